Background: an optimization exercise with open tools, aiming at small area. Do not read the settings as production practice.
Where RTL was checked, it was by simulation tests only, not by an equivalence proof against the original.
The runs stand in the order in which they began. Some may have run side by side, so a run need not build on the results above it, and the first need not be the original design.
The series may have gaps, and a smaller design here may also do less where the tests do not look.
No functional check of the RTL was part of run 1.
Power and IR drop assume default switching activity. No driver is modelled on the clock port, so clocking that relies on it looks cheaper here than on a real chip.

===== flow/constraint.sdc =====
create_clock -name core_clock -period 5.0 [get_ports {clk}]
set_input_delay 1.0000 -clock core_clock [delete_from_list [all_inputs] [get_ports {clk}]]
set_output_delay 1.0000 -clock core_clock [all_outputs]
set_load 0.01 [all_outputs]

===== flow/run.sh =====
#!/bin/bash
# synth_recipe.tcl (not shown) runs the flow's synth.tcl, then flattens the netlist and writes it again
# the make line also repeats each setting of config.mk as NAME=value (left out here)
make -C /OpenROAD-flow-scripts/flow DESIGN_CONFIG=/design/flow/config.mk WORK_HOME=/design/flow/orfs CLKGATE_MAP_FILE= SYNTH_SCRIPT=/design/flow/synth_recipe.tcl finish

===== flow/design.v =====
`default_nettype none
module rnd_refill_buffer #(
  parameter int RND   = 680,
  parameter int DEPTH = 2
) (
  input  logic                         clk,
  input  logic                         nrst,
  input  logic                         flush,
  input  logic                         in_valid,
  output logic                         in_ready,
  input  logic [RND-1:0]               in_rnd,
  output logic                         out_valid,
  input  logic                         out_ready,
  output logic [RND-1:0]               out_rnd,
  output logic [$clog2(DEPTH+1)-1:0]   level,
  output logic [7:0]                   starve_cnt
);
  localparam int c_LVL_W = $clog2(DEPTH+1);
  localparam int c_PTR_W = $clog2(DEPTH);
  localparam logic [c_LVL_W-1:0] c_FULL    = c_LVL_W'(DEPTH);
  localparam logic [c_LVL_W-1:0] c_LVL_ONE = c_LVL_W'(1);
  localparam logic [c_PTR_W-1:0] c_LAST    = c_PTR_W'(DEPTH-1);
  localparam logic [c_PTR_W-1:0] c_PTR_ONE = c_PTR_W'(1);
  typedef enum logic [0:0] {
    PRIME = 1'b0,
    RUN   = 1'b1
  } state_t;
  state_t               r_state;
  logic [RND-1:0]       r_mem [DEPTH];
  logic [c_PTR_W-1:0]   r_wr_ptr;
  logic [c_PTR_W-1:0]   r_rd_ptr;
  logic [c_LVL_W-1:0]   r_level;
  logic                 r_out_valid;
  logic [7:0]           r_starve_cnt;
  logic                 w_space;
  logic                 w_push;
  logic                 w_pop;
  logic [c_LVL_W-1:0]   w_level_nxt;
  function automatic logic [c_PTR_W-1:0] f_next_ptr(input logic [c_PTR_W-1:0] p);
    f_next_ptr = (p == c_LAST) ? '0 : p + c_PTR_ONE;
  endfunction
  assign w_space  = (r_level < c_FULL) && !flush;
  assign in_ready = nrst && w_space;
  assign w_push   = in_valid && w_space;
  assign w_pop    = r_out_valid && out_ready && !flush;
  always_comb begin
    w_level_nxt = r_level;
    if (flush)
      w_level_nxt = '0;
    else if (w_push && !w_pop)
      w_level_nxt = r_level + c_LVL_ONE;
    else if (!w_push && w_pop)
      w_level_nxt = r_level - c_LVL_ONE;
  end
  always_ff @(posedge clk or negedge nrst) begin
    if (!nrst) begin
      for (int i = 0; i < DEPTH; i++)
        r_mem[i] <= '0;
      r_wr_ptr <= '0;
      r_rd_ptr <= '0;
      r_level  <= '0;
    end else if (flush) begin
      r_wr_ptr <= '0;
      r_rd_ptr <= '0;
      r_level  <= '0;
    end else begin
      if (w_push) begin
        r_mem[r_wr_ptr] <= in_rnd;
        r_wr_ptr        <= f_next_ptr(r_wr_ptr);
      end
      if (w_pop)
        r_rd_ptr <= f_next_ptr(r_rd_ptr);
      r_level <= w_level_nxt;
    end
  end
  always_ff @(posedge clk or negedge nrst) begin
    if (!nrst) begin
      r_state     <= PRIME;
      r_out_valid <= 1'b0;
    end else if (flush) begin
      r_state     <= PRIME;
      r_out_valid <= 1'b0;
    end else begin
      case (r_state)
        PRIME: begin
          if (w_level_nxt == c_FULL) begin
            r_state     <= RUN;
            r_out_valid <= 1'b1;
          end else begin
            r_out_valid <= 1'b0;
          end
        end
        RUN: begin
          if (w_level_nxt == '0) begin
            r_state     <= PRIME;
            r_out_valid <= 1'b0;
          end else begin
            r_out_valid <= 1'b1;
          end
        end
        default: begin
          r_state     <= PRIME;
          r_out_valid <= 1'b0;
        end
      endcase
    end
  end
  always_ff @(posedge clk or negedge nrst) begin
    if (!nrst)
      r_starve_cnt <= '0;
    else if (out_ready && !r_out_valid && !flush && (r_starve_cnt != 8'hFF))
      r_starve_cnt <= r_starve_cnt + 8'd1;
  end
  assign out_valid  = r_out_valid;
  assign out_rnd    = r_mem[r_rd_ptr];
  assign level      = r_level;
  assign starve_cnt = r_starve_cnt;
endmodule
`default_nettype wire

===== flow/config.mk =====
export PLATFORM = sky130hd
export DESIGN_NAME = rnd_refill_buffer
export DESIGN_NICKNAME = rnd_refill_buffer
export VERILOG_FILES = /design/flow/design.v
export SDC_FILE = /design/flow/constraint.sdc
export NUM_CORES = 4
export LEC_CHECK = 0
export CAP_MARGIN = 20
export CORE_AREA = 10 10 410 410
export DIE_AREA = 0 0 420 420
export SLEW_MARGIN = 20

==> flow_summary_export.csv, run 1 <==
group,metric,value,unit
place,place_ws,1170,ps
cells_and_area,fin_util,50.6,%
timing,drv_slew,0,
routing,drc,0,
synth,ys_warn_count,2,
timing,final.setup.tns,0,ps
cts,cts_root_buffer,"clkbuf_16",
setup_path,cp_slowest_cell,"dfrtp_4",
place,routabilityCongestion,0.880,
setup_path,cp.required,4000,ps
timing,fin_ws,726,ps
floorplanning,start_util,37.1,%
setup_path,arrival,3270,ps
place,io_buffer_count,1376,
cells_and_area,num-nets-final,5753,
hold_path,hp-class,"primary input to asynchronous set/reset pin",
floorplanning,fp.dieW,420,µm
cts,clkSlewWorstSetupHoldPaths,60,ps
cts,cts.sinks,1373,
routing,viasPerCell,5.07,
synth,seq_area_frac_synth,58.3,%
floorplanning,ioPinCount,1377,
grt,grt_use_total,23.3,%
timing,period_needed,4270,ps
setup_path,critPathBufInv,3,
grt,antenna_found_initial,108,
synth,synth_edf_count,0,
grt,overflow,0,
cts,h-tree-depth,4,
timing,tightest_slew,1100,ps
cts,ctsResizeCount,0,
place,placed_cells,6981,
cells_and_area,final_common_cell,"mux2_2",
cts,holdBufCountCts,0,
synth,synth_top_flop_cell,"dfrtp_1",
job,cap_viol_max_count,0,
pwr,irDropWorstVdd,369,µV
routing,firstDrtPassIters,4,
synth,netlist_instances,3698,
cells_and_area,areaGrowthSynthToFinish,36.4,%
cts,numCtsBuffers,156,
timing,finalCritPeriodShare,85.5,%
routing,vias,37000,
setup_path,critical-path-top-delay-family,"buffers and inverters",
timing,slew_headroom,26.7,%
synth,synth_area,58900,µm²
cells_and_area,instances_no_fill,7295,
routing,first_iter_violations,1892,
floorplanning,fp-row-count,146,
grt,grt_pass1_wl,299,mm
outcome,outcome,"complete, no violations",
routing,wl_per_cell,29.3,µm
cells_and_area,drive_gt1_share,41.7,%
timing,clock_skew,27.9,ps
setup_path,crit_type,"flip-flop to output pin",
setup_path,cp_common_cell,"buf_12",
synth,avgSynthCellArea,15.9,µm²
floorplanning,core,159000,µm²
setup_path,end_kind,"output pin",
routing,detail-route-antenna-nets,0,
timing,rsz0062_at_grt,"false",
setup_path,start_kind,"flip-flop",
place,hpwlAfterDp,162,mm
pwr,power_density,643,nW/µm²
cts,clock_latency,780,ps
setup_path,worstPathMaxFanout,43,
cells_and_area,most-common-layout-cells,"mux2_2, clkdlybuf4s50_1, dfrtp_1",
synth,ys_ff_latch,1373,
timing,finalSetupViolations,0,
pwr,leakage,32.5,nW
synth,ys_types,35,
grt,grt_max_degree,171,
synth,async_flop_share,100,%
setup_path,cp_cell_sequence,"buf_12 > buf_12 > mux2_2 > clkdlybuf4s50_1",
timing,timing.hold.ws,107,ps
timing,fmax,0.234,GHz
setup_path,critPathMaxStageDelay,820,ps
floorplanning,dieArea,176000,µm²
floorplanning,die_h,420,µm
grt,first_global_vias,39300,
synth,synth_nets,4384,
routing,wl,214,mm
cts,clock_path_buffers,3,
cts,post_cts_buffers,0,
timing,hold_viol,0,
cts,cts_tree,"done",
## layer usage
metal / wire [µm] / GRT usage (%)
met1: 79900 / 26.2
met2: 107000 / 39.9
met3: 18300 / 9.03
met4: 7950 / 8.71
met5: 398 / 0
## worst paths after layout
check | startpoint | endpoint | slack, ps | cells past startpoint
max in group asynchronous | nrst | r_mem[0][431] | 2610 | 3
worst max register to register | r_level[1] | r_mem[0][78] | 2510 | 4
worst min register to register | r_mem[0][397] | r_mem[0][397] | 480 | 1
worst min-delay path | nrst | r_mem[1][652] | 110 | 1
worst max-delay path | r_rd_ptr | out_rnd[282] | 730 | 4
min in group core_clock | r_mem[0][397] | r_mem[0][397] | 480 | 1
## state kept, by name (all words and copies together), names as in the netlist
| register | cells |
|---|---|
| r_rd_ptr | 1 |
| r_starve_cnt | 8 |
| r_state | 1 |
| r_wr_ptr | 1 |
| r_level | 2 |
| r_mem | 1360 |
## Yosys cell counts (2+ instances only)
cell type / n / area, µm²
buf_2: 117 / 586
o21ai_0: 5 / 25.0
nor3_1: 2 / 10.0
nand2_1: 4 / 15.0
nor2_1: 4 / 15.0
a21oi_1: 2 / 10.0
o21bai_1: 2 / 15.0
xnor2_1: 3 / 26.3
mux2_1: 200 / 2250
mux2_2: 1843 / 20800
nor2b_1: 4 / 25.0
dfrtp_1: 1373 / 34400
inv_1: 3 / 11.3
clkbuf_1: 67 / 251
nand3_1: 3 / 15.0
nand4_1: 3 / 18.8
buf_4: 45 / 338
## cell families (layout without fill, tap and decap cells)
group / Yosys count / count (layout) / share of synthesized area, %
fa+ha+maj: 1 / 1 / 0.0212
compound gates: 15 / 15 / 0.159
buf+inv: 232 / 1724 / 2.01
xor+xnor: 5 / 5 / 0.0998
simple gates: 29 / 29 / 0.325
other cells: 0 / 33 / 0
mux: 2043 / 2043 / 39.1
flops: 1373 / 1373 / 58.3
## area by class of cell
cell class	count	area, µm²
flip-flops and latches	1373	34400
diodes	33	82.6
repair buffers	1440	14700
clock inverters	38	397
inverters	3	11.3
fillers	13600	78400
multi-input cells	2093	23400
well taps	2072	2590
clock buffers	243	4830
## through the flow
stage / total power [mW] / area [µm²]
5_1_grt: 54.2 / 80300
2_1_floorplan: 28.9 / 58900
6_report: 51.6 / 80400
4_1_cts: 52.3 / 80300
3_5_place_dp: 40.4 / 75100
3_3_place_gp: 40.1 / 75100
## power by group
| group | total (mW) | internal (mW) | switching (mW) | leakage [nW] |
|---|---|---|---|---|
| clock network | 11.6 | 6.80 | 4.76 | 2.59 |
| registers | 18.9 | 16.4 | 2.49 | 16.3 |
| logic | 21.2 | 12.2 | 9.03 | 13.6 |
| total | 51.6 | 35.4 | 16.3 | 32.5 |
==> run 2: changes to the inputs <==
==> flow/design.v (replaced) <==
`default_nettype none
module rnd_refill_buffer #(
  parameter int RND   = 680,
  parameter int DEPTH = 2
) (
  input  logic                         clk,
  input  logic                         nrst,
  input  logic                         flush,
  input  logic                         in_valid,
  output logic                         in_ready,
  input  logic [RND-1:0]               in_rnd,
  output logic                         out_valid,
  input  logic                         out_ready,
  output logic [RND-1:0]               out_rnd,
  output logic [$clog2(DEPTH+1)-1:0]   level,
  output logic [7:0]                   starve_cnt
);
  logic [RND-1:0] r_head;
  logic [RND-1:0] r_tail;
  logic [RND-1:0] w_tail_nxt;
  logic [1:0]     r_level;
  logic           r_out_valid;
  logic [7:0]     r_starve_cnt;
  logic           w_space;
  logic           w_push;
  logic           w_pop;
  logic           w_ld_tail;
  logic           w_ld_head;
  logic [1:0]     w_level_nxt;
  assign w_space  = !r_level[1] && !flush;
  assign in_ready = nrst && w_space;
  assign w_push   = in_valid && w_space;
  assign w_pop    = r_out_valid && out_ready && !flush;
  assign w_ld_tail = in_valid && !r_level[1];
  assign w_ld_head = (r_out_valid && out_ready) || (r_level == 2'd0);
  assign w_tail_nxt = w_ld_tail ? in_rnd : r_tail;
  always_ff @(posedge clk) begin
    r_tail <= w_tail_nxt;
    if (w_ld_head)
      r_head <= w_tail_nxt;
  end
  always_comb begin
    w_level_nxt = r_level;
    if (flush)
      w_level_nxt = 2'd0;
    else if (w_push && !w_pop)
      w_level_nxt = r_level + 2'd1;
    else if (!w_push && w_pop)
      w_level_nxt = r_level - 2'd1;
  end
  always_ff @(posedge clk or negedge nrst) begin
    if (!nrst) begin
      r_level     <= 2'd0;
      r_out_valid <= 1'b0;
    end else begin
      r_level <= w_level_nxt;
      if (flush)
        r_out_valid <= 1'b0;
      else if (r_out_valid)
        r_out_valid <= (w_level_nxt != 2'd0);
      else
        r_out_valid <= (w_level_nxt == 2'd2);
    end
  end
  always_ff @(posedge clk or negedge nrst) begin
    if (!nrst)
      r_starve_cnt <= '0;
    else if (out_ready && !r_out_valid && !flush && (r_starve_cnt != 8'hFF))
      r_starve_cnt <= r_starve_cnt + 8'd1;
  end
  assign out_valid  = r_out_valid;
  assign out_rnd    = r_head;
  assign level      = r_level;
  assign starve_cnt = r_starve_cnt;
endmodule
`default_nettype wire
==> flow/flow/run.sh (new file) <==
#!/bin/bash
set -euo pipefail
cd "$(dirname "$0")/.."
export BUFFER_PORTS_ARGS="-buffer_cell sky130_fd_sc_hd__buf_1"
bash standard.sh > standard_flow.log 2>&1 || { tail -50 standard_flow.log; exit 1; }
tail -5 standard_flow.log
==> flow/standard.sh (new file) <==
#!/bin/bash
# synth_recipe.tcl (not shown) runs the flow's synth.tcl, then flattens the netlist and writes it again
# the make line also repeats each setting of config.mk as NAME=value (left out here)
make -C /OpenROAD-flow-scripts/flow DESIGN_CONFIG=/design/flow/config.mk WORK_HOME=/design/flow/orfs CLKGATE_MAP_FILE= SYNTH_SCRIPT=/design/flow/synth_recipe.tcl "${@:-finish}"
--- a/flow/config.mk
+++ b/flow/config.mk
@@ -7,2 +7,3 @@
 export LEC_CHECK = 0
+export ABC_AREA = 1
 export CAP_MARGIN = 20
removed: flow/run.sh
==> flow_summary_export.csv, run 2 <==
group,metric,value,unit
outcome,outcome,"complete, no violations",
cts,cts_root_buffer,"clkbuf_16",
floorplanning,fp.dieW,420,µm
cts,clock_path_buffers,3,
cts,clkSlewWorstSetupHoldPaths,60,ps
setup_path,critPathMaxStageDelay,710,ps
cells_and_area,nFillCells,15300,
grt,first_global_vias,25200,
cells_and_area,final_common_cell,"buf_1",
setup_path,crit_type,"flip-flop to flip-flop",
cells_and_area,drive_gt1_share,24.9,%
routing,first_iter_violations,2373,
setup_path,end_kind,"flip-flop",
routing,wl,167,mm
cells_and_area,seq_area,34300,µm²
routing,vias,25600,
synth,synth_nets,2889,
synth,synth_area,43100,µm²
pwr,leakage,20.5,nW
synth,synth_edf_count,680,
setup_path,cp_slowest_cell,"buf_4",
grt,grt_pass1_wl,215,mm
timing,period_needed,2780,ps
grt,grt_use_total,17.7,%
synth,synthTopCellsByArea,"edfxtp_1, dfxtp_1, mux2_2, mux2_4, buf_2",
synth,avgSynthCellArea,19.6,µm²
cts,clock_latency,770,ps
floorplanning,ioPinCount,1377,
timing,final.setup.tns,0,ps
grt,antenna_found_initial,84,
grt,grt_max_degree,103,
synth,async_flop_share,0.802,%
place,place_ws,1640,ps
job,cap_viol_max_count,0,
cts,ctsResizeCount,0,
routing,wl_per_cell,28.2,µm
setup_path,cp_cell_sequence,"inv_2 > nand2_8 > buf_4 > mux2_2",
floorplanning,start_util,27.2,%
pwr,irDropWorstVdd,345,µV
timing,rsz0062_at_grt,"false",
cts,cts.sinks,1371,
synth,ys_warn_count,1,
setup_path,cp.required,5460,ps
synth,synth_top_cell_area_share,47.3,%
cells_and_area,num-nets-final,4383,
routing,firstDrtPassIters,5,
synth,ys_ff_latch,1371,
floorplanning,fp-row-count,146,
synth,synth_top_flop_cell,"edfxtp_1",
cells_and_area,multi_input_area,8370,µm²
timing,finalSetupViolations,0,
place,hpwlAfterDp,134,mm
grt,overflow,0,
cells_and_area,areaGrowthSynthToFinish,30.0,%
synth,ys_types,19,
cts,cts_tree,"done",
timing,hold_viol,0,
timing,clock_skew,58.2,ps
synth,synth_top_area_cell,"edfxtp_1",
floorplanning,die_h,420,µm
setup_path,arrival,3240,ps
floorplanning,core,159000,µm²
hold_path,hp-class,"primary input to asynchronous set/reset pin",
pwr,power_density,560,nW/µm²
timing,fmax,0.359,GHz
synth,seq_area_frac_synth,79.5,%
timing,fin_ws,2220,ps
floorplanning,dieArea,176000,µm²
routing,viasPerCell,4.33,
routing,drc,0,
synth,netlist_instances,2202,
cells_and_area,top_regs,"r_head: 680 flops, r_tail: 680 flops, r_starve_cnt: 8 flops",
cts,h-tree-depth,4,
timing,tightest_slew,938,ps
place,routabilityCongestion,0.906,
place,io_buffer_count,1376,
cts,numCtsBuffers,147,
cts,post_cts_buffers,0,
setup_path,start_kind,"flip-flop",
setup_path,worstPathMaxFanout,77,
cts,holdBufCountCts,0,
cells_and_area,most-common-layout-cells,"buf_1, edfxtp_1, dfxtp_1",
timing,slew_headroom,37.5,%
timing,drv_slew,0,
timing,finalCritPeriodShare,55.7,%
synth,yosys-top-cells-count,"dfxtp_1, edfxtp_1, mux2_2",
routing,detail-route-antenna-nets,0,
[run 2: changes by cell type after synthesis, moves of 44 or more]
cell | before | now
buf_2 | 117 | 63
buf_4 | 45 | 1
clkbuf_1 | 67 | 0
dfrtp_1 | 1373 | 11
dfxtp_1 | 0 | 680
edfxtp_1 | 0 | 680
mux2_1 | 200 | 0
mux2_2 | 1843 | 580
mux2_4 | 0 | 100
[run 2: worst paths after layout]
kind | startpoint | to | slack [ps] | depth (start not counted)
worst max-delay path | r_level[1] | r_head[559] | 2220 | 4
worst min-delay path | nrst | r_level[0] | 230 | 2
worst max register to register | r_level[1] | r_head[559] | 2220 | 4
worst min register to register | r_tail[583] | r_tail[583] | 470 | 1
max in group asynchronous | nrst | r_starve_cnt[0] | 4510 | 2
min in group core_clock | in_rnd[201] | r_tail[201] | 450 | 2
[run 2: stage by stage]
stage | cells | util, % | instance area, µm² | hold WS [ps] | power (mW)
floorplan | 2202 | - | 43200 | 444 | 17.8
global placement | 5619 | 32.1 | 51000 | 451 | 20.4
detailed placement | 5619 | 32.1 | 51000 | 455 | 20.5
CTS | 5893 | 35.3 | 56100 | 140 | 31.7
global route | 5902 | 35.3 | 56100 | 175 | 32.6
finish | 5906 | 35.3 | 56100 | 227 | 31.4
[run 2: routing by layer]
metal  share of wire [%]  vias to the layer above  GRT usage [%]
met5               0.031                        -              0
met4                 2.0                       10           4.47
met3                  11                      279           7.38
met2                  49                     1323           29.5
met1                  38                    12900           21.2
li1                    -                    11100              -
[run 2: worst max-delay path: cells and delay by family, from the launching register on]
kind          cells  cell delay [ps]
mux               1              430
buf+inv           2              830
flops             1              440
simple gates      1              590
[run 2: kinds of logic (layout without fill, tap and decap cells)]
| logic type | count (synthesis) | count (layout) | share of synthesized area (%) |
|---|---|---|---|
| AO/OA/AOI/OAI | 1 | 1 | 0.0116 |
| multiplexers | 680 | 680 | 18.6 |
| adder cells (fa/ha/maj) | 2 | 2 | 0.0580 |
| buffers and inverters | 86 | 1705 | 1.13 |
| flip-flops | 1371 | 1371 | 79.5 |
| other | 0 | 13 | 0 |
| XOR/XNOR | 5 | 5 | 0.102 |
| AND/OR/NAND/NOR | 57 | 57 | 0.542 |
[run 2: power by group]
part	leakage, nW	internal, mW	switching [mW]
registers	12.8	14.5	1.07
clock network	2.44	6.46	4.68
logic	5.25	1.64	3.04
total	20.5	22.6	8.79
[run 2: cell type report]
cell class | count | share of cell area [%]
sequential | 1371 | 61.2
clock buffer | 222 | 7.56
clock inverter | 52 | 1.51
antenna | 13 | 0.0580
timing repair buffer | 1420 | 10.1
inverter | 11 | 0.0736
multi-input combinational | 745 | 14.9
tap | 2072 | 4.62
==> run 3: changes to the inputs <==
==> flow/run.sh (new file) <==
#!/bin/bash
# synth_recipe.tcl (not shown) runs the flow's synth.tcl, then flattens the netlist and writes it again
# the make line also repeats each setting of config.mk as NAME=value (left out here)
make -C /OpenROAD-flow-scripts/flow DESIGN_CONFIG=/design/flow/config.mk WORK_HOME=/design/flow/orfs CLKGATE_MAP_FILE= SYNTH_SCRIPT=/design/flow/synth_recipe.tcl finish
--- a/flow/config.mk
+++ b/flow/config.mk
@@ -7,3 +7,2 @@
 export LEC_CHECK = 0
-export ABC_AREA = 1
 export CAP_MARGIN = 20
removed: flow/flow/run.sh
removed: flow/standard.sh
==> flow_summary_export.csv, run 3 <==
group,metric,value,unit
pwr,pwr-share-seq,43.8,%
synth,avgSynthCellArea,19.7,µm²
routing,met3WireLength,21.9,mm
routing,vias,24900,
setup_path,end_kind,"output pin",
grt,first_global_vias,25200,
floorplanning,core,159000,µm²
cells_and_area,fin_area,64500,µm²
floorplanning,fp.dieW,420,µm
synth,ys_types,32,
synth,ys_warn_count,1,
outcome,outcome,"complete, no violations",
setup_path,rr_endpoint,"r_head[137]",
place,routabilityCongestion,0.911,
grt,overflow,0,
pwr,p_int,30.2,mW
cts,ctsResizeCount,0,
cts,cts_tree,"done",
cts,clock_latency,770,ps
grt,grt_pass1_wl,214,mm
routing,detail-route-antenna-nets,0,
setup_path,cp_slowest_cell,"clkdlybuf4s50_1",
hold_path,hold_end,"r_tail[99]",
timing,clock_skew,22.7,ps
synth,synth_top_area_cell,"edfxtp_1",
place,io_buffer_count,1376,
synth,ys_ff_latch,1371,
cells_and_area,nFillCells,14500,
cts,holdBufCountCts,0,
cts,clock_path_buffers,3,
pwr,netSwitchingPower,12.9,mW
floorplanning,start_util,27.0,%
pwr,power_density,668,nW/µm²
synth,netlist_instances,2177,
place,placed_cells,5600,
pwr,irDropWorstVdd,380,µV
floorplanning,die_h,420,µm
timing,finalCritPeriodShare,73.6,%
floorplanning,dieArea,176000,µm²
timing,slew_headroom,49.3,%
setup_path,start_kind,"primary input",
synth,synthTopCellsByArea,"edfxtp_1, dfxtp_1, mux2_2, buf_4, dfrtp_1",
routing,firstDrtPassIters,5,
setup_path,crit_type,"primary input to output pin",
cts,post_cts_buffers,0,
place,placed_cell_area,59400,µm²
timing,finalSetupViolations,0,
pwr,pwr-share-comb,30.3,%
setup_path,worstRegToRegCells,3,
cells_and_area,num-nets-final,4366,
cts,h-tree-depth,4,
setup_path,reg2reg_slack,2500,ps
setup_path,worstPathMaxFanout,12,
cells_and_area,drive_gt1_share,25.3,%
routing,top_layer_used,"met5",
hold_path,hp-start,"r_tail[99]",
place,place_ws,1310,ps
timing,timing.hold.ws,468,ps
routing,drc,0,
synth,async_flop_share,0.802,%
pwr,power,43.1,mW
timing,hold_viol,0,
synth,synth_top_cell_area_share,47.6,%
job,cap_viol_max_count,0,
grt,grt_use_total,17.7,%
synth,synth_area,42900,µm²
pwr,p_sw_share,30.0,%
setup_path,critPathMaxStageDelay,600,ps
synth,yosys-top-cells-count,"mux2_2, dfxtp_1, edfxtp_1",
timing,fmax,0.272,GHz
synth,seq_area_frac_synth,80.0,%
routing,wl,165,mm
timing,final.setup.tns,0,ps
pwr,clkPwrFrac,25.9,%
synth,synth_nets,2864,
cells_and_area,final_common_cell,"clkdlybuf4s50_1",
setup_path,cp.required,4000,ps
pwr,leakage,23.7,nW
setup_path,cp_cell_sequence,"clkdlybuf4s50_1 > buf_4 > nor3b_1 > clkdlybuf4s50_1",
cts,cts_root_buffer,"clkbuf_16",
cts,clkSlewWorstSetupHoldPaths,50,ps
routing,wl_per_cell,27.9,µm
timing,period_needed,3680,ps
cells_and_area,most-common-layout-cells,"clkdlybuf4s50_1, mux2_2, edfxtp_1, dfxtp_1, clkbuf_16",
routing,wl_met2,78.8,mm
setup_path,critical-path-top-delay-family,"buffers and inverters",
setup_path,cp_common_cell,"clkdlybuf4s50_1",
grt,grt_max_degree,64,
setup_path,r2r_start,"r_level[1]",
cells_and_area,instances_no_fill,5926,
cts,numCtsBuffers,149,
hold_path,whs_path_depth,1,
place,hpwlAfterDp,132,mm
synth,synth_top_flop_cell,"edfxtp_1",
timing,drv_slew,0,
timing,rsz0062_at_grt,"false",
timing,tightest_slew,760,ps
setup_path,arrival,2680,ps
routing,met1_length,58.7,mm
setup_path,critPathBufInv,3,
cells_and_area,top_regs,"r_head: 680 flops, r_tail: 680 flops, r_starve_cnt: 8 flops",
floorplanning,fp-row-count,146,
hold_path,hp-class,"flip-flop to flip-flop",
floorplanning,ioPinCount,1377,
cells_and_area,fin_util,40.6,%
routing,viasPerCell,4.21,
synth,synth_edf_count,680,
cells_and_area,areaGrowthSynthToFinish,50.4,%
routing,first_iter_violations,1788,
synth,synthMostInstantiatedCell,"mux2_2",
cts,cts.sinks,1371,
timing,fin_ws,1320,ps
grt,antenna_found_initial,83,
[run 3: final cells by class]
cell class,count,area (µm²),share of cell area (%)
flip-flops and latches,1371,34300,53.2
multi-input cells,726,8010,12.4
well taps,2072,2590,4.02
repair buffers,1428,14400,22.4
diodes,46,115,0.179
clock inverters,63,790,1.22
inverters,3,11.3,0.0175
clock buffers,217,4230,6.56
[run 3: cell families (layout without fill, tap and decap cells)]
family | count (synthesis) | in the layout | share of synthesized area (%)
mux | 682 | 682 | 17.9
compound gates | 13 | 13 | 0.236
xor+xnor | 6 | 6 | 0.123
simple gates | 23 | 23 | 0.289
buf+inv | 80 | 1711 | 1.35
fa+ha+maj | 2 | 2 | 0.0584
other cells | 0 | 46 | 0
flops | 1371 | 1371 | 80.0
[run 3: power by group through the flow]
stage / clock, mW / combinational (mW) / sequential, mW
CTS: 11.5 / 13.3 / 18.9
global route: 11.9 / 13.8 / 19.2
floorplan: 0 / 2.94 / 19.7
global placement: 0 / 13.1 / 19.0
finish: 11.2 / 13.0 / 18.9
detailed placement: 0 / 13.2 / 19.0
[run 3: worst register-to-register path, stage by stage, from the launching register on]
cell and delay [ps]:
dfrtp_1 490, nand2b_4 540, buf_4 740, mux2_2 490
[run 3: how the worst max path moves through the flow]
stage,from,to,slack (ps),cells after the start
2_1_floorplan,out_ready,r_head[0],-1370,3
3_3_place_gp,nrst,in_ready,1180,4
3_5_place_dp,nrst,in_ready,1310,4
4_1_cts,nrst,in_ready,1310,4
5_1_grt,nrst,in_ready,1300,4
6_report,nrst,in_ready,1320,4
[run 3: per-layer routing]
| metal | global-route usage, % | vias to the layer above |
|---|---|---|
| li1 | - | 11100 |
| met1 | 19.0 | 12300 |
| met2 | 27.9 | 1202 |
| met3 | 10.2 | 280 |
| met4 | 8.37 | 8 |
| met5 | 0.601 | - |
==> run 4: changes to the inputs <==
==> flow/flow/run.sh (new file) <==
#!/bin/bash
# The standard layout with three changes in how the layout is made:
#  - the synthesised netlist's mux2_2/mux2_4 cells are swapped for mux2_1
#    (same function and pins, smaller drive; repair_design fixes any slew);
#  - every input and output port is buffered with buf_1 instead of the
#    buffer buffer_ports picks by default;
#  - CTS without dummy loads and with larger sink clusters.
set -euo pipefail
cd "$(dirname "$0")/.."
RES=orfs/results/$FLOW_PLATFORM/rnd_refill_buffer/base
export BUFFER_PORTS_ARGS="-buffer_cell sky130_fd_sc_hd__buf_1"
export CTS_ARGS="${CTS_ARGS_OVERRIDE:--sink_clustering_enable -repair_clock_nets -dont_use_dummy_load -sink_clustering_size 20 -sink_clustering_max_diameter 100}"
bash standard.sh "$PWD/$RES/1_2_yosys.v" > flow_synth.log 2>&1 || { tail -50 flow_synth.log; exit 1; }
sed -i -E 's/\bsky130_fd_sc_hd__mux2_(2|4|8)\b/sky130_fd_sc_hd__mux2_1/' "$RES/1_2_yosys.v"
bash standard.sh > flow_layout.log 2>&1 || { tail -50 flow_layout.log; exit 1; }
tail -5 flow_layout.log
==> flow/standard.sh (new file) <==
#!/bin/bash
# synth_recipe.tcl (not shown) runs the flow's synth.tcl, then flattens the netlist and writes it again
# the make line also repeats each setting of config.mk as NAME=value (left out here)
make -C /OpenROAD-flow-scripts/flow DESIGN_CONFIG=/design/flow/config.mk WORK_HOME=/design/flow/orfs CLKGATE_MAP_FILE= SYNTH_SCRIPT=/design/flow/synth_recipe.tcl "${@:-finish}"
--- a/flow/config.mk
+++ b/flow/config.mk
@@ -7,2 +7,3 @@
 export LEC_CHECK = 0
+export ABC_AREA = 1
 export CAP_MARGIN = 20
removed: flow/run.sh
==> flow_summary_export.csv, run 4 <==
group,metric,value,unit
synth,synth_comb_area_leader,"multiplexers",
timing,clock_skew,68.6,ps
synth,synth_top_flop_cell,"edfxtp_1",
pwr,leakage,18.6,nW
synth,avgSynthCellArea,19.4,µm²
grt,overflow,0,
cts,clock_path_buffers,3,
cells_and_area,num-nets-final,4306,
setup_path,start_kind,"primary input",
grt,top_usage_layer,"met2",
synth,seq_area_frac_synth,79.5,%
synth,synth_compound_area_share,0.0116,%
synth,synth_fa_ha_area_share,0.0580,%
cts,clock_latency,690,ps
grt,antenna_found_initial,91,
pwr,irDropWorstVdd,304,µV
cells_and_area,final_common_cell,"buf_1",
synth,yosys_area,43100,µm²
job,cap_viol_max_count,0,
cts,cts.sinks,1371,
grt,use_met2,26.1,%
timing,slew_headroom,43.6,%
cells_and_area,fin_area,52600,µm²
cells_and_area,areaGrowthSynthToFinish,23.1,%
cts,clkSlewWorstSetupHoldPaths,80,ps
synth,netlist_instances,2202,
grt,grt_pass1_wl,208,mm
timing,final.setup.tns,0,ps
floorplanning,ioPinCount,1377,
routing,vias,24800,
setup_path,rr_endpoint,"r_head[129]",
synth,ys_warn_count,1,
cells_and_area,drive_gt1_share,3.23,%
grt,grt_max_degree,97,
setup_path,reg2reg_slack,2430,ps
floorplanning,die_h,420,µm
grt,use_met1,20.0,%
synth,synth_top_cell_area_share,47.3,%
cts,post_cts_buffers,0,
routing,firstDrtPassIters,5,
synth,synth_mux_area_share,18.6,%
routing,wl,161,mm
routing,detail-route-antenna-nets,0,
synth,async_flop_share,0.802,%
setup_path,endpoint,"in_ready",
routing,drc,0,
timing,finalCritPeriodShare,59.5,%
floorplanning,dieArea,176000,µm²
cells_and_area,nFillCells,15600,
synth,synth_area,42800,µm²
synth,yosys-top-cells-count,"dfxtp_1, edfxtp_1, mux2_2",
cts,cts_root_buffer,"clkbuf_16",
pwr,power,26.3,mW
routing,wl_per_cell,28.2,µm
routing,first_iter_violations,2118,
setup_path,critical_path.startpoint,"nrst",
cts,holdBufCountCts,0,
setup_path,worstRegToRegCells,5,
place,routabilityCongestion,0.902,
place,place_ws,1740,ps
timing,hold_viol,0,
setup_path,arrival,1970,ps
place,placed_cell_area,50500,µm²
place,io_buffer_count,1376,
setup_path,end_kind,"output pin",
setup_path,crit_type,"primary input to output pin",
timing,fin_ws,2030,ps
setup_path,cp.required,4000,ps
timing,rsz0062_at_grt,"false",
synth,synth_edf_count,680,
outcome,outcome,"complete, no violations",
synth,synth_top_area_cell,"edfxtp_1",
timing,fmax,0.336,GHz
place,hpwlAfterDp,130,mm
cts,h-tree-depth,3,
timing,period_needed,2970,ps
hold_path,hp-class,"primary input to asynchronous set/reset pin",
setup_path,worstPathMaxFanout,12,
grt,grt_use_total,17.1,%
floorplanning,fp.dieW,420,µm
timing,finalSetupViolations,0,
synth,ys_types,19,
synth,yosys.area_share.simple,0.542,%
timing,drv_slew,0,
floorplanning,core,159000,µm²
cells_and_area,top_regs,"r_head: 680 flops, r_tail: 680 flops, r_starve_cnt: 8 flops",
timing,timing.hold.ws,383,ps
pwr,power_density,499,nW/µm²
floorplanning,start_util,26.9,%
routing,viasPerCell,4.32,
timing,tightest_slew,845,ps
grt,first_global_vias,24500,
cts,numCtsBuffers,81,
grt,use_met3,8.38,%
floorplanning,fp-row-count,146,
cts,cts_tree,"done",
synth,ys_ff_latch,1371,
synth,synthTopCellsByArea,"edfxtp_1, dfxtp_1, mux2_2, mux2_4, buf_2",
synth,synth_xor_xnor_area_share,0.102,%
cells_and_area,most-common-layout-cells,"buf_1, mux2_1, edfxtp_1, dfxtp_1, clkbuf_16",
setup_path,r2r_start,"r_level[1]",
synth,synth_nets,2889,
cts,ctsResizeCount,0,
-- run 4: cell count changes after synthesis, sizes merged, moves of 3 or more --
cell	change
nand2	+32
nor2	+4
nand3	+5
a21oi	-3
inv	+8
-- run 4: cells by family (layout without fill, tap and decap cells) --
kind of cell / Yosys count / in the layout
simple gates: 57 / 57
xor+xnor: 5 / 5
other cells: 0 / 40
buf+inv: 86 / 1501
fa+ha+maj: 2 / 2
mux: 680 / 680
compound gates: 1 / 1
flops: 1371 / 1371
-- run 4: worst min path at each step --
stage / end / slack [ps] / depth (start not counted)
detailed placement: r_tail[383] / 450 / 1
global route: r_level[0] / 370 / 1
global placement: r_tail[173] / 440 / 1
floorplan: r_tail[0] / 430 / 1
finish: r_level[0] / 380 / 1
CTS: r_level[0] / 320 / 1
-- run 4: per-layer routing --
metal	wire (µm)	vias to the layer above
met3	20600	260
met1	60100	12300
li1	-	10900
met4	5980	16
met2	74700	1268
met5	108	-
-- run 4: metrics by stage --
| step | instances | utilization [%] |
|---|---|---|
| 2_1_floorplan | 2202 | - |
| 3_3_place_gp | 5608 | 31.8 |
| 3_5_place_dp | 5608 | 31.8 |
| 4_1_cts | 5689 | 33.1 |
| 5_1_grt | 5721 | 33.1 |
| 6_report | 5729 | 33.2 |
-- run 4: cell type report --
cell class / instances / area (µm²) / area share [%]
inverters: 11 / 41.3 / 0.0785
clock buffers: 81 / 2030 / 3.85
repair buffers: 1409 / 5560 / 10.6
diodes: 40 / 100 / 0.190
multi-input cells: 745 / 8000 / 15.2
flip-flops and latches: 1371 / 34300 / 65.2
well taps: 2072 / 2590 / 4.93
-- run 4: worst max-delay path, cell delays in order --
cell and delay (ps):
buf_1 570, nand2_1 110, nor2_1 110, buf_1 180
-- run 4: where the power goes --
group	switching [mW]	internal, mW	leakage [nW]
sequential	0.946	14.5	12.8
combinational	3.11	1.31	4.81
clock	3.56	2.88	0.998
total	7.62	18.7	18.6
==> run 5: changes to the inputs <==
--- a/flow/design.v
+++ b/flow/design.v
@@ -33,3 +33,3 @@
   assign w_pop    = r_out_valid && out_ready && !flush;
-  assign w_ld_tail = in_valid && !r_level[1];
+  assign w_ld_tail = !r_level[1];
   assign w_ld_head = (r_out_valid && out_ready) || (r_level == 2'd0);
--- a/flow/flow/run.sh
+++ b/flow/flow/run.sh
@@ -11,3 +11,3 @@
 export BUFFER_PORTS_ARGS="-buffer_cell sky130_fd_sc_hd__buf_1"
-export CTS_ARGS="${CTS_ARGS_OVERRIDE:--sink_clustering_enable -repair_clock_nets -dont_use_dummy_load -sink_clustering_size 20 -sink_clustering_max_diameter 100}"
+export CTS_ARGS="-sink_clustering_enable -repair_clock_nets -dont_use_dummy_load -sink_clustering_size 30 -sink_clustering_max_diameter 100"
 bash standard.sh "$PWD/$RES/1_2_yosys.v" > flow_synth.log 2>&1 || { tail -50 flow_synth.log; exit 1; }
==> flow_summary_export.csv, run 5 <==
group,metric,value,unit
job,cap_viol_max_count,0,
timing,finalCritPeriodShare,61.8,%
routing,met3WireLength,14.3,mm
grt,overflow,0,
routing,firstDrtPassIters,5,
timing,final.setup.tns,0,ps
synth,async_flop_share,0.802,%
timing,tightest_slew,1320,ps
floorplanning,ioPinCount,1377,
timing,rsz0062_at_grt,"false",
floorplanning,core,159000,µm²
cells_and_area,final_common_cell,"nand2_1",
floorplanning,fp.dieW,420,µm
synth,synth_top_cell_area_share,47.3,%
grt,grt_max_degree,189,
setup_path,cp_slowest_cell,"buf_4",
setup_path,cp_cell_sequence,"buf_12 > buf_4 > buf_4 > nand2_1 > nand2_1",
cells_and_area,multi_input_area,7990,µm²
routing,first_iter_violations,2932,
setup_path,worstPathMaxFanout,142,
routing,viasPerCell,4.26,
synth,synth_area,43200,µm²
floorplanning,dieArea,176000,µm²
place,routabilityCongestion,0.931,
synth,synthTopCellsByArea,"edfxtp_1, dfxtp_1, nand2_1, buf_2, buf_4",
floorplanning,fp-row-count,146,
setup_path,cp.required,5520,ps
setup_path,end_kind,"flip-flop",
hold_path,hp-class,"primary input to asynchronous set/reset pin",
cells_and_area,seq_area,34300,µm²
synth,netlist_instances,3637,
pwr,irDropWorstVdd,360,µV
timing,timing.hold.ws,340,ps
cts,holdBufCountCts,0,
cts,cts_tree,"done",
synth,synth_edf_count,680,
cts,ctsResizeCount,0,
cts,post_cts_buffers,0,
timing,period_needed,3090,ps
setup_path,crit_type,"flip-flop to flip-flop",
place,io_buffer_count,1376,
routing,vias,30000,
setup_path,critical-path-top-delay-family,"buffers and inverters",
synth,synth_top_area_cell,"edfxtp_1",
outcome,outcome,"complete, no violations",
routing,met1_length,59.9,mm
timing,finalSetupViolations,0,
synth,synth_nets,4324,
timing,fmax,0.323,GHz
pwr,leakage,21.4,nW
place,hpwlAfterDp,121,mm
synth,seq_area_frac_synth,79.4,%
routing,detail-route-antenna-nets,0,
cts,clkSlewWorstSetupHoldPaths,120,ps
cells_and_area,num-nets-final,5644,
setup_path,start_kind,"flip-flop",
cells_and_area,top_regs,"r_head: 680 flops, r_tail: 680 flops, r_starve_cnt: 8 flops",
synth,ys_warn_count,1,
setup_path,critPathBufInv,3,
cts,clock_path_buffers,3,
floorplanning,die_h,420,µm
timing,slew_headroom,12.0,%
grt,antenna_found_initial,42,
routing,top_layer_used,"met5",
timing,hold_viol,0,
synth,ys_ff_latch,1371,
timing,clock_skew,53.7,ps
synth,synth_top_flop_cell,"edfxtp_1",
setup_path,r2r_start,"r_level[1]",
synth,yosys-top-cells-count,"nand2_1, dfxtp_1, edfxtp_1",
grt,grt_pass1_wl,214,mm
grt,grt_use_total,16.5,%
pwr,power_density,472,nW/µm²
cells_and_area,nFillCells,16300,
routing,wl_per_cell,22.4,µm
cells_and_area,fin_util,32.7,%
routing,wl_met2,78.8,mm
floorplanning,start_util,27.2,%
setup_path,critical_path.startpoint,"r_level[1]",
cts,cts.sinks,1371,
cells_and_area,drive_gt1_share,2.04,%
cells_and_area,most-common-layout-cells,"nand2_1, buf_1, edfxtp_1, dfxtp_1, clkbuf_16",
cts,h-tree-depth,2,
cts,cts_root_buffer,"clkbuf_16",
setup_path,critPathMaxStageDelay,880,ps
routing,drc,0,
routing,wl,157,mm
synth,ys_types,21,
synth,synthMostInstantiatedCell,"nand2_1",
setup_path,arrival,3610,ps
cts,clock_latency,700,ps
cells_and_area,areaGrowthSynthToFinish,20.3,%
synth,avgSynthCellArea,11.9,µm²
timing,drv_slew,0,
grt,first_global_vias,29300,
cts,numCtsBuffers,56,
[run 5: area by class of cell]
| cell class | count | area share [%] |
|---|---|---|
| flip-flops and latches | 1371 | 66.0 |
| multi-input cells | 2104 | 15.4 |
| repair buffers | 1413 | 10.8 |
| well taps | 2072 | 4.99 |
| clock buffers | 56 | 2.70 |
| inverters | 11 | 0.0987 |
| diodes | 15 | 0.0722 |
[run 5: path summary, 6_finish.rpt]
path                       slack (ps)  cells after the start         endpoint
max in group asynchronous        4080                      1       r_level[1]
hold reg to reg                   450                      2      r_tail[496]
min in group core_clock           450                      2      r_tail[496]
setup / recovery                 1910                      5      r_head[216]
hold / removal                    340                      1  r_starve_cnt[7]
setup reg to reg                 1910                      5      r_head[216]
[run 5: cells by family (layout without fill, tap and decap cells)]
logic type | count (synthesis) | after routing | share of synthesized area [%]
AOI/OAI and AO/OA | 2 | 2 | 0.0231
xor gates and xnor gates | 5 | 5 | 0.101
buffers and inverters | 162 | 1480 | 2.12
other | 0 | 15 | 0
and+or+nand+nor | 2095 | 2095 | 18.3
DFF | 1371 | 1371 | 79.4
adders and majority gates | 2 | 2 | 0.0579
[run 5: report_power, final]
| group | internal [mW] | switching (mW) |
|---|---|---|
| logic | 1.04 | 3.31 |
| registers | 14.2 | 0.734 |
| clock network | 2.01 | 3.30 |
| total | 17.2 | 7.34 |
[run 5: layer usage]
metal	vias up	track usage, %
li1	14200	-
met5	-	0
met1	14400	19.7
met3	197	4.91
met4	6	4.75
met2	1187	28.5
[run 5: worst reg2reg max path: stages, from the launching register on]
cell	delay, ps
dfrtp_4	470
buf_12	500
buf_4	780
buf_4	890
nand2_1	180
nand2_1	150
[run 5: per-stage QoR]
| step | instance area [µm²] | worst slack, ps | instances | power (mW) |
|---|---|---|---|---|
| floorplan | 43200 | 760 | 3637 | 17.1 |
| global placement | 50500 | 1860 | 6971 | 19.5 |
| detailed placement | 50500 | 1780 | 6971 | 19.6 |
| CTS | 51900 | 1770 | 7027 | 24.8 |
| global route | 52000 | 1600 | 7039 | 25.6 |
| finish | 52000 | 1910 | 7042 | 24.6 |
==> run 6: changes to the inputs <==
--- a/flow/flow/run.sh
+++ b/flow/flow/run.sh
@@ -11,3 +11,3 @@
 export BUFFER_PORTS_ARGS="-buffer_cell sky130_fd_sc_hd__buf_1"
-export CTS_ARGS="-sink_clustering_enable -repair_clock_nets -dont_use_dummy_load -sink_clustering_size 30 -sink_clustering_max_diameter 100"
+export CTS_ARGS="-sink_clustering_enable -repair_clock_nets -dont_use_dummy_load -sink_clustering_size 25 -sink_clustering_max_diameter 100"
 bash standard.sh "$PWD/$RES/1_2_yosys.v" > flow_synth.log 2>&1 || { tail -50 flow_synth.log; exit 1; }
==> flow_summary_export.csv, run 6 <==
group,metric,value,unit
outcome,outcome,"complete, no violations",
routing,wl,158,mm
setup_path,cp.required,5510,ps
timing,slew_headroom,16.8,%
setup_path,reg2reg_slack,1880,ps
timing,clock_skew,75.5,ps
cells_and_area,final_common_cell,"nand2_1",
pwr,leakage,21.6,nW
routing,viasPerCell,4.24,
synth,ys_warn_count,1,
cts,cts_root_buffer,"clkbuf_16",
job,cap_viol_max_count,0,
grt,overflow,0,
synth,synthTopCellsByArea,"edfxtp_1, dfxtp_1, nand2_1, buf_2, buf_4",
cts,h-tree-depth,3,
setup_path,arrival,3630,ps
floorplanning,start_util,27.2,%
pwr,power_density,480,nW/µm²
setup_path,crit_type,"flip-flop to flip-flop",
setup_path,cp_cell_sequence,"buf_12 > buf_4 > buf_4 > nand2_1 > nand2_1",
cts,clock_path_buffers,3,
place,routabilityCongestion,0.931,
cts,numCtsBuffers,68,
cts,clock_latency,660,ps
cts,post_cts_buffers,0,
cells_and_area,top_regs,"r_head: 680 flops, r_tail: 680 flops, r_starve_cnt: 8 flops",
cells_and_area,fin_util,32.9,%
synth,avgSynthCellArea,11.9,µm²
synth,synth_top_area_cell,"edfxtp_1",
floorplanning,fp.dieW,420,µm
timing,fmax,0.320,GHz
floorplanning,die_h,420,µm
timing,finalCritPeriodShare,62.5,%
cts,ctsResizeCount,0,
routing,drc,0,
pwr,p_int,17.7,mW
setup_path,critPathBufInv,3,
setup_path,start_kind,"flip-flop",
timing,tightest_slew,1250,ps
grt,grt_max_degree,189,
cts,cts.sinks,1371,
pwr,p_sw_share,29.6,%
grt,antenna_found_initial,44,
pwr,clkPwrFrac,23.3,%
cts,clkSlewWorstSetupHoldPaths,100,ps
setup_path,end_kind,"flip-flop",
timing,finalSetupViolations,0,
synth,ys_ff_latch,1371,
synth,synth_top_cell_area_share,47.3,%
routing,first_iter_violations,2780,
place,io_buffer_count,1376,
synth,netlist_instances,3637,
pwr,pwr-share-comb,17.3,%
floorplanning,core,159000,µm²
setup_path,cp_slowest_cell,"buf_4",
pwr,pwr-share-seq,59.4,%
cells_and_area,drive_gt1_share,2.28,%
pwr,netSwitchingPower,7.43,mW
synth,seq_area_frac_synth,79.4,%
setup_path,rr_endpoint,"r_head[216]",
floorplanning,dieArea,176000,µm²
timing,hold_viol,0,
routing,firstDrtPassIters,5,
setup_path,worstPathMaxFanout,142,
synth,synth_top_flop_cell,"edfxtp_1",
timing,rsz0062_at_grt,"false",
synth,yosys-top-cells-count,"nand2_1, dfxtp_1, edfxtp_1",
cts,cts_tree,"done",
timing,drv_slew,0,
synth,synth_nets,4324,
synth,ys_types,21,
setup_path,critPathMaxStageDelay,880,ps
routing,detail-route-antenna-nets,0,
hold_path,hp-class,"primary input to asynchronous set/reset pin",
grt,grt_use_total,16.6,%
cells_and_area,areaGrowthSynthToFinish,21.0,%
routing,wl_per_cell,22.4,µm
synth,synthMostInstantiatedCell,"nand2_1",
cts,holdBufCountCts,0,
synth,synth_area,43200,µm²
cells_and_area,num-nets-final,5656,
routing,vias,29900,
pwr,irDropWorstVdd,362,µV
cells_and_area,most-common-layout-cells,"nand2_1, buf_1, edfxtp_1, dfxtp_1, clkbuf_16",
floorplanning,fp-row-count,146,
place,hpwlAfterDp,121,mm
timing,period_needed,3120,ps
timing,final.setup.tns,0,ps
floorplanning,ioPinCount,1377,
setup_path,worstRegToRegCells,5,
synth,async_flop_share,0.802,%
setup_path,r2r_start,"r_level[1]",
synth,synth_edf_count,680,
grt,first_global_vias,29400,
setup_path,critical-path-top-delay-family,"buffers and inverters",
grt,grt_pass1_wl,214,mm
==> run 6: cell types whose count changed in the layout (fill, tap and decap cells not counted) <==
cell       delta
clkbuf_16    +12
diode_2       +3
==> run 6: routing by layer <==
metal | vias up | share of wire, % | track usage, %
met5 | - | 0.018 | 0
met1 | 14300 | 38 | 19.7
met2 | 1173 | 50 | 28.5
li1 | 14200 | - | -
met3 | 198 | 8.8 | 5.24
met4 | 4 | 2.9 | 5.16
==> run 6: worst max path at each step <==
stage	start	endpoint	slack [ps]	depth (start not counted)
2_1_floorplan	r_level[1]	r_head[0]	760	7
3_3_place_gp	r_level[1]	r_head[251]	1860	5
3_5_place_dp	r_level[1]	r_head[216]	1780	5
4_1_cts	r_level[1]	r_head[216]	1750	5
5_1_grt	r_level[1]	r_head[224]	1580	5
6_report	r_level[1]	r_head[216]	1880	5
==> run 6: metrics by stage <==
stage / hold WS (ps) / cells / cell area, µm² / setup WS, ps / total power [mW]
finish: 343 / 7057 / 52300 / 1880 / 25.1
CTS: 285 / 7039 / 52200 / 1750 / 25.4
floorplan: 418 / 3637 / 43200 / 760 / 17.1
global placement: 428 / 6971 / 50500 / 1860 / 19.5
detailed placement: 433 / 6971 / 50500 / 1780 / 19.6
global route: 321 / 7054 / 52300 / 1580 / 26.2
==> run 6: kinds of logic after synthesis <==
family	synth area share, %
buf+inv	2.12
fa+ha+maj	0.0579
simple gates	18.3
flops	79.4
xor+xnor	0.101
compound gates	0.0231
==> run 6: power groups by stage <==
| stage | Sequential, mW | Clock (mW) | Combinational [mW] |
|---|---|---|---|
| after global routing | 15.1 | 6.40 | 4.71 |
| after CTS | 14.9 | 6.05 | 4.42 |
| after global placement | 15.1 | 0 | 4.35 |
| final | 14.9 | 5.84 | 4.34 |
| after detailed placement | 15.2 | 0 | 4.40 |
| after floorplan | 15.7 | 0 | 1.44 |
==> run 6: cell type report <==
class | count | area (µm²)
well taps | 2072 | 2590
repair buffers | 1413 | 5590
flip-flops and latches | 1371 | 34300
multi-input cells | 2104 | 7990
fillers | 16200 | 106000
clock buffers | 68 | 1700
diodes | 18 | 45.0
inverters | 11 | 51.3
==> run 7: changes to the inputs <==
--- a/flow/design.v
+++ b/flow/design.v
@@ -18,5 +18,5 @@
   logic [RND-1:0] r_head;
-  logic [RND-1:0] r_tail;
-  logic [RND-1:0] w_tail_nxt;
   logic [1:0]     r_level;
+  logic           r_open;        
+  logic           r_empty;       
   logic           r_out_valid;
@@ -26,4 +26,7 @@
   logic           w_pop;
-  logic           w_ld_tail;
-  logic           w_ld_head;
+  logic           w_take;
+  logic           w_tail_in;
+  logic           w_tail_keep;
+  logic           w_head_ld;
+  logic           w_head_keep;
   logic [1:0]     w_level_nxt;
@@ -33,10 +36,18 @@
   assign w_pop    = r_out_valid && out_ready && !flush;
-  assign w_ld_tail = !r_level[1];
-  assign w_ld_head = (r_out_valid && out_ready) || (r_level == 2'd0);
-  assign w_tail_nxt = w_ld_tail ? in_rnd : r_tail;
-  always_ff @(posedge clk) begin
-    r_tail <= w_tail_nxt;
-    if (w_ld_head)
-      r_head <= w_tail_nxt;
-  end
+  assign w_take      = r_out_valid && out_ready;
+  assign w_tail_in   = r_open;
+  assign w_tail_keep = r_level[1];
+  assign w_head_ld   = w_take || r_empty;
+  assign w_head_keep = !w_take && (r_level != 2'd0);
+  rnd_refill_buffer_dp #(
+    .RND (RND)
+  ) u_dp (
+    .clk       (clk),
+    .in_rnd    (in_rnd),
+    .tail_in   (w_tail_in),
+    .tail_keep (w_tail_keep),
+    .head_ld   (w_head_ld),
+    .head_keep (w_head_keep),
+    .head      (r_head)
+  );
   always_comb begin
@@ -53,2 +64,4 @@
       r_level     <= 2'd0;
+      r_open      <= 1'b1;
+      r_empty     <= 1'b1;
       r_out_valid <= 1'b0;
@@ -56,2 +69,4 @@
       r_level <= w_level_nxt;
+      r_open  <= !w_level_nxt[1];
+      r_empty <= (w_level_nxt == 2'd0);
       if (flush)
@@ -75,2 +90,25 @@
 endmodule
+module rnd_refill_buffer_dp #(
+  parameter int RND = 680
+) (
+  input  logic           clk,
+  input  logic [RND-1:0] in_rnd,
+  input  logic           tail_in,
+  input  logic           tail_keep,
+  input  logic           head_ld,
+  input  logic           head_keep,
+  output logic [RND-1:0] head
+);
+  logic [RND-1:0] r_head;
+  logic [RND-1:0] r_tail;
+  logic [RND-1:0] w_tail_nxt;
+  logic [RND-1:0] w_head_nxt;
+  assign w_tail_nxt = (in_rnd & {RND{tail_in}}) | (r_tail & {RND{tail_keep}});
+  assign w_head_nxt = (w_tail_nxt & {RND{head_ld}}) | (r_head & {RND{head_keep}});
+  always_ff @(posedge clk) begin
+    r_tail <= w_tail_nxt;
+    r_head <= w_head_nxt;
+  end
+  assign head = r_head;
+endmodule
 `default_nettype wire
--- a/flow/flow/run.sh
+++ b/flow/flow/run.sh
@@ -2,4 +2,5 @@
 # The standard layout with three changes in how the layout is made:
-#  - the synthesised netlist's mux2_2/mux2_4 cells are swapped for mux2_1
-#    (same function and pins, smaller drive; repair_design fixes any slew);
+#  - after the standard synthesis, flow/remap.py remaps combinational cells
+#    of the netlist: NAND2-NAND2 AND-OR triples become one a22o_1, and mux2
+#    cells of any drive become mux2_1 (registers are left untouched);
 #  - every input and output port is buffered with buf_1 instead of the
@@ -13,3 +14,4 @@
 bash standard.sh "$PWD/$RES/1_2_yosys.v" > flow_synth.log 2>&1 || { tail -50 flow_synth.log; exit 1; }
-sed -i -E 's/\bsky130_fd_sc_hd__mux2_(2|4|8)\b/sky130_fd_sc_hd__mux2_1/' "$RES/1_2_yosys.v"
+cp "$RES/1_2_yosys.v" "$RES/1_2_yosys.standard.v"
+python3 flow/remap.py "$RES/1_2_yosys.v" > flow_remap.log 2>&1 || { cat flow_remap.log; exit 1; }
 bash standard.sh > flow_layout.log 2>&1 || { tail -50 flow_layout.log; exit 1; }
==> flow/flow/remap.py (new file) <==
#!/usr/bin/env python3
"""Post-synthesis cell remapping of a Yosys gate-level netlist (in place).

Only combinational cells change; every register keeps its name and cell.
  * NAND2(NAND2(a, b), NAND2(c, d)), where both inner NAND2s drive nothing
    else, becomes one a22o_1: (a & b) | (c & d).
  * mux2 cells of any drive strength become mux2_1 (same function and pins).
"""
import re
import sys
from collections import Counter

P = "sky130_fd_sc_hd__"
path = sys.argv[1]
text = open(path).read()

cell_re = re.compile(r"^  (" + P + r"\w+) (\S+) \((.*?)\n  \);\n", re.M | re.S)
pin_re = re.compile(r"\.(\w+)\(([^()]*?(?:\[\d+\])?\s?)\)")


def pins_of(body):
    """Pin -> net as written (an escaped name keeps its closing space)."""
    return {m.group(1): m.group(2) for m in pin_re.finditer(body)}


cells = []
for m in cell_re.finditer(text):
    cells.append({"type": m.group(1), "name": m.group(2), "span": m.span(),
                  "pins": pins_of(m.group(3))})

OUT_PINS = {"X", "Y", "Q", "Q_N", "HI", "LO", "COUT", "SUM"}
driver = {}
uses = Counter()
for i, c in enumerate(cells):
    for p, n in c["pins"].items():
        n = n.strip()
        if p in OUT_PINS:
            driver[n] = i
        else:
            uses[n] += 1
# Nets read by assign statements, and the module's outputs, count as extra uses.
for line in re.findall(r"^\s*assign (.*);$", text, re.M):
    for tok in re.findall(r"\\\S+ |[A-Za-z_][\w$]*(?:\[\d+\])?", line):
        uses[tok.strip()] += 1
outputs = set()
for decl in re.findall(r"^\s*output (.*);$", text, re.M):
    outputs.update(re.findall(r"[A-Za-z_][\w$]*", re.sub(r"\[[^]]*\]", "", decl)))
for n in list(driver):
    if n.split("[")[0] in outputs:
        uses[n] += 1

is_nand2 = lambda c: re.fullmatch(P + r"nand2_\d+", c["type"]) is not None
drop = set()
new = {}
for i, c in enumerate(cells):
    if not is_nand2(c) or i in drop:
        continue
    ins = [c["pins"][p].strip() for p in "AB"]
    inner = [driver.get(n) for n in ins]
    if any(j is None or j in drop or j in new or j == i or not is_nand2(cells[j])
           for j in inner):
        continue
    if inner[0] == inner[1] or any(uses[n] != 1 for n in ins):
        continue
    a, b = (cells[inner[0]]["pins"][p] for p in "AB")
    d, e = (cells[inner[1]]["pins"][p] for p in "AB")
    drop.update(inner)
    new[i] = (f"  {P}a22o_1 {c['name']} (\n    .A1({a}),\n    .A2({b}),\n"
              f"    .B1({d}),\n    .B2({e}),\n    .X({c['pins']['Y']})\n  );\n")

out = []
pos = 0
for i, c in enumerate(cells):
    s, t = c["span"]
    out.append(text[pos:s])
    if i in drop:
        pass
    elif i in new:
        out.append(new[i])
    else:
        out.append(re.sub(r"^  " + P + r"mux2_\d+ ", "  " + P + "mux2_1 ",
                          text[s:t]))
    pos = t
out.append(text[pos:])
open(path, "w").write("".join(out))
print(f"remap: {len(new)} NAND2 triples -> a22o_1")
--- a/flow/config.mk
+++ b/flow/config.mk
@@ -12 +12,2 @@
 export SLEW_MARGIN = 20
+export SYNTH_HIERARCHICAL = 1
==> flow_summary_export.csv, run 7 <==
group,metric,value,unit
outcome,outcome,"complete, no violations",
grt,overflow,0,
setup_path,start_kind,"primary input",
synth,synth_nets,3792,
routing,firstDrtPassIters,5,
synth,netlist_instances,3105,
routing,wl,191,mm
setup_path,r2r_start,"r_level[1]",
timing,finalCritPeriodShare,62.6,%
floorplanning,ioPinCount,1377,
cells_and_area,fin_util,31.5,%
floorplanning,dieArea,176000,µm²
timing,tightest_slew,1050,ps
floorplanning,core,159000,µm²
routing,detail-route-antenna-nets,0,
cells_and_area,drive_gt1_share,3.19,%
synth,synth_area,41700,µm²
cells_and_area,fin_area,50000,µm²
routing,drc,0,
timing,hold_viol,0,
cts,cts_root_buffer,"clkbuf_16",
grt,grt_max_degree,177,
setup_path,rr_endpoint,"u_dp.r_head[580]",
hold_path,hp-class,"primary input to asynchronous set/reset pin",
setup_path,cp_slowest_cell,"buf_1",
pwr,power_density,568,nW/µm²
cells_and_area,nFillCells,16400,
timing,finalSetupViolations,0,
cells_and_area,top_regs,"u_dp.r_head: 680 flops, u_dp.r_tail: 680 flops, r_starve_cnt: 8 flops",
synth,ys_warn_count,8,
setup_path,worstPathMaxFanout,14,
place,hpwlAfterDp,146,mm
floorplanning,fp-row-count,146,
synth,avgSynthCellArea,13.4,µm²
setup_path,critPathMaxStageDelay,650,ps
setup_path,worstRegToRegCells,4,
floorplanning,die_h,420,µm
place,placed_cell_area,48300,µm²
grt,antenna_found_initial,46,
cts,ctsResizeCount,0,
setup_path,cp_common_cell,"buf_1",
setup_path,cp.required,4000,ps
routing,vias,32500,
pwr,leakage,20.7,nW
pwr,power,28.4,mW
cells_and_area,num-nets-final,4990,
cts,clock_path_buffers,3,
cells_and_area,final_common_cell,"buf_1",
timing,clock_skew,83.1,ps
place,io_buffer_count,1376,
setup_path,cp_cell_sequence,"buf_1 > nor3b_1 > buf_1",
floorplanning,fp.dieW,420,µm
routing,first_iter_violations,4112,
setup_path,arrival,2130,ps
floorplanning,start_util,26.3,%
setup_path,reg2reg_slack,2170,ps
setup_path,critical-path-top-delay-family,"buffers and inverters",
cts,holdBufCountCts,0,
cts,cts_tree,"done",
setup_path,critPathBufInv,2,
pwr,irDropWorstVdd,270,µV
cts,numCtsBuffers,67,
setup_path,crit_type,"primary input to output pin",
routing,viasPerCell,5.10,
timing,timing.hold.ws,451,ps
cts,post_cts_buffers,0,
cts,clock_latency,670,ps
grt,first_global_vias,30400,
job,cap_viol_max_count,0,
routing,wl_per_cell,29.9,µm
place,routabilityCongestion,0.956,
setup_path,end_kind,"output pin",
timing,rsz0062_at_grt,"false",
cts,h-tree-depth,3,
cts,cts.sinks,1373,
timing,slew_headroom,30.2,%
grt,grt_use_total,19.9,%
timing,drv_slew,0,
cts,clkSlewWorstSetupHoldPaths,100,ps
timing,period_needed,3130,ps
cells_and_area,areaGrowthSynthToFinish,19.8,%
timing,fmax,0.319,GHz
grt,grt_pass1_wl,254,mm
cells_and_area,most-common-layout-cells,"buf_1, a22o_1, dfxtp_1",
timing,final.setup.tns,0,ps
==> run 7: worst reg2reg max path, cell delays in order, from the launching register on <==
cell and delay [ps]:
dfrtp_4 840, buf_12 570, buf_4 940, a22o_1 290, a22o_1 140
==> run 7: per-stage QoR <==
step	std cells	setup WS (ps)
finish	6383	1870
global route	6381	1730
CTS	6373	1820
detailed placement	6306	1830
global placement	6306	1850
floorplan	3105	2680
==> run 7: cell type report <==
cell class                 count  area (µm²)  share of cell area (%)
antenna                       10        25.0                  0.0501
inverter                      13        51.3                   0.103
timing repair buffer        1434        5800                    11.6
clock buffer                  67        1680                    3.35
multi-input combinational   1414       12300                    24.6
tap                         2072        2590                    5.19
sequential                  1373       27600                    55.1
==> run 7: worst max-delay path by stage <==
| stage | start | to | slack [ps] | cells past startpoint |
|---|---|---|---|---|
| final | nrst | in_ready | 1870 | 3 |
| after global routing | nrst | in_ready | 1730 | 3 |
| after CTS | nrst | in_ready | 1820 | 3 |
| after detailed placement | nrst | in_ready | 1830 | 3 |
| after global placement | nrst | in_ready | 1850 | 3 |
| after floorplan | flush | in_ready | 2680 | 1 |
==> run 7: where the power goes <==
| group | internal, mW | switching [mW] | leakage, nW | total [mW] |
|---|---|---|---|---|
| clock | 2.41 | 3.52 | 0.826 | 5.93 |
| sequential | 13.4 | 1.43 | 11.6 | 14.9 |
| combinational | 2.68 | 4.90 | 8.25 | 7.59 |
==> run 7: per-layer routing <==
metal / share of wire, % / wire length [µm] / vias up / track usage, %
met2: 45 / 85700 / 1671 / 30.3
met1: 42 / 81000 / 16400 / 27.1
li1: - / - / 14300 / -
met3: 10 / 19500 / 226 / 6.45
met4: 2.4 / 4500 / 18 / 5.21
met5: 0.065 / 124 / - / 0
==> run 8: changes to the inputs <==
==> flow/design.v (replaced) <==
`default_nettype none
module rnd_refill_buffer #(
  parameter int RND   = 680,
  parameter int DEPTH = 2
) (
  input  logic                         clk,
  input  logic                         nrst,
  input  logic                         flush,
  input  logic                         in_valid,
  output logic                         in_ready,
  input  logic [RND-1:0]               in_rnd,
  output logic                         out_valid,
  input  logic                         out_ready,
  output logic [RND-1:0]               out_rnd,
  output logic [$clog2(DEPTH+1)-1:0]   level,
  output logic [7:0]                   starve_cnt
);
  logic [RND-1:0] r_head;
  logic [RND-1:0] r_tail;
  logic [RND-1:0] w_tail_nxt;
  logic [1:0]     r_level;
  logic           r_out_valid;
  logic [7:0]     r_starve_cnt;
  logic           w_space;
  logic           w_push;
  logic           w_pop;
  logic           w_ld_tail;
  logic           w_ld_head;
  logic [1:0]     w_level_nxt;
  assign w_space  = !r_level[1] && !flush;
  assign in_ready = nrst && w_space;
  assign w_push   = in_valid && w_space;
  assign w_pop    = r_out_valid && out_ready && !flush;
  assign w_ld_tail = !r_level[1];
  assign w_ld_head = (r_out_valid && out_ready) || (r_level == 2'd0);
  assign w_tail_nxt = w_ld_tail ? in_rnd : r_tail;
  always_ff @(posedge clk) begin
    r_tail <= w_tail_nxt;
    if (w_ld_head)
      r_head <= w_tail_nxt;
  end
  always_comb begin
    w_level_nxt = r_level;
    if (flush)
      w_level_nxt = 2'd0;
    else if (w_push && !w_pop)
      w_level_nxt = r_level + 2'd1;
    else if (!w_push && w_pop)
      w_level_nxt = r_level - 2'd1;
  end
  always_ff @(posedge clk or negedge nrst) begin
    if (!nrst) begin
      r_level     <= 2'd0;
      r_out_valid <= 1'b0;
    end else begin
      r_level <= w_level_nxt;
      if (flush)
        r_out_valid <= 1'b0;
      else if (r_out_valid)
        r_out_valid <= (w_level_nxt != 2'd0);
      else
        r_out_valid <= (w_level_nxt == 2'd2);
    end
  end
  always_ff @(posedge clk or negedge nrst) begin
    if (!nrst)
      r_starve_cnt <= '0;
    else if (out_ready && !r_out_valid && !flush && (r_starve_cnt != 8'hFF))
      r_starve_cnt <= r_starve_cnt + 8'd1;
  end
  assign out_valid  = r_out_valid;
  assign out_rnd    = r_head;
  assign level      = r_level;
  assign starve_cnt = r_starve_cnt;
endmodule
`default_nettype wire
--- a/flow/config.mk
+++ b/flow/config.mk
@@ -12,2 +12 @@
 export SLEW_MARGIN = 20
-export SYNTH_HIERARCHICAL = 1
==> flow_summary_export.csv, run 8 <==
group,metric,value,unit
outcome,outcome,"complete, no violations",
routing,wl,162,mm
routing,wl_per_cell,28.5,µm
routing,firstDrtPassIters,5,
cts,post_cts_buffers,0,
timing,final.setup.tns,0,ps
synth,netlist_instances,2269,
synth,avgSynthCellArea,18.3,µm²
cts,ctsResizeCount,0,
pwr,irDropWorstVdd,337,µV
setup_path,end_kind,"output pin",
timing,fmax,0.305,GHz
cts,cts.sinks,1371,
grt,grt_use_total,17.1,%
job,cap_viol_max_count,0,
place,hpwlAfterDp,126,mm
cells_and_area,areaGrowthSynthToFinish,21.9,%
floorplanning,fp-row-count,146,
synth,synth_area,41500,µm²
floorplanning,core,159000,µm²
timing,rsz0062_at_grt,"false",
setup_path,worstRegToRegCells,5,
timing,hold_viol,0,
floorplanning,dieArea,176000,µm²
synth,synth_nets,2956,
setup_path,critPathMaxStageDelay,720,ps
cells_and_area,top_regs,"r_head: 680 flops, r_tail: 680 flops, r_starve_cnt: 8 flops",
setup_path,cp_slowest_cell,"dfrtp_4",
routing,vias,26100,
timing,tightest_slew,1100,ps
cts,h-tree-depth,3,
timing,finalCritPeriodShare,65.6,%
place,place_ws,1790,ps
cts,cts_root_buffer,"clkbuf_16",
setup_path,arrival,2280,ps
cts,clock_path_buffers,3,
cells_and_area,fin_util,31.8,%
grt,antenna_found_initial,60,
timing,clock_skew,89.6,ps
synth,ys_warn_count,1,
setup_path,start_kind,"flip-flop",
grt,first_global_vias,25400,
cells_and_area,drive_gt1_share,3.19,%
cts,holdBufCountCts,0,
floorplanning,die_h,420,µm
place,routabilityCongestion,0.934,
timing,fin_ws,1720,ps
setup_path,critPathBufInv,2,
grt,overflow,0,
cts,cts_tree,"done",
setup_path,cp.required,4000,ps
cells_and_area,final_common_cell,"buf_1",
grt,grt_pass1_wl,213,mm
routing,detail-route-antenna-nets,0,
routing,first_iter_violations,2574,
pwr,power_density,501,nW/µm²
routing,drc,0,
setup_path,worstPathMaxFanout,53,
setup_path,critical-path-top-delay-family,"buffers and inverters",
floorplanning,ioPinCount,1377,
timing,slew_headroom,26.9,%
timing,drv_slew,0,
setup_path,crit_type,"flip-flop to output pin",
grt,grt_max_degree,163,
floorplanning,fp.dieW,420,µm
place,io_buffer_count,1376,
hold_path,hp-class,"primary input to asynchronous set/reset pin",
timing,finalSetupViolations,0,
cts,clock_latency,700,ps
setup_path,cp_cell_sequence,"buf_4 > nor3b_1 > buf_1",
cells_and_area,num-nets-final,4290,
cts,clkSlewWorstSetupHoldPaths,90,ps
routing,viasPerCell,4.60,
cts,numCtsBuffers,68,
setup_path,cp.depth,3,
floorplanning,start_util,26.1,%
cells_and_area,most-common-layout-cells,"buf_1, a22o_1, edfxtp_1, dfxtp_1, clkbuf_16",
timing,timing.hold.ws,435,ps
pwr,leakage,18.0,nW
timing,period_needed,3280,ps
run 8: stage by stage:
| stage | area, µm² | power, mW | cells |
|---|---|---|---|
| after global routing | 50600 | 26.3 | 5683 |
| after global placement | 48800 | 19.7 | 5605 |
| after detailed placement | 48800 | 19.8 | 5605 |
| after floorplan | 41500 | 17.2 | 2269 |
| after CTS | 50500 | 25.6 | 5673 |
| final | 50600 | 25.3 | 5683 |
run 8: area by class of cell:
cell class,count,area (µm²)
multi-input combinational,736,6280
fill,15800,108000
sequential,1371,34300
antenna,10,25.0
tap,2072,2590
clock buffer,68,1700
inverter,11,51.3
timing repair buffer,1415,5600
run 8: per-layer routing:
metal / track usage, % / part of all wire [%] / up-vias
li1: - / - / 11500
met2: 28.8 / 49 / 1356
met4: 5.69 / 3.3 / 10
met5: 0 / 0.036 / -
met1: 19.8 / 37 / 13000
met3: 6.58 / 11 / 227
run 8: power breakdown:
| part | internal [mW] | switching, mW | total (mW) |
|---|---|---|---|
| sequential | 14.2 | 0.883 | 15.1 |
| clock | 2.44 | 3.40 | 5.84 |
| combinational | 1.30 | 3.12 | 4.42 |
| total | 17.9 | 7.40 | 25.3 |
run 8: final timing paths:
path / start / endpoint / slack [ps]
max reg2reg: r_level[1] / r_head[91] / 1790
max in group asynchronous: nrst / r_level[1] / 3990
min: nrst / r_level[1] / 430
min in group core_clock: r_tail[298] / r_tail[298] / 470
max: r_level[1] / in_ready / 1720
min reg2reg: r_tail[298] / r_tail[298] / 470
run 8: worst reg2reg max path: stages, from the launching register on:
cell and delay, ps:
dfrtp_4 670, inv_8 460, ha_1 340, inv_1 90, nand2_8 590, buf_4 670
==> run 9: changes to the inputs <==
--- a/flow/design.v
+++ b/flow/design.v
@@ -18,4 +18,2 @@
   logic [RND-1:0] r_head;
-  logic [RND-1:0] r_tail;
-  logic [RND-1:0] w_tail_nxt;
   logic [1:0]     r_level;
@@ -26,4 +24,7 @@
   logic           w_pop;
-  logic           w_ld_tail;
-  logic           w_ld_head;
+  logic           w_take;
+  logic           w_tail_in;
+  logic           w_tail_keep;
+  logic           w_head_ld;
+  logic           w_head_keep;
   logic [1:0]     w_level_nxt;
@@ -33,10 +34,18 @@
   assign w_pop    = r_out_valid && out_ready && !flush;
-  assign w_ld_tail = !r_level[1];
-  assign w_ld_head = (r_out_valid && out_ready) || (r_level == 2'd0);
-  assign w_tail_nxt = w_ld_tail ? in_rnd : r_tail;
-  always_ff @(posedge clk) begin
-    r_tail <= w_tail_nxt;
-    if (w_ld_head)
-      r_head <= w_tail_nxt;
-  end
+  assign w_take      = r_out_valid && out_ready;
+  assign w_tail_keep = r_level[1];
+  assign w_tail_in   = !w_tail_keep;
+  assign w_head_ld   = w_take || (r_level == 2'd0);
+  assign w_head_keep = !w_head_ld;
+  rnd_refill_buffer_dp #(
+    .RND (RND)
+  ) u_dp (
+    .clk       (clk),
+    .in_rnd    (in_rnd),
+    .tail_in   (w_tail_in),
+    .tail_keep (w_tail_keep),
+    .head_ld   (w_head_ld),
+    .head_keep (w_head_keep),
+    .head      (r_head)
+  );
   always_comb begin
@@ -75,2 +84,25 @@
 endmodule
+module rnd_refill_buffer_dp #(
+  parameter int RND = 680
+) (
+  input  logic           clk,
+  input  logic [RND-1:0] in_rnd,
+  input  logic           tail_in,
+  input  logic           tail_keep,
+  input  logic           head_ld,
+  input  logic           head_keep,
+  output logic [RND-1:0] head
+);
+  logic [RND-1:0] r_head;
+  logic [RND-1:0] r_tail;
+  logic [RND-1:0] w_tail_nxt;
+  logic [RND-1:0] w_head_nxt;
+  assign w_tail_nxt = (in_rnd & {RND{tail_in}}) | (r_tail & {RND{tail_keep}});
+  assign w_head_nxt = (w_tail_nxt & {RND{head_ld}}) | (r_head & {RND{head_keep}});
+  always_ff @(posedge clk) begin
+    r_tail <= w_tail_nxt;
+    r_head <= w_head_nxt;
+  end
+  assign head = r_head;
+endmodule
 `default_nettype wire
--- a/flow/config.mk
+++ b/flow/config.mk
@@ -12 +12,2 @@
 export SLEW_MARGIN = 20
+export SYNTH_HIERARCHICAL = 1
==> flow_summary_export.csv, run 9 <==
group,metric,value,unit
setup_path,worstPathMaxFanout,173,
cells_and_area,fin_util,31.4,%
routing,first_iter_violations,3568,
pwr,netSwitchingPower,9.66,mW
pwr,power_density,561,nW/µm²
cts,cts_tree,"done",
timing,rsz0062_at_grt,"false",
place,io_buffer_count,1376,
routing,wl,194,mm
floorplanning,fp-row-count,146,
setup_path,cp.required,5590,ps
setup_path,end_kind,"flip-flop",
setup_path,arrival,3740,ps
timing,clock_skew,77.7,ps
cells_and_area,nFillCells,16300,
pwr,pwr-share-comb,25.9,%
routing,wl_met2,85.8,mm
cts,numCtsBuffers,68,
timing,fmax,0.318,GHz
timing,finalCritPeriodShare,63.0,%
synth,synth_nets,3791,
floorplanning,dieArea,176000,µm²
routing,firstDrtPassIters,5,
routing,met1_length,80.2,mm
floorplanning,start_util,26.3,%
pwr,irDropWorstVdd,317,µV
timing,timing.hold.ws,343,ps
timing,final.setup.tns,0,ps
cts,holdBufCountCts,0,
grt,first_global_vias,30200,
cells_and_area,final_common_cell,"buf_1",
floorplanning,die_h,420,µm
floorplanning,fp.dieW,420,µm
hold_path,hp-class,"primary input to asynchronous set/reset pin",
grt,grt_max_degree,184,
timing,drv_slew,0,
routing,vias,32300,
routing,top_layer_used,"met5",
cts,clock_path_buffers,3,
place,routabilityCongestion,0.941,
timing,tightest_slew,1140,ps
floorplanning,core,159000,µm²
synth,netlist_instances,3104,
timing,period_needed,3150,ps
pwr,p_int,18.3,mW
grt,antenna_found_initial,68,
pwr,p_sw_share,34.6,%
cells_and_area,top_regs,"u_dp.r_head: 680 flops, u_dp.r_tail: 680 flops, r_starve_cnt: 8 flops",
pwr,pwr-share-seq,52.7,%
cells_and_area,drive_gt1_share,2.87,%
pwr,leakage,20.6,nW
grt,overflow,0,
routing,drc,0,
synth,ys_warn_count,8,
place,hpwlAfterDp,147,mm
cells_and_area,num-nets-final,4968,
grt,grt_pass1_wl,256,mm
outcome,outcome,"complete, no violations",
setup_path,start_kind,"flip-flop",
cts,clkSlewWorstSetupHoldPaths,100,ps
job,cap_viol_max_count,0,
grt,grt_use_total,20.2,%
cts,h-tree-depth,3,
floorplanning,ioPinCount,1377,
timing,finalSetupViolations,0,
synth,synth_area,41700,µm²
routing,wl_per_cell,30.3,µm
synth,avgSynthCellArea,13.4,µm²
cts,cts_root_buffer,"clkbuf_16",
cts,post_cts_buffers,0,
timing,slew_headroom,23.9,%
timing,hold_viol,0,
routing,met3WireLength,22.3,mm
setup_path,crit_type,"flip-flop to flip-flop",
cts,cts.sinks,1371,
routing,viasPerCell,5.07,
cts,ctsResizeCount,0,
routing,detail-route-antenna-nets,0,
cts,clock_latency,680,ps
cells_and_area,most-common-layout-cells,"buf_1, a22o_1, dfxtp_1",
pwr,clkPwrFrac,21.3,%
cells_and_area,areaGrowthSynthToFinish,19.6,%
-- run 9: worst paths after layout --
path | slack (ps) | to | from | cells past startpoint
worst max-delay path | 1850 | u_dp.r_head[65] | r_level[1] | 5
worst min-delay path | 340 | r_starve_cnt[7] | nrst | 1
worst max register to register | 1850 | u_dp.r_head[65] | r_level[1] | 5
worst min register to register | 470 | u_dp.r_head[7] | u_dp.r_head[7] | 1
max in group asynchronous | 4120 | r_level[1] | nrst | 1
min in group core_clock | 470 | u_dp.r_head[7] | u_dp.r_head[7] | 1
-- run 9: layout make-up --
type | instances | area [µm²] | area share [%]
diodes | 31 | 77.6 | 0.156
clock buffers | 68 | 1700 | 3.41
inverters | 12 | 62.6 | 0.126
multi-input cells | 1416 | 12300 | 24.6
flip-flops and latches | 1371 | 27500 | 55.2
well taps | 2072 | 2590 | 5.20
repair buffers | 1412 | 5620 | 11.3
-- run 9: power by group through the flow --
stage | combinational, mW | sequential [mW] | clock, mW
floorplan | 3.19 | 15.2 | 0
global placement | 7.17 | 14.8 | 0
detailed placement | 7.20 | 14.9 | 0
CTS | 7.24 | 14.7 | 6.11
global route | 7.66 | 14.9 | 6.46
finish | 7.25 | 14.7 | 5.96
-- run 9: critical path, stage by stage, from the launching register on --
cell and delay (ps):
dfrtp_4 550, inv_8 500, buf_12 600, buf_4 610, a22o_1 280, a22o_1 160
-- run 9: layer usage --
metal	up-vias	track usage (%)
met5	-	0
met4	6	6.02
met3	268	8.40
met2	1716	30.2
met1	16100	26.5
li1	14200	-
-- run 9: metrics by stage --
stage / instances / worst slack, ps / total power, mW / cell area, µm²
global route: 6369 / 1710 / 29.0 / 49800
floorplan: 3104 / 2680 / 18.4 / 41700
global placement: 6283 / 1900 / 22.0 / 48000
detailed placement: 6283 / 1910 / 22.1 / 48000
CTS: 6351 / 1770 / 28.0 / 49800
finish: 6382 / 1850 / 27.9 / 49800
==> run 10: changes to the inputs <==
--- a/flow/config.mk
+++ b/flow/config.mk
@@ -8,6 +8,6 @@
 export ABC_AREA = 1
-export CAP_MARGIN = 20
+export CAP_MARGIN = 0
 export CORE_AREA = 10 10 410 410
 export DIE_AREA = 0 0 420 420
-export SLEW_MARGIN = 20
+export SLEW_MARGIN = 0
 export SYNTH_HIERARCHICAL = 1
==> flow_summary_export.csv, run 10 <==
group,metric,value,unit
routing,wl_per_cell,30.3,µm
setup_path,critical_path.startpoint,"r_level[1]",
timing,drv_slew,0,
setup_path,end_kind,"flip-flop",
cts,clkSlewWorstSetupHoldPaths,100,ps
routing,vias,32300,
synth,ys_warn_count,8,
cts,numCtsBuffers,68,
routing,wl,194,mm
cts,cts_root_buffer,"clkbuf_16",
routing,drc,0,
timing,finalSetupViolations,0,
pwr,leakage,20.6,nW
grt,first_global_vias,30200,
floorplanning,ioPinCount,1377,
setup_path,crit_type,"flip-flop to flip-flop",
timing,slew_headroom,23.9,%
pwr,power_density,561,nW/µm²
routing,firstDrtPassIters,5,
routing,detail-route-antenna-nets,0,
synth,avgSynthCellArea,13.4,µm²
setup_path,critPathMaxStageDelay,610,ps
cells_and_area,drive_gt1_share,2.87,%
timing,clock_skew,77.7,ps
synth,synth_nets,3791,
routing,first_iter_violations,3568,
setup_path,worstPathMaxFanout,173,
cts,cts.sinks,1371,
grt,use_met3,8.40,%
grt,grt_max_degree,184,
cts,post_cts_buffers,0,
cells_and_area,most-common-layout-cells,"buf_1, a22o_1, dfxtp_1",
setup_path,worstRegToRegCells,5,
timing,rsz0062_at_grt,"false",
synth,netlist_instances,3104,
grt,use_met1,26.5,%
floorplanning,fp-row-count,146,
pwr,irDropWorstVdd,317,µV
cts,ctsResizeCount,0,
setup_path,cp.required,5590,ps
place,hpwlAfterDp,147,mm
grt,use_met2,30.2,%
outcome,outcome,"complete, no violations",
setup_path,start_kind,"flip-flop",
routing,viasPerCell,5.07,
timing,final.setup.tns,0,ps
setup_path,arrival,3740,ps
cts,clock_latency,680,ps
grt,grt_pass1_wl,256,mm
cts,holdBufCountCts,0,
floorplanning,fp.dieW,420,µm
cts,h-tree-depth,3,
cts,cts_tree,"done",
grt,overflow,0,
floorplanning,core,159000,µm²
timing,hold_viol,0,
timing,fmax,0.318,GHz
grt,grt_use_total,20.2,%
cells_and_area,top_regs,"u_dp.r_head: 680 flops, u_dp.r_tail: 680 flops, r_starve_cnt: 8 flops",
grt,antenna_found_initial,68,
floorplanning,dieArea,176000,µm²
cells_and_area,final_common_cell,"buf_1",
pwr,power,27.9,mW
timing,finalCritPeriodShare,63.0,%
setup_path,cp_common_cell,"a22o_1",
timing,period_needed,3150,ps
place,io_buffer_count,1376,
cells_and_area,num-nets-final,4968,
floorplanning,die_h,420,µm
cells_and_area,areaGrowthSynthToFinish,19.6,%
setup_path,cp_slowest_cell,"buf_4",
grt,top_usage_layer,"met2",
cts,clock_path_buffers,3,
timing,tightest_slew,1140,ps
synth,synth_area,41700,µm²
floorplanning,start_util,26.3,%
setup_path,r2r_start,"r_level[1]",
hold_path,hp-class,"primary input to asynchronous set/reset pin",
place,routabilityCongestion,0.941,
job,cap_viol_max_count,0,
setup_path,cp_cell_sequence,"inv_8 > buf_12 > buf_4 > a22o_1 > a22o_1",
run 10: cell counts in the layout (fill, tap and decap cells not counted):
No cell type changed its count.
run 10: worst max-delay path: cells and delay by family, from the launching register on:
| family | cells | cell delay [ps] |
|---|---|---|
| compound gates | 2 | 440 |
| buf+inv | 3 | 1710 |
| flops | 1 | 550 |
run 10: layout make-up:
type / count / area [µm²]
antenna: 31 / 77.6
fill: 16300 / 109000
tap: 2072 / 2590
sequential: 1371 / 27500
multi-input combinational: 1416 / 12300
inverter: 12 / 62.6
timing repair buffer: 1412 / 5620
clock buffer: 68 / 1700
run 10: worst paths after layout:
check / end / slack (ps)
setup / recovery: u_dp.r_head[65] / 1850
hold / removal: r_starve_cnt[7] / 340
setup reg to reg: u_dp.r_head[65] / 1850
hold reg to reg: u_dp.r_head[7] / 470
max in group asynchronous: r_level[1] / 4120
min in group core_clock: u_dp.r_head[7] / 470
run 10: where the power goes:
group	leakage [nW]	internal, mW	total (mW)	switching [mW]
combinational	8.12	2.53	7.25	4.72
sequential	11.6	13.3	14.7	1.43
clock	0.838	2.45	5.96	3.52
run 10: metrics by stage:
stage	std cells	instance area, µm²	setup slack, ps	util (%)	hold WS, ps
after CTS	6351	49800	1770	31.3	295
after detailed placement	6283	48000	1910	30.3	453
after floorplan	3104	41700	2680	-	449
after global routing	6369	49800	1710	31.4	318
after global placement	6283	48000	1900	30.3	453
final	6382	49800	1850	31.4	343
run 10: layer usage:
layer  vias to the layer above  part of all wire (%)  routed length [µm]
li1                      14200                     -                   -
met1                     16100                    41               80200
met2                      1716                    44               85800
met3                       268                    11               22300
met4                         6                   2.7                5300
met5                         -                 0.018                  34
==> run 11: changes to the inputs <==
--- a/flow/flow/run.sh
+++ b/flow/flow/run.sh
@@ -12,3 +12,3 @@
 export BUFFER_PORTS_ARGS="-buffer_cell sky130_fd_sc_hd__buf_1"
-export CTS_ARGS="-sink_clustering_enable -repair_clock_nets -dont_use_dummy_load -sink_clustering_size 25 -sink_clustering_max_diameter 100"
+export CTS_ARGS="-sink_clustering_enable -repair_clock_nets -dont_use_dummy_load -sink_clustering_size 30 -sink_clustering_max_diameter 100"
 bash standard.sh "$PWD/$RES/1_2_yosys.v" > flow_synth.log 2>&1 || { tail -50 flow_synth.log; exit 1; }
==> flow_summary_export.csv, run 11 <==
group,metric,value,unit
routing,first_iter_violations,3413,
cts,holdBufCountCts,0,
setup_path,cp.required,5640,ps
place,io_buffer_count,1376,
setup_path,worstPathMaxFanout,173,
timing,fmax,0.319,GHz
cts,post_cts_buffers,0,
timing,slew_headroom,12.7,%
timing,finalCritPeriodShare,62.7,%
cells_and_area,num-nets-final,4957,
cells_and_area,drive_gt1_share,2.62,%
cts,clkSlewWorstSetupHoldPaths,110,ps
cells_and_area,most-common-layout-cells,"buf_1, a22o_1, dfxtp_1",
cells_and_area,areaGrowthSynthToFinish,18.9,%
cts,cts.sinks,1371,
pwr,irDropWorstVdd,332,µV
floorplanning,die_h,420,µm
cts,h-tree-depth,2,
timing,finalSetupViolations,0,
floorplanning,core,159000,µm²
floorplanning,dieArea,176000,µm²
place,placed_cell_area,48000,µm²
place,routabilityCongestion,0.941,
grt,grt_use_total,20.1,%
grt,first_global_vias,30100,
routing,wl_per_cell,30.3,µm
synth,netlist_instances,3104,
hold_path,hp-class,"primary input to asynchronous set/reset pin",
timing,clock_skew,88.1,ps
setup_path,start_kind,"flip-flop",
routing,wl,193,mm
setup_path,arrival,3780,ps
pwr,power_density,554,nW/µm²
timing,timing.hold.ws,322,ps
cells_and_area,top_regs,"u_dp.r_head: 680 flops, u_dp.r_tail: 680 flops, r_starve_cnt: 8 flops",
cts,cts_tree,"done",
grt,antenna_found_initial,68,
timing,hold_viol,0,
place,place_ws,1910,ps
grt,overflow,0,
grt,grt_max_degree,184,
timing,drv_slew,0,
routing,viasPerCell,5.05,
cells_and_area,fin_area,49500,µm²
synth,synth_area,41700,µm²
cts,clock_path_buffers,3,
grt,grt_pass1_wl,255,mm
pwr,leakage,20.4,nW
timing,rsz0062_at_grt,"false",
floorplanning,fp-row-count,146,
synth,ys_warn_count,8,
setup_path,crit_type,"flip-flop to flip-flop",
cells_and_area,fin_util,31.2,%
outcome,outcome,"complete, no violations",
floorplanning,ioPinCount,1377,
floorplanning,start_util,26.3,%
cts,numCtsBuffers,57,
place,hpwlAfterDp,147,mm
synth,avgSynthCellArea,13.4,µm²
routing,drc,0,
timing,period_needed,3140,ps
floorplanning,fp.dieW,420,µm
cts,cts_root_buffer,"clkbuf_16",
timing,tightest_slew,1310,ps
routing,vias,32100,
timing,final.setup.tns,0,ps
synth,synth_nets,3791,
cts,clock_latency,700,ps
routing,firstDrtPassIters,5,
timing,fin_ws,1860,ps
setup_path,end_kind,"flip-flop",
cells_and_area,final_common_cell,"buf_1",
setup_path,worstRegToRegCells,5,
job,cap_viol_max_count,0,
cts,ctsResizeCount,0,
routing,detail-route-antenna-nets,0,
cells_and_area,nFillCells,16300,
## run 11: cell types whose count changed in the layout (fill, tap and decap cells not counted), sizes merged
cell | before | now
clkbuf | 68 | 57
diode | 31 | 29
## run 11: critical path, cell delays in order (launching register included)
cell and delay, ps:
dfrtp_4 550, inv_8 500, buf_12 600, buf_4 620, a22o_1 290, a22o_1 160
## run 11: cell type report
type                            count  area (µm²)  share of cell area [%]
Inverter                           12        62.6                   0.126
Sequential cell                  1371       27500                    55.5
Multi-Input combinational cell   1416       12300                    24.8
Antenna cell                       29        72.6                   0.146
Clock buffer                       57        1430                    2.88
Tap cell                         2072        2590                    5.23
Timing Repair Buffer             1412        5620                    11.3
## run 11: per-layer routing
metal	share of wire (%)	global-route usage, %
met1	42	26.3
met2	45	30.4
met3	11	8.09
met4	2.1	5.61
met5	0.026	0
## run 11: power by group
group	internal (mW)	total [mW]	switching [mW]
Sequential	13.3	14.7	1.42
Clock	2.04	5.47	3.43
Combinational	2.53	7.25	4.72
Total	17.9	27.4	9.57
## run 11: final timing paths
check / from / endpoint / slack, ps
max: r_level[1] / u_dp.r_head[65] / 1860
min: nrst / r_level[0] / 320
max reg2reg: r_level[1] / u_dp.r_head[65] / 1860
min reg2reg: u_dp.r_head[7] / u_dp.r_head[7] / 470
max in group asynchronous: nrst / r_level[1] / 4140
min in group core_clock: u_dp.r_head[7] / u_dp.r_head[7] / 470
## run 11: through the flow
| stage | instances | total power, mW |
|---|---|---|
| floorplan | 3104 | 18.4 |
| global placement | 6283 | 22.0 |
| detailed placement | 6283 | 22.1 |
| CTS | 6340 | 27.5 |
| global route | 6358 | 28.5 |
| finish | 6369 | 27.4 |
==> run 12: changes to the inputs <==
--- a/flow/flow/run.sh
+++ b/flow/flow/run.sh
@@ -12,3 +12,3 @@
 export BUFFER_PORTS_ARGS="-buffer_cell sky130_fd_sc_hd__buf_1"
-export CTS_ARGS="-sink_clustering_enable -repair_clock_nets -dont_use_dummy_load -sink_clustering_size 30 -sink_clustering_max_diameter 100"
+export CTS_ARGS="-sink_clustering_enable -repair_clock_nets -dont_use_dummy_load -sink_clustering_size 25 -sink_clustering_max_diameter 100"
 bash standard.sh "$PWD/$RES/1_2_yosys.v" > flow_synth.log 2>&1 || { tail -50 flow_synth.log; exit 1; }
--- a/flow/config.mk
+++ b/flow/config.mk
@@ -8,6 +8,6 @@
 export ABC_AREA = 1
-export CAP_MARGIN = 0
-export CORE_AREA = 10 10 410 410
+export CAP_MARGIN = 20
+export CORE_AREA = 70 70 350 350
 export DIE_AREA = 0 0 420 420
-export SLEW_MARGIN = 0
+export SLEW_MARGIN = 20
 export SYNTH_HIERARCHICAL = 1
==> flow_summary_export.csv, run 12 <==
group,metric,value,unit
cells_and_area,drive_gt1_share,2.53,%
timing,period_needed,3480,ps
synth,synth_nets,3791,
cts,ctsResizeCount,0,
routing,met3WireLength,47.5,mm
timing,rsz0062_at_grt,"false",
synth,netlist_instances,3104,
cts,cts.sinks,1371,
setup_path,critPathBufInv,2,
setup_path,cp.depth,3,
timing,finalSetupViolations,0,
job,cap_viol_max_count,0,
cells_and_area,final_common_cell,"buf_1",
grt,grt_use_total,29.2,%
cts,holdBufCountCts,0,
floorplanning,fp.dieW,420,µm
routing,met1_length,85.5,mm
cells_and_area,areaGrowthSynthToFinish,16.4,%
synth,synth_area,41700,µm²
timing,timing.hold.ws,296,ps
setup_path,worstRegToRegCells,5,
routing,wl,298,mm
synth,avgSynthCellArea,13.4,µm²
setup_path,cp_cell_sequence,"buf_12 > nor3b_1 > buf_1",
cts,clock_path_buffers,3,
setup_path,start_kind,"flip-flop",
pwr,power,28.8,mW
synth,ys_warn_count,8,
cts,h-tree-depth,2,
place,routabilityCongestion,0.946,
hold_path,hp-class,"primary input to asynchronous set/reset pin",
routing,viasPerCell,6.36,
cells_and_area,top_regs,"u_dp.r_head: 680 flops, u_dp.r_tail: 680 flops, r_starve_cnt: 8 flops",
cells_and_area,nFillCells,6677,
floorplanning,die_h,420,µm
cts,numCtsBuffers,60,
floorplanning,core,77500,µm²
cells_and_area,num-nets-final,4953,
routing,drc,0,
pwr,leakage,20.4,nW
setup_path,worstPathMaxFanout,203,
setup_path,cp.required,4000,ps
timing,slew_headroom,8.70,%
floorplanning,start_util,53.8,%
floorplanning,dieArea,176000,µm²
routing,first_iter_violations,4640,
place,io_buffer_count,1376,
cts,clock_latency,670,ps
timing,drv_slew,0,
timing,tightest_slew,1370,ps
grt,grt_max_degree,214,
setup_path,cp_slowest_cell,"dfrtp_4",
outcome,outcome,"complete, no violations",
setup_path,critical-path-top-delay-family,"buffers and inverters",
routing,wl_per_cell,54.8,µm
pwr,irDropWorstVdd,321,µV
routing,wl_met2,144,mm
grt,grt_pass1_wl,364,mm
place,hpwlAfterDp,253,mm
grt,overflow,0,
cts,cts_root_buffer,"clkbuf_16",
cts,post_cts_buffers,0,
routing,vias,34600,
cells_and_area,most-common-layout-cells,"buf_1, a22o_1, dfxtp_1",
grt,antenna_found_initial,420,
timing,fmax,0.287,GHz
routing,detail-route-antenna-nets,0,
floorplanning,fp-row-count,102,
cts,clkSlewWorstSetupHoldPaths,100,ps
pwr,power_density,594,nW/µm²
setup_path,crit_type,"flip-flop to output pin",
setup_path,critPathMaxStageDelay,530,ps
floorplanning,ioPinCount,1377,
cts,cts_tree,"done",
setup_path,end_kind,"output pin",
routing,top_layer_used,"met5",
routing,firstDrtPassIters,8,
timing,finalCritPeriodShare,69.7,%
timing,final.setup.tns,0,ps
cells_and_area,fin_util,62.6,%
timing,clock_skew,27.5,ps
timing,hold_viol,0,
grt,first_global_vias,30600,
setup_path,arrival,2480,ps
run 12: changes by cell type in the layout (fill, tap and decap cells not counted), sizes merged:
| cell | change |
|---|---|
| diode | +108 |
| clkbuf | +3 |
| buf | -7 |
run 12: layout make-up:
class	count	area, µm²	share of cell area [%]
antenna	137	343	0.707
clock buffer	60	1500	3.10
inverter	12	62.6	0.129
multi-input combinational	1416	12300	25.3
sequential	1371	27500	56.7
tap	1040	1300	2.68
timing repair buffer	1405	5520	11.4
run 12: metal layers:
metal / global-route usage [%] / vias up
met4: 19.4 / 192
met1: 24.2 / 16700
met2: 47.3 / 2342
met5: 0.565 / -
li1: - / 14400
met3: 22.5 / 982
run 12: through the flow:
step                worst slack [ps]  instance area, µm²  instances
floorplan                       2680               41700       3104
global placement                1720               46700       5244
detailed placement              1700               46700       5244
CTS                             1540               48200       5304
global route                    1460               48400       5403
finish                          1520               48500       5441
run 12: worst register-to-register path: stages, from the launching register on:
cell     delay, ps
dfrtp_4        530
inv_8          500
buf_12         710
buf_4          970
a22o_1         370
a22o_1         150
run 12: worst paths after layout:
path | start | end | slack (ps)
max | r_level[1] | in_ready | 1520
min | nrst | r_level[0] | 300
max reg2reg | r_level[1] | u_dp.r_head[407] | 1710
min reg2reg | u_dp.r_head[38] | u_dp.r_head[38] | 480
max in group asynchronous | nrst | r_level[1] | 4500
min in group core_clock | u_dp.r_head[38] | u_dp.r_head[38] | 480
run 12: power breakdown:
part / leakage [nW] / internal, mW / switching (mW)
registers: 11.6 / 13.3 / 1.17
clock network: 0.740 / 2.14 / 3.32
logic: 8.08 / 2.50 / 6.38
==> run 13: changes to the inputs <==
--- a/flow/flow/run.sh
+++ b/flow/flow/run.sh
@@ -12,3 +12,3 @@
 export BUFFER_PORTS_ARGS="-buffer_cell sky130_fd_sc_hd__buf_1"
-export CTS_ARGS="-sink_clustering_enable -repair_clock_nets -dont_use_dummy_load -sink_clustering_size 25 -sink_clustering_max_diameter 100"
+export CTS_ARGS="-sink_clustering_enable -repair_clock_nets -dont_use_dummy_load -sink_clustering_size 30 -sink_clustering_max_diameter 100"
 bash standard.sh "$PWD/$RES/1_2_yosys.v" > flow_synth.log 2>&1 || { tail -50 flow_synth.log; exit 1; }
==> flow_summary_export.csv, run 13 <==
group,metric,value,unit
cts,cts.sinks,1371,
cells_and_area,areaGrowthSynthToFinish,15.8,%
grt,grt_pass1_wl,362,mm
routing,first_iter_violations,4535,
routing,vias,34400,
synth,synth_nets,3791,
cells_and_area,nFillCells,6683,
place,hpwlAfterDp,253,mm
floorplanning,die_h,420,µm
cts,clock_latency,670,ps
setup_path,cp.required,4000,ps
cts,numCtsBuffers,51,
cells_and_area,num-nets-final,4944,
routing,detail-route-antenna-nets,0,
place,place_ws,1700,ps
setup_path,arrival,2680,ps
grt,grt_max_degree,214,
routing,drc,0,
cells_and_area,multi_input_area,12300,µm²
pwr,leakage,20.3,nW
grt,antenna_found_initial,416,
timing,fmax,0.271,GHz
synth,synth_area,41700,µm²
cts,holdBufCountCts,0,
timing,slew_headroom,17.8,%
grt,first_global_vias,30300,
setup_path,start_kind,"flip-flop",
job,cap_viol_max_count,0,
cts,ctsResizeCount,0,
cells_and_area,seq_area,27500,µm²
pwr,pwr-share-seq,50.9,%
synth,ys_warn_count,8,
place,placed_cell_area,46700,µm²
pwr,power_density,589,nW/µm²
cells_and_area,most-common-layout-cells,"buf_1, a22o_1, dfxtp_1",
floorplanning,ioPinCount,1377,
cts,cts_tree,"done",
timing,clock_skew,35.7,ps
timing,period_needed,3680,ps
synth,netlist_instances,3104,
cells_and_area,final_common_cell,"buf_1",
grt,grt_use_total,29.1,%
place,io_buffer_count,1376,
pwr,irDropWorstVdd,389,µV
routing,firstDrtPassIters,8,
timing,tightest_slew,1230,ps
cells_and_area,top_regs,"u_dp.r_head: 680 flops, u_dp.r_tail: 680 flops, r_starve_cnt: 8 flops",
timing,final.setup.tns,0,ps
place,routabilityCongestion,0.946,
timing,hold_viol,0,
floorplanning,dieArea,176000,µm²
routing,wl,298,mm
cts,clkSlewWorstSetupHoldPaths,110,ps
floorplanning,start_util,53.8,%
cts,cts_root_buffer,"clkbuf_16",
floorplanning,core,77500,µm²
cts,post_cts_buffers,0,
setup_path,worstPathMaxFanout,203,
setup_path,crit_type,"flip-flop to output pin",
floorplanning,fp-row-count,102,
cts,h-tree-depth,2,
timing,finalCritPeriodShare,73.7,%
cells_and_area,fin_area,48300,µm²
routing,viasPerCell,6.35,
timing,fin_ws,1320,ps
hold_path,hp-class,"primary input to asynchronous set/reset pin",
pwr,p_sw_share,38.0,%
synth,avgSynthCellArea,13.4,µm²
grt,overflow,0,
pwr,clkPwrFrac,17.9,%
floorplanning,fp.dieW,420,µm
timing,drv_slew,0,
setup_path,end_kind,"output pin",
pwr,netSwitchingPower,10.8,mW
cts,clock_path_buffers,3,
pwr,power,28.4,mW
timing,rsz0062_at_grt,"false",
pwr,pwr-share-comb,31.1,%
timing,finalSetupViolations,0,
cells_and_area,drive_gt1_share,2.33,%
outcome,outcome,"complete, no violations",
routing,wl_per_cell,54.9,µm
pwr,p_int,17.6,mW
-- run 13: worst max-delay path: stages (launching register included) --
cell	delay [ps]
dfrtp_4	530
buf_12	290
nor3b_1	520
buf_1	340
-- run 13: final timing paths --
kind                            startpoint          endpoint  slack, ps  cells after the start
min in group core_clock    u_dp.r_head[38]   u_dp.r_head[38]        480                      1
setup reg to reg                r_level[1]  u_dp.r_head[385]       1660                      5
hold / removal                        nrst   r_starve_cnt[2]        310                      2
hold reg to reg            u_dp.r_head[38]   u_dp.r_head[38]        480                      1
setup / recovery                r_level[1]          in_ready       1320                      3
max in group asynchronous             nrst        r_level[1]       4470                      2
-- run 13: per-layer routing --
metal	track usage, %	vias up	routed length [µm]
met4	17.9	206	18700
li1	-	14300	-
met3	21.8	972	47400
met1	24.6	16600	85700
met2	48.0	2282	145000
met5	0	-	1420
-- run 13: layout make-up --
type,count,share of cell area (%)
clock buffer,51,2.64
timing repair buffer,1405,11.4
inverter,12,0.130
antenna,130,0.674
sequential,1371,57.0
multi-input combinational,1416,25.4
tap,1040,2.70
-- run 13: stage by stage --
stage	instances	util, %	hold slack (ps)
floorplan	3104	-	449
global placement	5244	60.2	455
detailed placement	5244	60.2	452
CTS	5295	61.9	279
global route	5381	62.2	287
finish	5425	62.3	308
-- run 13: power groups by stage --
stage	registers, mW	logic [mW]	clock network, mW
floorplan	15.2	3.19	0
global placement	14.6	8.96	0
detailed placement	14.6	9.00	0
CTS	14.4	8.99	5.14
global route	14.7	9.32	5.52
finish	14.5	8.85	5.10
==> run 14: changes to the inputs <==
--- a/flow/flow/run.sh
+++ b/flow/flow/run.sh
@@ -12,3 +12,3 @@
 export BUFFER_PORTS_ARGS="-buffer_cell sky130_fd_sc_hd__buf_1"
-export CTS_ARGS="-sink_clustering_enable -repair_clock_nets -dont_use_dummy_load -sink_clustering_size 30 -sink_clustering_max_diameter 100"
+export CTS_ARGS="-sink_clustering_enable -repair_clock_nets -dont_use_dummy_load -sink_clustering_size 25 -sink_clustering_max_diameter 100"
 bash standard.sh "$PWD/$RES/1_2_yosys.v" > flow_synth.log 2>&1 || { tail -50 flow_synth.log; exit 1; }
--- a/flow/config.mk
+++ b/flow/config.mk
@@ -9,3 +9,3 @@
 export CAP_MARGIN = 20
-export CORE_AREA = 70 70 350 350
+export CORE_AREA = 85 85 335 335
 export DIE_AREA = 0 0 420 420
==> flow_summary_export.csv, run 14 <==
group,metric,value,unit
floorplanning,core,61800,µm²
cts,clock_latency,680,ps
routing,first_iter_violations,5514,
routing,detail-route-antenna-nets,0,
pwr,irDropWorstVdd,362,µV
grt,first_global_vias,30800,
timing,slew_headroom,21.8,%
cells_and_area,final_common_cell,"buf_1",
floorplanning,start_util,67.4,%
setup_path,worstRegToRegCells,6,
timing,fmax,0.298,GHz
cts,h-tree-depth,2,
place,place_ws,1840,ps
grt,grt_use_total,30.7,%
routing,met3WireLength,59.9,mm
floorplanning,ioPinCount,1377,
routing,firstDrtPassIters,12,
cts,post_cts_buffers,0,
setup_path,critical_path.startpoint,"r_level[1]",
cells_and_area,drive_gt1_share,2.42,%
setup_path,critical-path-top-delay-family,"buffers and inverters",
setup_path,r2r_start,"r_level[1]",
setup_path,reg2reg_slack,1650,ps
routing,viasPerCell,6.79,
place,io_buffer_count,1376,
floorplanning,fp-row-count,91,
cts,cts_root_buffer,"clkbuf_16",
routing,top_layer_used,"met5",
floorplanning,dieArea,176000,µm²
setup_path,cp_cell_sequence,"inv_8 > ha_1 > a21oi_4 > inv_8 > buf_12 > a22o_1",
cells_and_area,top_regs,"u_dp.r_head: 680 flops, u_dp.r_tail: 680 flops, r_starve_cnt: 8 flops",
cts,ctsResizeCount,0,
setup_path,worstPathMaxFanout,176,
routing,wl_per_cell,60.5,µm
timing,tightest_slew,1170,ps
cells_and_area,areaGrowthSynthToFinish,16.0,%
setup_path,start_kind,"flip-flop",
setup_path,cp.required,5600,ps
cts,numCtsBuffers,60,
grt,grt_pass1_wl,383,mm
floorplanning,fp.dieW,420,µm
timing,hold_viol,0,
setup_path,end_kind,"flip-flop",
routing,wl_met2,150,mm
grt,antenna_found_initial,473,
synth,netlist_instances,3104,
pwr,leakage,20.4,nW
place,hpwlAfterDp,275,mm
cts,cts_tree,"done",
cts,clkSlewWorstSetupHoldPaths,100,ps
cells_and_area,most-common-layout-cells,"buf_1, a22o_1, dfxtp_1",
setup_path,crit_type,"flip-flop to flip-flop",
synth,ys_warn_count,8,
cts,holdBufCountCts,0,
cells_and_area,instances_no_fill,5293,
cells_and_area,num-nets-final,4948,
setup_path,rr_endpoint,"u_dp.r_head[150]",
setup_path,arrival,3950,ps
timing,finalSetupViolations,0,
place,placed_cells,5036,
setup_path,cp.depth,6,
hold_path,hp-class,"primary input to asynchronous set/reset pin",
setup_path,critPathMaxStageDelay,680,ps
outcome,outcome,"complete, no violations",
routing,vias,36000,
grt,grt_max_degree,212,
pwr,power_density,603,nW/µm²
timing,rsz0062_at_grt,"false",
floorplanning,die_h,420,µm
synth,synth_area,41700,µm²
setup_path,cp_slowest_cell,"dfrtp_4",
synth,synth_nets,3791,
place,routabilityCongestion,0.982,
timing,drv_slew,0,
timing,final.setup.tns,0,ps
routing,wl,320,mm
setup_path,cp_common_cell,"inv_8",
synth,avgSynthCellArea,13.4,µm²
job,cap_viol_max_count,0,
setup_path,critPathBufInv,3,
timing,period_needed,3350,ps
cts,clock_path_buffers,3,
grt,overflow,0,
routing,drc,0,
timing,clock_skew,31.9,ps
timing,finalCritPeriodShare,67.0,%
timing,fin_ws,1650,ps
cts,cts.sinks,1371,
routing,met1_length,83.6,mm
==> run 14: cell type report <==
| cell class | instances | area, µm² |
|---|---|---|
| fill | 4291 | 13500 |
| antenna | 197 | 493 |
| clock buffer | 60 | 1500 |
| multi-input combinational | 1416 | 12300 |
| sequential | 1371 | 27500 |
| inverter | 12 | 62.6 |
| tap | 837 | 1050 |
| timing repair buffer | 1400 | 5450 |
==> run 14: where the power goes <==
part / leakage, nW / switching [mW] / internal (mW)
sequential: 11.6 / 1.24 / 13.3
combinational: 8.04 / 6.73 / 2.48
clock: 0.741 / 3.27 / 2.14
==> run 14: worst register-to-register path, stage by stage, from the launching register on <==
cell and delay (ps):
dfrtp_4 680, inv_8 280, ha_1 260, a21oi_4 60, inv_8 680, buf_12 840
a22o_1 460
==> run 14: layer usage <==
| layer | up-vias | global-route usage [%] |
|---|---|---|
| li1 | 14400 | - |
| met1 | 17200 | 23.9 |
| met2 | 3116 | 48.8 |
| met3 | 1168 | 26.7 |
| met4 | 122 | 22.7 |
| met5 | - | 0.484 |
==> run 14: worst max-delay path by stage <==
stage	slack [ps]	endpoint
after detailed placement	1840	in_ready
final	1650	u_dp.r_head[150]
after global placement	1790	in_ready
after global routing	1600	u_dp.r_head[505]
after CTS	1800	in_ready
after floorplan	2680	in_ready
==> run 14: through the flow <==
stage	area (µm²)	util [%]	power, mW	hold WS [ps]
after detailed placement	46300	74.9	23.9	452
after global routing	48200	77.9	30.2	328
after global placement	46300	74.9	23.8	454
after floorplan	41700	-	18.4	449
after CTS	47800	77.4	29.1	311
final	48300	78.2	29.2	344
==> run 15: changes to the inputs <==
--- a/flow/flow/run.sh
+++ b/flow/flow/run.sh
@@ -12,3 +12,3 @@
 export BUFFER_PORTS_ARGS="-buffer_cell sky130_fd_sc_hd__buf_1"
-export CTS_ARGS="-sink_clustering_enable -repair_clock_nets -dont_use_dummy_load -sink_clustering_size 25 -sink_clustering_max_diameter 100"
+export CTS_ARGS="-sink_clustering_enable -repair_clock_nets -dont_use_dummy_load -sink_clustering_size 30 -sink_clustering_max_diameter 100"
 bash standard.sh "$PWD/$RES/1_2_yosys.v" > flow_synth.log 2>&1 || { tail -50 flow_synth.log; exit 1; }
==> flow_summary_export.csv, run 15 <==
group,metric,value,unit
outcome,outcome,"complete, no violations",
job,cap_viol_max_count,0,
setup_path,crit_type,"primary input to output pin",
place,placed_cell_area,46300,µm²
routing,vias,35900,
place,routabilityCongestion,0.982,
pwr,irDropWorstVdd,350,µV
cells_and_area,num-nets-final,4939,
place,io_buffer_count,1376,
timing,drv_slew,0,
pwr,leakage,20.3,nW
cells_and_area,most-common-layout-cells,"buf_1, a22o_1, dfxtp_1",
routing,viasPerCell,6.81,
grt,grt_pass1_wl,383,mm
timing,tightest_slew,1110,ps
timing,finalCritPeriodShare,65.5,%
grt,overflow,0,
cts,h-tree-depth,2,
cells_and_area,areaGrowthSynthToFinish,15.3,%
floorplanning,ioPinCount,1377,
floorplanning,fp.dieW,420,µm
cts,clock_path_buffers,3,
place,hpwlAfterDp,275,mm
synth,ys_warn_count,8,
timing,period_needed,3270,ps
synth,avgSynthCellArea,13.4,µm²
place,placed_cells,5036,
setup_path,start_kind,"primary input",
setup_path,reg2reg_slack,1740,ps
timing,finalSetupViolations,0,
timing,final.setup.tns,0,ps
floorplanning,dieArea,176000,µm²
timing,clock_skew,19.3,ps
cts,numCtsBuffers,51,
cts,ctsResizeCount,0,
cts,holdBufCountCts,0,
setup_path,rr_endpoint,"u_dp.r_head[57]",
cts,clock_latency,650,ps
routing,wl_per_cell,60.7,µm
cts,cts_root_buffer,"clkbuf_16",
grt,first_global_vias,30700,
grt,grt_max_degree,212,
setup_path,r2r_start,"r_level[1]",
setup_path,cp.required,4000,ps
pwr,power_density,600,nW/µm²
cts,clkSlewWorstSetupHoldPaths,110,ps
setup_path,arrival,2270,ps
routing,detail-route-antenna-nets,0,
pwr,power,28.8,mW
timing,fmax,0.306,GHz
cts,post_cts_buffers,0,
cells_and_area,instances_no_fill,5265,
setup_path,worstPathMaxFanout,12,
floorplanning,fp-row-count,91,
grt,grt_use_total,30.7,%
synth,netlist_instances,3104,
synth,synth_nets,3791,
cells_and_area,final_common_cell,"buf_1",
setup_path,end_kind,"output pin",
cells_and_area,top_regs,"u_dp.r_head: 680 flops, u_dp.r_tail: 680 flops, r_starve_cnt: 8 flops",
cells_and_area,fin_area,48000,µm²
cts,cts_tree,"done",
routing,firstDrtPassIters,6,
routing,wl,319,mm
timing,rsz0062_at_grt,"false",
floorplanning,start_util,67.4,%
hold_path,hp-class,"primary input to asynchronous set/reset pin",
floorplanning,die_h,420,µm
synth,synth_area,41700,µm²
grt,antenna_found_initial,466,
routing,first_iter_violations,5803,
timing,slew_headroom,26.0,%
routing,drc,0,
timing,hold_viol,0,
cells_and_area,drive_gt1_share,2.21,%
cts,cts.sinks,1371,
floorplanning,core,61800,µm²
cells_and_area,nFillCells,4325,
setup_path,worstRegToRegCells,6,
## run 15: how the worst max path moves through the flow
stage          startpoint  slack [ps]          endpoint  cells after the start
6_report             nrst        1730          in_ready                      4
3_3_place_gp         nrst        1790          in_ready                      4
2_1_floorplan       flush        2680          in_ready                      1
3_5_place_dp         nrst        1840          in_ready                      4
5_1_grt        r_level[1]        1640  u_dp.r_head[505]                      6
4_1_cts              nrst        1830          in_ready                      4
## run 15: area by class of cell
cell class / count / area (µm²) / area share [%]
Antenna cell: 178 / 445 / 0.927
Clock buffer: 51 / 1280 / 2.66
Inverter: 12 / 62.6 / 0.130
Multi-Input combinational cell: 1416 / 12300 / 25.5
Sequential cell: 1371 / 27500 / 57.2
Tap cell: 837 / 1050 / 2.18
Timing Repair Buffer: 1400 / 5450 / 11.3
## run 15: critical path, stage by stage
cell	delay [ps]
buf_1	140
buf_4	260
nor3b_1	560
buf_1	300
## run 15: metal layers
| layer | global-route usage, % | part of all wire [%] | vias up |
|---|---|---|---|
| met4 | 22.2 | 7.6 | 146 |
| met1 | 23.6 | 26 | 17200 |
| li1 | - | - | 14400 |
| met2 | 49.1 | 47 | 3021 |
| met3 | 26.8 | 19 | 1154 |
| met5 | 0.484 | 0.34 | - |
## run 15: report_power, final
| part | leakage (nW) | total (mW) | switching (mW) | internal [mW] |
|---|---|---|---|---|
| Combinational | 8.04 | 9.25 | 6.77 | 2.48 |
| Clock | 0.630 | 5.03 | 3.18 | 1.85 |
| Sequential | 11.6 | 14.5 | 1.23 | 13.3 |
| Total | 20.3 | 28.8 | 11.2 | 17.6 |
## run 15: per-stage QoR
| stage | hold slack, ps | setup slack [ps] | utilization [%] |
|---|---|---|---|
| after floorplan | 449 | 2680 | - |
| after global placement | 454 | 1790 | 74.9 |
| after detailed placement | 452 | 1840 | 74.9 |
| after CTS | 327 | 1830 | 77.0 |
| after global routing | 353 | 1640 | 77.5 |
| final | 384 | 1730 | 77.7 |
==> run 16: changes to the inputs <==
--- a/flow/design.v
+++ b/flow/design.v
@@ -54,6 +54,8 @@
       w_level_nxt = 2'd0;
-    else if (w_push && !w_pop)
-      w_level_nxt = r_level + 2'd1;
-    else if (!w_push && w_pop)
-      w_level_nxt = r_level - 2'd1;
+    else if (r_level[1])
+      w_level_nxt = w_pop ? 2'd1 : 2'd2;
+    else if (r_level[0])
+      w_level_nxt = (w_push == w_pop) ? 2'd1 : (w_push ? 2'd2 : 2'd0);
+    else
+      w_level_nxt = w_push ? 2'd1 : 2'd0;
   end
@@ -76,4 +78,4 @@
       r_starve_cnt <= '0;
-    else if (out_ready && !r_out_valid && !flush && (r_starve_cnt != 8'hFF))
-      r_starve_cnt <= r_starve_cnt + 8'd1;
+    else
+      r_starve_cnt <= r_starve_cnt + {7'd0, out_ready && !r_out_valid && !flush && !(&r_starve_cnt)};
   end
==> flow_summary_export.csv, run 16 <==
group,metric,value,unit
timing,slew_headroom,18.6,%
timing,final.setup.tns,0,ps
cts,cts_root_buffer,"clkbuf_16",
floorplanning,dieArea,176000,µm²
cells_and_area,fin_area,48000,µm²
place,io_buffer_count,1376,
pwr,pwr-share-comb,29.0,%
grt,grt_use_total,30.5,%
synth,netlist_instances,3078,
pwr,irDropWorstVdd,341,µV
setup_path,cp.required,4000,ps
job,cap_viol_max_count,0,
routing,first_iter_violations,5136,
cts,clock_latency,650,ps
synth,avgSynthCellArea,13.5,µm²
place,hpwlAfterDp,274,mm
pwr,p_int,16.7,mW
timing,clock_skew,28.9,ps
setup_path,arrival,2410,ps
grt,grt_pass1_wl,381,mm
cells_and_area,seq_area,27500,µm²
cts,clkSlewWorstSetupHoldPaths,110,ps
grt,overflow,0,
floorplanning,start_util,67.2,%
setup_path,end_kind,"output pin",
grt,first_global_vias,30800,
timing,hold_viol,0,
floorplanning,fp-row-count,91,
cells_and_area,fin_util,77.6,%
cts,clock_path_buffers,3,
routing,drc,0,
cells_and_area,top_regs,"u_dp.r_head: 680 flops, u_dp.r_tail: 680 flops, r_starve_cnt: 8 flops",
pwr,netSwitchingPower,9.82,mW
cells_and_area,num-nets-final,4916,
timing,fmax,0.294,GHz
floorplanning,fp.dieW,420,µm
cells_and_area,multi_input_area,12200,µm²
setup_path,worstRegToRegCells,4,
timing,rsz0062_at_grt,"false",
synth,synth_area,41500,µm²
grt,antenna_found_initial,462,
synth,ys_warn_count,8,
floorplanning,die_h,420,µm
cells_and_area,most-common-layout-cells,"buf_1, a22o_1, dfxtp_1",
cells_and_area,drive_gt1_share,2.15,%
pwr,clkPwrFrac,18.9,%
place,placed_cell_area,46300,µm²
cts,cts.sinks,1371,
timing,finalSetupViolations,0,
place,routabilityCongestion,1.01,
timing,tightest_slew,1220,ps
setup_path,crit_type,"flip-flop to output pin",
cts,numCtsBuffers,51,
routing,wl_per_cell,60.8,µm
timing,drv_slew,0,
timing,finalCritPeriodShare,68.1,%
setup_path,worstPathMaxFanout,203,
setup_path,start_kind,"flip-flop",
hold_path,hp-class,"primary input to asynchronous set/reset pin",
cts,cts_tree,"done",
floorplanning,core,61800,µm²
routing,wl,317,mm
cells_and_area,nFillCells,4334,
routing,firstDrtPassIters,6,
floorplanning,ioPinCount,1377,
cells_and_area,final_common_cell,"buf_1",
routing,detail-route-antenna-nets,0,
synth,synth_nets,3765,
cts,ctsResizeCount,0,
routing,vias,35400,
pwr,leakage,20.5,nW
timing,period_needed,3410,ps
cts,holdBufCountCts,0,
pwr,pwr-share-seq,52.1,%
pwr,p_sw_share,37.1,%
cts,post_cts_buffers,0,
grt,grt_max_degree,223,
pwr,power_density,552,nW/µm²
cells_and_area,areaGrowthSynthToFinish,15.5,%
routing,viasPerCell,6.78,
cts,h-tree-depth,2,
outcome,outcome,"complete, no violations",
==> run 16: worst max-delay path: stages (launching register included) <==
cell and delay (ps):
dfrtp_4 580, buf_12 250, nor3b_1 370, buf_1 250
==> run 16: path summary, 6_finish.rpt <==
check	start	end	slack [ps]
min	nrst	r_out_valid	370
min in group core_clock	u_dp.r_head[272]	u_dp.r_head[272]	480
max reg2reg	r_level[1]	u_dp.r_head[46]	2300
max	r_level[1]	in_ready	1590
min reg2reg	u_dp.r_head[272]	u_dp.r_head[272]	480
max in group asynchronous	nrst	r_level[1]	4100
==> run 16: layer usage <==
metal  share of wire (%)  up-vias  track usage, %
met1                  25    16800            22.9
li1                    -    14300               -
met4                 7.4      152            20.8
met2                  47     2943            48.9
met3                  20     1190            28.6
met5                0.32        -               0
==> run 16: final cells by class <==
class / instances / area share (%)
Sequential cell: 1371 / 57.3
Multi-Input combinational cell: 1395 / 25.3
Timing Repair Buffer: 1403 / 11.6
Clock buffer: 51 / 2.66
Tap cell: 837 / 2.18
Antenna cell: 155 / 0.808
Inverter: 7 / 0.0860
==> run 16: per-stage QoR <==
stage	setup WS (ps)	power, mW	std cells	hold WS (ps)
6_report	1590	26.5	5219	366
5_1_grt	1600	27.4	5170	393
4_1_cts	1720	26.4	5064	356
3_5_place_dp	1840	21.6	5013	452
3_3_place_gp	1860	21.5	5013	454
2_1_floorplan	2680	16.9	3078	449
==> run 16: power groups by stage <==
stage          combinational, mW  sequential, mW  clock (mW)
2_1_floorplan               2.42            14.4           0
3_3_place_gp                7.64            13.9           0
3_5_place_dp                7.71            13.9           0
4_1_cts                     7.71            13.7        4.98
5_1_grt                     8.05            14.0        5.39
6_report                    7.67            13.8        5.01

==> re-timing with driven ports <==
The flow's constraints put no driver on any port. The routed layouts listed below were extracted and timed again, unchanged, in two steps. Step 1 assumes that a clkbuf_16 drives the clock port and a buf_2 every other input. Step 2 moves the port delays by t, midway between the first and last clock arrival at a register: inputs arrive t later, outputs are due t later. That takes back most of the time a late clock gives input paths. Three values: ideal ports, drivers, drivers and shift; two values: the first two.
| run | t, ns | slack for setup (ns) | clock arrival spread, ns | worst data-port slew with drivers (ns) |
|---|---|---|---|---|
| run 1 | 0.838 | 0.726 / 0.640 / 1.203 | 0.053 / 0.052 | 0.23 |
| run 2 | 0.836 | 2.216 / 2.153 / 1.578 | 0.076 / 0.077 | 0.37 |
| run 3 | 0.839 | 1.320 / 1.281 / 1.281 | 0.033 / 0.032 | 0.24 |
| run 4 | 0.744 | 2.026 / 1.996 / 1.745 | 0.079 / 0.079 | 0.29 |
| run 5 | 0.727 | 1.908 / 1.908 / 1.908 | 0.102 / 0.102 | 0.23 |
| run 6 | 0.722 | 1.877 / 1.877 / 1.877 | 0.108 / 0.109 | 0.23 |
| run 7 | 0.727 | 1.869 / 1.836 / 1.836 | 0.111 / 0.111 | 0.19 |
| run 8 | 0.697 | 1.721 / 1.660 / 1.714 | 0.125 / 0.126 | 0.22 |
| run 9 | 0.730 | 1.851 / 1.851 / 1.801 | 0.088 / 0.088 | 0.22 |
| run 10 | 0.730 | 1.851 / 1.851 / 1.801 | 0.088 / 0.088 | 0.22 |
| run 11 | 0.746 | 1.863 / 1.863 / 1.817 | 0.097 / 0.098 | 0.23 |
| run 12 | 0.749 | 1.517 / 1.423 / 1.612 | 0.032 / 0.032 | 0.31 |
| run 13 | 0.736 | 1.316 / 1.223 / 1.636 | 0.053 / 0.054 | 0.27 |
| run 14 | 0.752 | 1.650 / 1.627 / 1.514 | 0.036 / 0.037 | 0.32 |
| run 15 | 0.735 | 1.727 / 1.640 / 1.596 | 0.028 / 0.028 | 0.33 |
| run 16 | 0.712 | 1.595 / 1.523 / 1.630 | 0.034 / 0.033 | 0.31 |
After both steps setup and hold are still met in every run listed. For run 2, which loses most, drivers alone change the setup slack by -0.063 ns; drivers and shift together by -0.638 ns.
